Source: an optimization exercise on an open RTL-to-GDS flow (aim: small area). Production flows keep margins and buffers that such runs may drop.
Where RTL was checked, it was by simulation tests only, not by an equivalence proof against the original.
Order is by start time. A run may have started before the one above it ended, and the first run may already hold edits.
The series may have gaps, and a smaller design here may also do less where the tests do not look.
For runs 6, 7, 9 and 10, only the layout was checked, not whether the RTL still works.
Power and IR drop assume default switching activity.

[design/flow/design.v]
module data_mem_responder #(
  parameter int LATENCY = 4,
  parameter int DEPTH   = 32
) (
  input  logic        clk_i,
  input  logic        rst_i,
  input  logic        req_i,
  input  logic        we_i,
  input  logic [31:0] addr_i,
  input  logic [31:0] wdata_i,
  output logic        ack_o,
  output logic [31:0] rdata_o,
  output logic        busy_o,
  output logic        err_o
);
  localparam int         AW       = $clog2(DEPTH);
  localparam logic [3:0] CNT_INIT = 4'(LATENCY - 1);
  typedef enum logic [1:0] {
    IDLE = 2'd0,
    WAIT = 2'd1,
    RESP = 2'd2
  } state_t;
  typedef struct packed {
    logic        we;
    logic [31:0] addr;
    logic [31:0] wdata;
  } mem_req_t;
  state_t                  state;
  logic [3:0]              cnt;
  mem_req_t                req_q;
  logic [DEPTH-1:0][31:0]  mem;
  logic                    src_we;
  logic [31:0]             src_addr;
  logic [AW-1:0]           src_idx;
  logic                    src_fault;
  logic [31:0]             src_rdata;
  logic [AW-1:0]           wr_idx;
  assign src_we    = (state == IDLE) ? we_i   : req_q.we;
  assign src_addr  = (state == IDLE) ? addr_i : req_q.addr;
  assign src_idx   = src_addr[AW+1:2];
  assign src_fault = (src_addr[1:0] != 2'b00) || (src_addr[31:AW+2] != '0);
  assign src_rdata = (src_we || src_fault) ? 32'h0 : mem[src_idx];
  assign wr_idx    = req_q.addr[AW+1:2];
  assign busy_o = rst_i && ((state != IDLE) || req_i);
  always_ff @(posedge clk_i or negedge rst_i) begin
    if (!rst_i) begin
      state   <= IDLE;
      cnt     <= '0;
      req_q   <= '0;
      ack_o   <= 1'b0;
      err_o   <= 1'b0;
      rdata_o <= '0;
      mem     <= '0;
    end else begin
      case (state)
        IDLE: begin
          if (req_i) begin
            req_q.we    <= we_i;
            req_q.addr  <= addr_i;
            req_q.wdata <= wdata_i;
            cnt   <= CNT_INIT;
            if (LATENCY > 1) begin
              state <= WAIT;
            end else begin
              state   <= RESP;
              ack_o   <= 1'b1;
              err_o   <= src_fault;
              rdata_o <= src_rdata;
            end
          end
        end
        WAIT: begin
          if (cnt != 4'd0) cnt <= cnt - 4'd1;
          if (cnt <= 4'd1) begin
            state   <= RESP;
            ack_o   <= 1'b1;
            err_o   <= src_fault;
            rdata_o <= src_rdata;
          end
        end
        RESP: begin
          if (req_q.we && !err_o) mem[wr_idx] <= req_q.wdata;
          state   <= IDLE;
          ack_o   <= 1'b0;
          err_o   <= 1'b0;
          rdata_o <= '0;
        end
        default: state <= IDLE;
      endcase
    end
  end
endmodule
[design/flow/run.sh]
#!/bin/bash
# synth_recipe.tcl (not shown) runs the flow's synth.tcl, then flattens the netlist and writes it again
# the make line also repeats each setting of config.mk as NAME=value (left out here)
make -C /OpenROAD-flow-scripts/flow DESIGN_CONFIG=/design/flow/config.mk WORK_HOME=/design/flow/orfs CLKGATE_MAP_FILE= SYNTH_SCRIPT=/design/flow/synth_recipe.tcl finish
[design/flow/config.mk]
export PLATFORM = sky130hd
export DESIGN_NAME = data_mem_responder
export DESIGN_NICKNAME = data_mem_responder
export VERILOG_FILES = /design/flow/design.v
export SDC_FILE = /design/flow/constraint.sdc
export NUM_CORES = 4
export LEC_CHECK = 0
export CAP_MARGIN = 20
export CORE_MARGIN = 2
export CORE_UTILIZATION = 40
export SLEW_MARGIN = 20
[design/flow/constraint.sdc]
create_clock -name core_clock -period 5.0 [get_ports {clk_i}]
set_input_delay 1.0000 -clock core_clock [delete_from_list [all_inputs] [get_ports {clk_i}]]
set_output_delay 1.0000 -clock core_clock [all_outputs]
set_load 0.01 [all_outputs]
==> results of run 1 <==
## critical path, delay by kind of cell, from the launching register on
family	cells	cell delay [ns]
DFF	1	0.57
and+or+nand+nor	5	1.80
muxes	1	0.37
buffers and inverters	2	0.56
adders and majority gates	2	0.55
## power by group through the flow
stage	Combinational (uW)	Sequential, uW	Clock [uW]
2_1_floorplan	6280	10500	0
3_3_place_gp	8600	11800	0
3_5_place_dp	8630	11800	0
4_1_cts	8660	11600	9780
5_1_grt	9180	11900	10200
6_report	8700	11700	9610
## routing by layer
| layer | vias to the layer above | track usage | wire length, um |
|---|---|---|---|
| li1 | 14003 | - | - |
| met1 | 17710 | 0.332 | 69100 |
| met2 | 995 | 0.372 | 72200 |
| met3 | 226 | 0.0388 | 8760 |
| met4 | 4 | 0.0733 | 3810 |
| met5 | - | 0 | 31 |
## placed cells by master, fill, tap and decap left out, types with 83 or more instances in the layout
cell	n
buf_4	92
mux2_2	1086
a21oi_1	83
clkbuf_16	135
o21ai_0	86
nand2_1	267
dfrtp_1	1119
nor2_1	114
clkdlybuf4s50_1	101
mux2i_1	158
## worst max path at each step
stage | endpoint | cells after the start | slack [ns]
2_1_floorplan | mem[10]$_DFFE_PN0P_ | 10 | 2.17
3_3_place_gp | rdata_o[7]$_DFFE_PN0P_ | 8 | 1.03
3_5_place_dp | rdata_o[10]$_DFFE_PN0P_ | 8 | 0.99
4_1_cts | mem[91]$_DFFE_PN0P_ | 10 | 1.06
5_1_grt | mem[91]$_DFFE_PN0P_ | 10 | 0.91
6_report | mem[89]$_DFFE_PN0P_ | 10 | 1.01
## kinds of logic after synthesis
family | Yosys count | share of synthesized area
compound gates | 440 | 0.0595
buf+inv | 363 | 0.0345
simple gates | 569 | 0.0491
fa+ha+maj | 4 | 0.000974
mux | 1331 | 0.306
xor+xnor | 4 | 0.000682
flops | 1129 | 0.550
## state kept, by name (all words and copies together) (netlist names)
| signal | flops |
|---|---|
| mem | 1024 |
| req_q | 65 |
| rdata_o | 32 |
| ack_o | 1 |
| state | 2 |
| cnt | 4 |
| err_o | 1 |
## layout make-up
cell class	count	area share
multi-input cells	2348	0.370
clock inverters	37	0.00747
repair buffers	220	0.0381
inverters	7	0.000448
clock buffers	192	0.0661
well taps	1662	0.0355
flip-flops and latches	1129	0.482
## per-stage QoR
stage	hold slack, ns	power (uW)	setup WS (ns)	util
after floorplan	0.458	16800	2.17	-
after global placement	0.464	20400	1.03	0.426
after detailed placement	0.477	20400	0.994	0.426
after CTS	0.0964	30100	1.06	0.459
after global routing	0.119	31200	0.906	0.460
final	0.121	30000	1.01	0.460
==> flow_metrics.env, run 1 <==
export IMPL_synth_avg_cell_area_um2=13.4
export IMPL_synth_edf_count=0
export IMPL_core_area_mm2=0.128
export IMPL_power_frac_seq=0.389
export IMPL_yosysWarnings=1
export IMPL_clockRootBuffer="clkbuf_16"
export IMPL_rr_endpoint="mem[89]$_DFFE_PN0P_"
export IMPL_yosys_top_cells_area="dfrtp_1 (55%), mux2_2 (24%), mux4_2 (3.6%), mux2i_1 (3.1%), nand2_1 (2.0%)"
export IMPL_grt_pass1_wl_mm=230
export IMPL_drive_above_1_share=0.394
export IMPL_layout_min_cycle_time_ns=3.99
export IMPL_clockBufferDepth=3
export IMPL_crit_arrival_ns=4.62
export IMPL_synth_area_leader_cell="dfrtp_1"
export IMPL_final_antenna_net_count=0
export IMPL_synth_most_common_cell="dfrtp_1"
export IMPL_yosysUniqueCellTypes=62
export IMPL_synth_area_mm2=0.0514
export IMPL_async_flop_share=1.00
export IMPL_drt_iter0_markers=2826
export IMPL_grt_total_usage=0.235
export IMPL_die_w_um=362
export IMPL_io_pins=103
export IMPL_yosysTopAreaCellShare=0.550
export IMPL_gp_congestion=0.764
export IMPL_reg2reg_from="req_q[34]$_DFFE_PN0P_"
export IMPL_dp_cells=5365
export IMPL_power_per_cell_area_mw_per_mm2=511
export IMPL_worst_pin_slew_ns=1.19
export IMPL_vias=32938
export IMPL_start_util=0.403
export IMPL_critical_path_class="reg -> reg"
export IMPL_grt_pass1_vias=33659
export IMPL_die_y_um=362
export IMPL_reg2regPathDepth=10
export IMPL_area_delta_synth_final_pct=14.0
export IMPL_seqCellArea_mm2=0.0283
export IMPL_power_frac_clock=0.321
export IMPL_start_kind="register"
export IMPL_rows=131
export IMPL_synthTopCellsByCount="dfrtp_1 (1129), mux2_2 (1086), nand2_1 (270)"
export IMPL_multi_input_area_mm2=0.0217
export IMPL_antenna_found_initial=3
export IMPL_ir_drop_mv=0.387
export IMPL_syn_inst=3840
export IMPL_dieArea_mm2=0.131
export IMPL_comb_power_share=0.290
export IMPL_hold_class="in -> async"
export IMPL_slowest_delay_ns=0.77
export IMPL_syn_num_nets=3912
export IMPL_synth_ff_type="dfrtp_1"
export IMPL_route_detailed_drc=0
export IMPL_r2r_slack_ns=1.01
export IMPL_fin_cells=5595
export IMPL_viasPerCell=5.89
export IMPL_cts_resized=0
export IMPL_path_cells="inv_1, ha_1, nand2b_1, nor2_1, ha_1, nor2_1, nand3_1, nor2_4, buf_4, mux2_2"
export IMPL_fin_setup_tns_ns=0
export IMPL_holdBufCountCts=0
export IMPL_clock_sinks=1129
export IMPL_htreeDepth=4
export IMPL_dr_pass1_iters=8
export IMPL_ys_seq_area_frac=0.550
export IMPL_skew_ns=0.0232
export IMPL_fin_area_mm2=0.0586
export IMPL_numCtsBuffers=130
export IMPL_placed_area_mm2=0.0543
export IMPL_dp_hpwl_mm=86.0
export IMPL_grt_max_degree=170
export IMPL_rsz0062_at_grt="no"
export IMPL_sw_frac_of_total=0.376
export IMPL_p_int_uw=18700
export IMPL_cts_tree="built"
export IMPL_cp_max_fo=10
export IMPL_slew_viol_final=0
export IMPL_p_sw_uw=11300
export IMPL_routed_wl_mm=154
export IMPL_hold_violations=0
export IMPL_clock_latency_ns=0.76
export IMPL_p_leak_uw=0.0274
export IMPL_fillers=11370
export IMPL_clock_fmax_mhz=251
export IMPL_relSlewSlack=0.204
export IMPL_num_antenna_cells=0
export IMPL_clkTransAtPathRegs_ns=0.06
export IMPL_crit_start="req_q[34]$_DFFE_PN0P_"
export IMPL_wl_per_cell_um=27.5
export IMPL_nets=3908
export IMPL_crit_path_end_kind="register"
export IMPL_setup_violations_final=0
export IMPL_finalCritPeriodShare=0.797
export IMPL_cp_required_ns=5.64
export IMPL_post_cts_buffers=0
export IMPL_place_port_buffers=102
export IMPL_synth_ff_latch_count=1129
export IMPL_overflow=0
export IMPL_status="no timing/DRC/antenna violations"
export IMPL_cap_violations=0
export IMPL_crit_path_top_delay_cell="nor2_4"
==> run 2, diff against run 1 <==
==> design/flow/design.v (replaced) <==
module data_mem_responder #(
  parameter int LATENCY = 4,
  parameter int DEPTH   = 32
) (
  input  logic        clk_i,
  input  logic        rst_i,
  input  logic        req_i,
  input  logic        we_i,
  input  logic [31:0] addr_i,
  input  logic [31:0] wdata_i,
  output logic        ack_o,
  output logic [31:0] rdata_o,
  output logic        busy_o,
  output logic        err_o
);
  localparam int NTAP = 8;
  logic [2:0]  st;
  logic        we_q;
  logic        fault_q;
  logic [4:0]  idx_q;
  logic [4:0]  rot;
  logic [31:0] buf_q;
  logic        bufv_q;
  logic [31:0] ring  [DEPTH];
  logic [DEPTH-1:0] ringv;
  logic        idle;
  logic        accept;
  logic        in_fault;
  logic [4:0]  cur_idx;
  logic [4:0]  s;
  logic        at_tap;
  logic [2:0]  tap;
  logic        wr;
  logic        cap;
  logic [31:0] rd_word;
  logic        rd_v;
  assign idle     = (st == 3'd0);
  assign accept   = idle && req_i;
  assign in_fault = (addr_i[1:0] != 2'b00) || (addr_i[31:7] != '0);
  assign cur_idx  = idle ? addr_i[6:2] : idx_q;
  assign s        = cur_idx + rot + 5'd1;
  assign at_tap   = (s[1:0] == 2'b00);
  assign tap      = s[4:2];
  assign wr       = !idle && we_q && !fault_q && at_tap;
  assign cap      = at_tap && (idle ? (req_i && !we_i) : (!we_q && st != 3'd4));
  logic [4:0]  rd_pos;
  assign rd_pos  = {tap, 2'b00} - 5'd1;
  assign rd_word = ring[rd_pos];
  assign rd_v    = ringv[rd_pos];
  assign busy_o  = rst_i && (!idle || req_i);
  assign ack_o   = (st == 3'd4);
  assign rdata_o = buf_q & {32{ack_o && !we_q && !fault_q && bufv_q}};
  always_ff @(posedge clk_i or negedge rst_i) begin
    if (!rst_i) begin
      st      <= 3'd0;
      err_o   <= 1'b0;
      rot     <= '0;
    end else begin
      rot <= rot + 5'd1;
      if (accept) st <= 3'd1;
      else if (!idle) st <= (st == 3'd4) ? 3'd0 : st + 3'd1;
      err_o <= (st == 3'd3) && fault_q;
    end
  end
  always_ff @(posedge clk_i) begin
    if (accept) begin
      we_q    <= we_i;
      fault_q <= in_fault;
      idx_q   <= addr_i[6:2];
    end
    if (accept && we_i) buf_q <= wdata_i;
    else if (cap) begin
      buf_q  <= rd_word;
      bufv_q <= rd_v;
    end
  end
  always_ff @(posedge clk_i) begin
    for (int j = 0; j < DEPTH; j++) begin
      if (j % (DEPTH / NTAP) == 0 && wr && tap == 3'(j / (DEPTH / NTAP)))
        ring[j] <= buf_q;
      else
        ring[j] <= ring[(j + DEPTH - 1) % DEPTH];
    end
  end
  always_ff @(posedge clk_i or negedge rst_i) begin
    if (!rst_i) begin
      ringv <= '0;
    end else begin
      for (int j = 0; j < DEPTH; j++) begin
        if (j % (DEPTH / NTAP) == 0 && wr && tap == 3'(j / (DEPTH / NTAP)))
          ringv[j] <= 1'b1;
        else
          ringv[j] <= ringv[(j + DEPTH - 1) % DEPTH];
      end
    end
  end
endmodule
==> flow_metrics.env, run 2 <==
export IMPL_status="no timing/DRC/antenna violations"
export IMPL_core_area_mm2=0.0730
export IMPL_grt_pass1_wl_mm=98.1
export IMPL_syn_inst=1991
export IMPL_fillers=6241
export IMPL_synth_area_leader_cell="dfxtp_1"
export IMPL_seqCellArea_mm2=0.0227
export IMPL_power_frac_clock=0.339
export IMPL_final_antenna_net_count=0
export IMPL_synth_avg_cell_area_um2=14.8
export IMPL_overflow=0
export IMPL_ir_drop_mv=0.628
export IMPL_synth_ff_type="dfxtp_1"
export IMPL_clockBufferDepth=3
export IMPL_finalCritPeriodShare=0.926
export IMPL_synth_ff_latch_count=1105
export IMPL_cp_max_fo=19
export IMPL_sw_frac_of_total=0.305
export IMPL_yosys_top_cells_area="dfxtp_1 (70%), mux2_2 (10%), edfxtp_1 (4.1%), dfrtp_1 (3.5%), nand2_1 (1.3%)"
export IMPL_yosysWarnings=2
export IMPL_hold_violations=0
export IMPL_antenna_found_initial=0
export IMPL_dr_pass1_iters=5
export IMPL_worst_slack_ns=0.371
export IMPL_dp_cells=3022
export IMPL_crit_arrival_ns=5.13
export IMPL_rsz0062_at_grt="no"
export IMPL_fin_cells=3214
export IMPL_largest_reg_flops=1024
export IMPL_relSlewSlack=0.312
export IMPL_place_port_buffers=102
export IMPL_final_cell_mix="dfxtp_1 (1024), mux2_2 (267), clkbuf_16 (106)"
export IMPL_grt_total_usage=0.173
export IMPL_clock_sinks=1105
export IMPL_wl_per_cell_um=20.3
export IMPL_power_frac_seq=0.459
export IMPL_async_flop_share=0.0371
export IMPL_skew_ns=0.0252
export IMPL_syn_num_nets=2070
export IMPL_vias=15361
export IMPL_post_cts_buffers=0
export IMPL_p_sw_uw=7010
export IMPL_synth_most_common_cell="dfxtp_1"
export IMPL_top_register="ring"
export IMPL_critical_path_class="reg -> reg"
export IMPL_hold_class="reg -> reg"
export IMPL_die_y_um=275
export IMPL_cts_resized=0
export IMPL_area_delta_synth_final_pct=20.2
export IMPL_nets=2245
export IMPL_layout_min_cycle_time_ns=4.63
export IMPL_routed_wl_mm=65.1
export IMPL_power_per_cell_area_mw_per_mm2=649
export IMPL_top_regs="ring x1024, buf_q x32, ringv x32"
export IMPL_dieArea_mm2=0.0758
export IMPL_clock_latency_ns=0.66
export IMPL_io_pins=103
export IMPL_grt_max_degree=43
export IMPL_comb_power_share=0.201
export IMPL_die_w_um=275
export IMPL_grt_pass1_vias=16005
export IMPL_p_int_uw=16000
export IMPL_numCtsBuffers=101
export IMPL_start_kind="register"
export IMPL_rows=99
export IMPL_dp_hpwl_mm=37.0
export IMPL_ys_seq_area_frac=0.772
export IMPL_clkTransAtPathRegs_ns=0.06
export IMPL_viasPerCell=4.78
export IMPL_cap_violations=0
export IMPL_yosysUniqueCellTypes=65
export IMPL_cts_tree="built"
export IMPL_drt_iter0_markers=992
export IMPL_clock_fmax_mhz=216
export IMPL_holdBufCountCts=0
export IMPL_htreeDepth=3
export IMPL_synth_edf_count=40
export IMPL_cp_required_ns=5.50
export IMPL_slew_viol_final=0
export IMPL_start_util=0.403
export IMPL_layout_commonest_cell="dfxtp_1"
export IMPL_multi_input_area_mm2=0.00636
export IMPL_clockRootBuffer="clkbuf_16"
export IMPL_synth_area_mm2=0.0294
export IMPL_setup_violations_final=0
export IMPL_yosysTopAreaCellShare=0.697
export IMPL_synthTopCellsByCount="dfxtp_1 (1024), mux2_2 (267), nand2_1 (102)"
export IMPL_p_leak_uw=0.0144
export IMPL_gp_congestion=0.778
export IMPL_route_detailed_drc=0
export IMPL_pre_cts_ws_ns=0.190
export IMPL_fin_setup_tns_ns=0
export IMPL_crit_path_end_kind="register"
export IMPL_worst_pin_slew_ns=1.03
export IMPL_drive_above_1_share=0.232
run 2: cell count changes in the layout (fill, tap and decap cells not counted), sizes merged, moves of 40 or more:
cell,change
clkbuf,-49
dfxtp,+1024
edfxtp,+40
nor2,-92
nand2,-169
mux2,-822
dfrtp,-1088
a21oi,-43
mux4,-78
o21ai,-44
mux2i,-149
buf,-68
run 2: through the flow:
stage / util / cell area [um^2] / total power [uW] / hold WS, ns
finish: 0.485 / 35400 / 23000 / 0.315
floorplan: - / 29400 / 13000 / 0.310
CTS: 0.485 / 35400 / 23100 / 0.310
global route: 0.485 / 35400 / 23800 / 0.320
global placement: 0.437 / 31900 / 15200 / 0.310
detailed placement: 0.437 / 31900 / 15300 / 0.312
run 2: layer usage:
metal	up-vias	wire length, um	GRT usage
met5	-	0	0
met4	0	2080	0.0646
met3	145	3170	0.0314
met2	439	30200	0.281
met1	7582	29700	0.232
li1	7195	-	-
run 2: worst max-delay path, cell delays in order (launching register included):
cell,delay [ns]
dfrtp_1,0.42
inv_1,0.07
ha_1,0.30
and2b_1,0.34
mux2i_1,0.24
ha_1,0.22
inv_1,0.07
fa_1,0.42
and3_4,0.17
a211oi_4,0.26
xnor3_2,0.38
nand2_1,0.13
a21oi_4,0.79
buf_4,0.30
a21oi_1,0.08
a31oi_1,0.22
run 2: layout make-up:
cell class / instances / share of cell area
clock inverters: 48 / 0.0131
diodes: 1 / 0.0000707
inverters: 14 / 0.00149
multi-input cells: 792 / 0.180
clock buffers: 143 / 0.0851
well taps: 959 / 0.0339
repair buffers: 152 / 0.0439
flip-flops and latches: 1105 / 0.643
run 2: path summary, 6_finish.rpt:
| path | from | end | slack [ns] | depth (start not counted) |
|---|---|---|---|---|
| hold reg to reg | ring[5][10]$_DFF_P_ | ring[6][10]$_DFF_P_ | 0.32 | 0 |
| setup / recovery | st[0]$_DFFE_PN0P_ | buf_q[15]$_DFFE_PP_ | 0.37 | 15 |
| min in group asynchronous | rst_i | st[1]$_DFFE_PN0P_ | 0.39 | 2 |
| setup reg to reg | st[0]$_DFFE_PN0P_ | buf_q[15]$_DFFE_PP_ | 0.37 | 15 |
| max in group asynchronous | rst_i | ringv[6]$_DFF_PN0_ | 4.25 | 2 |
| hold / removal | ring[5][10]$_DFF_P_ | ring[6][10]$_DFF_P_ | 0.32 | 0 |
run 2: power by group through the flow:
| stage | Combinational [uW] | Sequential (uW) | Clock [uW] |
|---|---|---|---|
| after global routing | 4810 | 10700 | 8310 |
| final | 4620 | 10600 | 7790 |
| after CTS | 4590 | 10600 | 7940 |
| after global placement | 4480 | 10700 | 0 |
| after floorplan | 2470 | 10500 | 0 |
| after detailed placement | 4570 | 10700 | 0 |
run 2: kinds of logic after synthesis:
logic type,after synthesis,share of synthesized area
flops,1105,0.772
buf+inv,94,0.0156
mux,282,0.109
simple gates,293,0.0485
fa+ha+maj,11,0.00493
xor+xnor,12,0.00561
compound gates,194,0.0438
==> run 3, diff against run 2 <==
--- a/design/flow/config.mk
+++ b/design/flow/config.mk
@@ -8,4 +8,7 @@
 export CAP_MARGIN = 20
 export CORE_MARGIN = 2
-export CORE_UTILIZATION = 40
+export CORE_UTILIZATION = 55
+export CTS_BUF_LIST = sky130_fd_sc_hd__clkbuf_16
+export CTS_CLUSTER_DIAMETER = 40
+export CTS_CLUSTER_SIZE = 30
 export SLEW_MARGIN = 20
==> flow_metrics.env, run 3 <==
export IMPL_sw_frac_of_total=0.316
export IMPL_cp_max_fo=13
export IMPL_synth_edf_count=40
export IMPL_power_frac_seq=0.439
export IMPL_htreeDepth=3
export IMPL_comb_power_share=0.197
export IMPL_synth_most_common_cell="dfxtp_1"
export IMPL_async_flop_share=0.0371
export IMPL_drt_iter0_markers=1042
export IMPL_final_cell_mix="dfxtp_1 (1024), mux2_2 (267), clkbuf_16 (119)"
export IMPL_wl_per_cell_um=21.7
export IMPL_core_area_mm2=0.0528
export IMPL_clock_latency_ns=0.68
export IMPL_fin_setup_tns_ns=0
export IMPL_die_w_um=235
export IMPL_antenna_found_initial=1
export IMPL_die_y_um=235
export IMPL_grt_pass1_wl_mm=98.3
export IMPL_p_sw_uw=7590
export IMPL_place_port_buffers=102
export IMPL_cp_required_ns=5.52
export IMPL_syn_num_nets=2070
export IMPL_layout_commonest_cell="dfxtp_1"
export IMPL_post_cts_buffers=0
export IMPL_rows=84
export IMPL_synth_ff_latch_count=1105
export IMPL_vias=15531
export IMPL_start_util=0.558
export IMPL_synth_area_leader_cell="dfxtp_1"
export IMPL_route_detailed_drc=0
export IMPL_grt_max_degree=43
export IMPL_ys_seq_area_frac=0.772
export IMPL_cts_tree="built"
export IMPL_yosysUniqueCellTypes=65
export IMPL_cap_violations=0
export IMPL_synth_ff_type="dfxtp_1"
export IMPL_reg2regPathDepth=15
export IMPL_ir_drop_mv=0.724
export IMPL_critical_path_class="reg -> reg"
export IMPL_setup_violations_final=0
export IMPL_worst_pin_slew_ns=1.17
export IMPL_syn_inst=1991
export IMPL_largest_reg_flops=1024
export IMPL_yosys_top_cells_area="dfxtp_1 (70%), mux2_2 (10%), edfxtp_1 (4.1%), dfrtp_1 (3.5%), nand2_1 (1.3%)"
export IMPL_drive_above_1_share=0.249
export IMPL_worst_slack_ns=0.346
export IMPL_clockBufferDepth=3
export IMPL_layout_min_cycle_time_ns=4.65
export IMPL_synth_avg_cell_area_um2=14.8
export IMPL_whs_endpoint="ring[25][29]$_DFF_P_"
export IMPL_routed_wl_mm=64.5
export IMPL_overflow=0
export IMPL_relSlewSlack=0.218
export IMPL_crit_path_end_kind="register"
export IMPL_status="no timing/DRC/antenna violations"
export IMPL_gp_congestion=0.765
export IMPL_power_frac_clock=0.364
export IMPL_dieArea_mm2=0.0554
export IMPL_fillers=3806
export IMPL_reg2reg_from="st[0]$_DFFE_PN0P_"
export IMPL_clockRootBuffer="clkbuf_16"
export IMPL_cts_resized=0
export IMPL_start_kind="register"
export IMPL_yosysTopAreaCellShare=0.697
export IMPL_clock_sinks=1105
export IMPL_p_leak_uw=0.0147
export IMPL_area_delta_synth_final_pct=21.0
export IMPL_top_regs="ring x1024, buf_q x32, ringv x32"
export IMPL_dp_hpwl_mm=36.8
export IMPL_viasPerCell=5.21
export IMPL_power_per_cell_area_mw_per_mm2=675
export IMPL_grt_pass1_vias=15964
export IMPL_grt_total_usage=0.237
export IMPL_num_antenna_cells=0
export IMPL_top_register="ring"
export IMPL_p_int_uw=16400
export IMPL_hold_path_depth=0
export IMPL_finalCritPeriodShare=0.931
export IMPL_slew_viol_final=0
export IMPL_clkTransAtPathRegs_ns=0.07
export IMPL_hold_class="reg -> reg"
export IMPL_holdBufCountCts=0
export IMPL_dr_pass1_iters=5
export IMPL_rr_endpoint="buf_q[19]$_DFFE_PP_"
export IMPL_synthTopCellsByCount="dfxtp_1 (1024), mux2_2 (267), nand2_1 (102)"
export IMPL_clock_fmax_mhz=215
export IMPL_rsz0062_at_grt="no"
export IMPL_pre_cts_ws_ns=0.0638
export IMPL_yosysWarnings=2
export IMPL_io_pins=103
export IMPL_hp_start="ring[24][29]$_DFF_P_"
export IMPL_nets=2268
export IMPL_r2r_slack_ns=0.35
export IMPL_final_antenna_net_count=0
export IMPL_numCtsBuffers=116
export IMPL_skew_ns=0.0204
export IMPL_synth_area_mm2=0.0294
export IMPL_hold_violations=0
export IMPL_crit_arrival_ns=5.17
-- run 3: cell counts after synthesis --
No cell type changed its count.
-- run 3: power groups by stage --
stage | clock, uW | sequential (uW) | combinational [uW]
finish | 8740 | 10500 | 4740
global placement | 0 | 10700 | 4570
CTS | 8880 | 10600 | 4660
floorplan | 0 | 10500 | 2470
global route | 9250 | 10700 | 4950
detailed placement | 0 | 10700 | 4640
-- run 3: metal layers --
metal	GRT usage	up-vias	part of all wire	wire (um)
li1	-	7268	-	-
met5	0	-	0	0
met1	0.328	7683	0.47	30100
met2	0.371	436	0.45	29300
met3	0.0476	144	0.050	3250
met4	0.0874	0	0.029	1880
-- run 3: layout make-up --
| type | count | area, um^2 | share of cell area |
|---|---|---|---|
| Tap cell | 688 | 861 | 0.0242 |
| Inverter | 14 | 52.6 | 0.00148 |
| Multi-Input combinational cell | 792 | 6350 | 0.178 |
| Timing Repair Buffer | 160 | 1600 | 0.0450 |
| Clock buffer | 119 | 2980 | 0.0836 |
| Clock inverter | 101 | 1040 | 0.0293 |
| Sequential cell | 1105 | 22700 | 0.638 |
-- run 3: worst max path at each step --
stage / startpoint / to
floorplan: st[0]$_DFFE_PN0P_ / buf_q[30]$_DFFE_PP_
global placement: addr_i[2] / buf_q[17]$_DFFE_PP_
detailed placement: addr_i[2] / buf_q[17]$_DFFE_PP_
CTS: st[0]$_DFFE_PN0P_ / buf_q[17]$_DFFE_PP_
global route: st[0]$_DFFE_PN0P_ / buf_q[17]$_DFFE_PP_
finish: st[0]$_DFFE_PN0P_ / buf_q[19]$_DFFE_PP_
-- run 3: kinds of logic (layout without fill, tap and decap cells) --
group / count (synthesis) / count (layout) / share of synthesized area
compound gates: 194 / 194 / 0.0438
xor+xnor: 12 / 12 / 0.00561
mux: 282 / 282 / 0.109
fa+ha+maj: 11 / 11 / 0.00493
buf+inv: 94 / 394 / 0.0156
simple gates: 293 / 293 / 0.0485
flops: 1105 / 1105 / 0.772
-- run 3: stage by stage --
stage                     cell area [um^2]  power (uW)  hold WS (ns)  std cells  utilization
after floorplan                      29400       13000         0.310       1991            -
after global placement               31600       15300         0.310       2759        0.599
after detailed placement             31600       15400         0.312       2759        0.599
after CTS                            35600       24100         0.319       2979        0.675
after global routing                 35600       24900         0.319       2979        0.675
final                                35600       24000         0.315       2979        0.675
-- run 3: worst max-delay path, stage by stage, from the launching register on --
cell and delay, ns:
dfrtp_1 0.42, inv_1 0.07, ha_1 0.30, and2b_1 0.35, mux2i_1 0.31, ha_1 0.23, inv_1 0.07, fa_1 0.42
and3_4 0.18, a211oi_4 0.26, xnor3_2 0.30, nand2_1 0.08, a21oi_2 0.84, buf_4 0.34, a221oi_1 0.11, a31oi_1 0.19
==> run 4, diff against run 3 <==
--- a/design/flow/config.mk
+++ b/design/flow/config.mk
@@ -9,6 +9,6 @@
 export CORE_MARGIN = 2
 export CORE_UTILIZATION = 55
-export CTS_BUF_LIST = sky130_fd_sc_hd__clkbuf_16
+export CTS_BUF_LIST = sky130_fd_sc_hd__clkbuf_8
 export CTS_CLUSTER_DIAMETER = 40
-export CTS_CLUSTER_SIZE = 30
+export CTS_CLUSTER_SIZE = 16
 export SLEW_MARGIN = 20
==> flow_metrics.env, run 4 <==
export IMPL_yosysUniqueCellTypes=65
export IMPL_finalCritPeriodShare=0.924
export IMPL_ir_drop_mv=0.767
export IMPL_synth_area_leader_cell="dfxtp_1"
export IMPL_placed_area_mm2=0.0316
export IMPL_grt_max_degree=43
export IMPL_clockBufferDepth=3
export IMPL_cp_required_ns=5.57
export IMPL_top_register="ring"
export IMPL_start_util=0.558
export IMPL_reg2reg_from="st[0]$_DFFE_PN0P_"
export IMPL_cap_violations=0
export IMPL_clockRootBuffer="clkbuf_8"
export IMPL_final_cell_mix="dfxtp_1 (1024), mux2_2 (267), clkbuf_8 (126)"
export IMPL_sw_frac_of_total=0.332
export IMPL_yosysWarnings=2
export IMPL_fin_area_mm2=0.0343
export IMPL_syn_num_nets=2070
export IMPL_antenna_found_initial=1
export IMPL_dr_pass1_iters=5
export IMPL_comb_power_share=0.219
export IMPL_synthSimpleGateAreaFrac=0.0485
export IMPL_muxShareOfSynthArea=0.109
export IMPL_hold_violations=0
export IMPL_fillers=3984
export IMPL_rsz0062_at_grt="no"
export IMPL_synthTopCellsByCount="dfxtp_1 (1024), mux2_2 (267), nand2_1 (102)"
export IMPL_setup_violations_final=0
export IMPL_power_frac_seq=0.486
export IMPL_gp_congestion=0.765
export IMPL_yosysTopAreaCellShare=0.697
export IMPL_synth_area_mm2=0.0294
export IMPL_routed_wl_mm=63.7
export IMPL_htreeDepth=3
export IMPL_dp_hpwl_mm=36.8
export IMPL_wl_per_cell_um=21.4
export IMPL_vias=15375
export IMPL_core_area_mm2=0.0528
export IMPL_async_flop_share=0.0371
export IMPL_r2r_slack_ns=0.38
export IMPL_num_antenna_cells=0
export IMPL_path_cells="inv_1, ha_1, and2b_1, mux2i_1, ha_1, inv_1, fa_1, and3_4, a211oi_4, xnor3_2, nand2_1, a21oi_2, buf_4, a221oi_1, a31oi_1"
export IMPL_clock_fmax_mhz=216
export IMPL_numCtsBuffers=116
export IMPL_top_regs="ring x1024, buf_q x32, ringv x32"
export IMPL_slew_viol_final=0
export IMPL_cp_max_fo=13
export IMPL_worst_pin_slew_ns=1.11
export IMPL_area_delta_synth_final_pct=16.5
export IMPL_yosys_top_cells_area="dfxtp_1 (70%), mux2_2 (10%), edfxtp_1 (4.1%), dfrtp_1 (3.5%), nand2_1 (1.3%)"
export IMPL_crit_path_top_delay_cell="a21oi_2"
export IMPL_slowest_delay_ns=0.81
export IMPL_skew_ns=0.0398
export IMPL_dieArea_mm2=0.0554
export IMPL_start_kind="register"
export IMPL_hold_class="reg -> reg"
export IMPL_synth_ff_type="dfxtp_1"
export IMPL_io_pins=103
export IMPL_fin_setup_tns_ns=0
export IMPL_grt_pass1_vias=15758
export IMPL_drt_iter0_markers=875
export IMPL_synth_comb_area_leader="multiplexers"
export IMPL_clkTransAtPathRegs_ns=0.10
export IMPL_whs_endpoint="ring[31][11]$_DFF_P_"
export IMPL_post_route_util=0.650
export IMPL_p_int_uw=14500
export IMPL_synth_xor_area_frac=0.00561
export IMPL_viasPerCell=5.16
export IMPL_ys_seq_area_frac=0.772
export IMPL_layout_commonest_cell="dfxtp_1"
export IMPL_largest_reg_flops=1024
export IMPL_nets=2268
export IMPL_hold_path_depth=0
export IMPL_layout_min_cycle_time_ns=4.62
export IMPL_clock_latency_ns=0.74
export IMPL_p_leak_uw=0.0140
export IMPL_rr_endpoint="buf_q[18]$_DFFE_PP_"
export IMPL_relSlewSlack=0.263
export IMPL_grt_pass1_wl_mm=96.8
export IMPL_power_per_cell_area_mw_per_mm2=631
export IMPL_syn_inst=1991
export IMPL_drive_above_1_share=0.251
export IMPL_overflow=0
export IMPL_power_frac_clock=0.295
export IMPL_hp_start="ring[30][11]$_DFF_P_"
export IMPL_route_detailed_drc=0
export IMPL_grt_total_usage=0.233
export IMPL_crit_path_end_kind="register"
export IMPL_reg2regPathDepth=15
export IMPL_place_port_buffers=102
export IMPL_status="no timing/DRC/antenna violations"
export IMPL_synth_edf_count=40
export IMPL_cts_tree="built"
export IMPL_die_w_um=235
export IMPL_synth_ff_latch_count=1105
export IMPL_clock_sinks=1105
export IMPL_synth_fa_ha_area_frac=0.00493
export IMPL_die_y_um=235
export IMPL_crit_arrival_ns=5.19
export IMPL_p_sw_uw=7200
export IMPL_synth_most_common_cell="dfxtp_1"
export IMPL_synth_compound_area_frac=0.0438
export IMPL_final_antenna_net_count=0
export IMPL_critical_path_class="reg -> reg"
export IMPL_rows=84
export IMPL_synth_avg_cell_area_um2=14.8
run 4: changes by cell type in the layout (fill, tap and decap cells not counted), moves of 2 or more:
cell / change
inv_1: +2
inv_8: -2
clkbuf_16: -119
clkinv_1: -6
clkinv_4: -7
inv_6: -3
clkbuf_8: +126
clkinvlp_4: +12
run 4: worst max-delay path by stage:
stage	start	slack, ns	to
after floorplan	st[0]$_DFFE_PN0P_	0.87	buf_q[30]$_DFFE_PP_
after global placement	addr_i[2]	0.24	buf_q[17]$_DFFE_PP_
after detailed placement	addr_i[2]	0.06	buf_q[17]$_DFFE_PP_
after CTS	st[0]$_DFFE_PN0P_	0.32	buf_q[17]$_DFFE_PP_
after global routing	st[0]$_DFFE_PN0P_	0.06	buf_q[17]$_DFFE_PP_
final	st[0]$_DFFE_PN0P_	0.38	buf_q[18]$_DFFE_PP_
run 4: worst max-delay path: cells and delay by family, from the launching register on:
kind                       cells  cell delay [ns]
adders and majority gates      3             0.95
buffers and inverters          3             0.47
xor gates and xnor gates       1             0.30
and+or+nand+nor                3             0.63
muxes                          1             0.31
AOI/OAI and AO/OA              4             1.37
DFF                            1             0.43
run 4: cell type report:
type                       count  area (um^2)  share of cell area
multi-input combinational    792         6350               0.185
inverter                      14         52.6             0.00153
clock inverter                94          968              0.0282
timing repair buffer         160         1600              0.0467
sequential                  1105        22700               0.663
clock buffer                 126         1730              0.0506
tap                          688          861              0.0251
run 4: logic make-up (layout without fill, tap and decap cells):
kind of cell,Yosys count,count (layout)
compound gates,194,194
fa+ha+maj,11,11
xor+xnor,12,12
flops,1105,1105
mux,282,282
simple gates,293,293
buf+inv,94,394
run 4: timing repair:
item,CTS,global route
resized for setup,0,1
endpoints found under the hold margin,0,0
setup buffers,0,0
endpoints found under the setup margin,0,2
hold buffers,0,0
run 4: metrics by stage:
stage	hold WS [ns]	setup WS, ns	instances	total power, uW
finish	0.304	0.379	2979	21700
global route	0.316	0.0628	2979	22500
CTS	0.281	0.316	2979	21700
detailed placement	0.312	0.0638	2759	15400
global placement	0.310	0.244	2759	15300
floorplan	0.310	0.871	1991	13000
run 4: routing by layer:
| layer | up-vias | track usage | part of all wire |
|---|---|---|---|
| li1 | 7257 | - | - |
| met1 | 7600 | 0.327 | 0.48 |
| met2 | 371 | 0.362 | 0.45 |
| met3 | 147 | 0.0429 | 0.040 |
| met4 | 0 | 0.0847 | 0.032 |
| met5 | - | 0 | 0 |
run 4: power by group through the flow:
stage                     combinational, uW  sequential (uW)  clock, uW
after floorplan                        2470            10500          0
after global placement                 4570            10700          0
after detailed placement               4640            10700          0
after CTS                              4660            10500       6520
after global routing                   4940            10700       6860
final                                  4740            10500       6380
==> run 5, diff against run 4 <==
==> design/flow/flow/run.sh (new file) <==
#!/bin/bash
# Own layout flow: the standard flow (standard.sh) with two changes:
#  - CTS without dummy loads, built from larger clkbuf_8 sink clusters;
#  - port buffers use buf_1 instead of the default choice.
# standard.sh's full output goes to standard.log; ORFS's per-step logs stay in orfs/logs.
set -e
export CTS_ARGS="-sink_clustering_enable -repair_clock_nets -dont_use_dummy_load -buf_list sky130_fd_sc_hd__clkbuf_8 -sink_clustering_size 20 -sink_clustering_max_diameter 50"
export BUFFER_PORTS_ARGS="-buffer_cell sky130_fd_sc_hd__buf_1"
bash standard.sh > standard.log 2>&1
==> design/flow/standard.sh (new file) <==
#!/bin/bash
# synth_recipe.tcl (not shown) runs the flow's synth.tcl, then flattens the netlist and writes it again
# the make line also repeats each setting of config.mk as NAME=value (left out here)
make -C /OpenROAD-flow-scripts/flow DESIGN_CONFIG=/design/flow/config.mk WORK_HOME=/design/flow/orfs CLKGATE_MAP_FILE= SYNTH_SCRIPT=/design/flow/synth_recipe.tcl "${@:-finish}"
--- a/design/flow/config.mk
+++ b/design/flow/config.mk
@@ -8,7 +8,4 @@
 export CAP_MARGIN = 20
 export CORE_MARGIN = 2
-export CORE_UTILIZATION = 55
-export CTS_BUF_LIST = sky130_fd_sc_hd__clkbuf_8
-export CTS_CLUSTER_DIAMETER = 40
-export CTS_CLUSTER_SIZE = 16
+export CORE_UTILIZATION = 70
 export SLEW_MARGIN = 20
removed: design/flow/run.sh
==> flow_metrics.env, run 5 <==
export IMPL_start_kind="register"
export IMPL_power_frac_clock=0.197
export IMPL_antenna_found_initial=0
export IMPL_slew_viol_final=0
export IMPL_largest_reg_flops=1024
export IMPL_grt_max_degree=45
export IMPL_grt_pass1_vias=15147
export IMPL_syn_inst=1991
export IMPL_fin_setup_tns_ns=0
export IMPL_cts_tree="built"
export IMPL_power_frac_seq=0.565
export IMPL_grt_pass1_wl_mm=90.0
export IMPL_core_area_mm2=0.0418
export IMPL_async_flop_share=0.0371
export IMPL_routed_wl_mm=59.5
export IMPL_ir_drop_mv=0.513
export IMPL_post_cts_buffers=0
export IMPL_worst_pin_slew_ns=1.08
export IMPL_dp_hpwl_mm=35.2
export IMPL_yosysTopAreaCellShare=0.697
export IMPL_die_y_um=209
export IMPL_hold_violations=0
export IMPL_setup_violations_final=0
export IMPL_crit_arrival_ns=5.03
export IMPL_viasPerCell=5.58
export IMPL_dieArea_mm2=0.0437
export IMPL_route_detailed_drc=0
export IMPL_synth_area_mm2=0.0294
export IMPL_drive_above_1_share=0.197
export IMPL_muxShareOfSynthArea=0.109
export IMPL_status="no timing/DRC/antenna violations"
export IMPL_comb_power_share=0.238
export IMPL_num_antenna_cells=0
export IMPL_p_sw_uw=6080
export IMPL_layout_min_cycle_time_ns=4.54
export IMPL_yosysUniqueCellTypes=65
export IMPL_power_uw=18600
export IMPL_syn_num_nets=2070
export IMPL_clkTransAtPathRegs_ns=0.10
export IMPL_p_leak_uw=0.0129
export IMPL_grt_total_usage=0.275
export IMPL_clockRootBuffer="clkbuf_8"
export IMPL_whs_endpoint="ring[14][24]$_DFF_P_"
export IMPL_numCtsBuffers=68
export IMPL_final_antenna_net_count=0
export IMPL_cap_violations=0
export IMPL_ys_seq_area_frac=0.772
export IMPL_synth_comb_area_leader="multiplexers"
export IMPL_synth_most_common_cell="dfxtp_1"
export IMPL_area_delta_synth_final_pct=7.43
export IMPL_synth_xor_area_frac=0.00561
export IMPL_synthTopCellsByCount="dfxtp_1 (1024), mux2_2 (267), nand2_1 (102)"
export IMPL_r2r_slack_ns=0.46
export IMPL_dr_pass1_iters=7
export IMPL_rows=75
export IMPL_cp_max_fo=11
export IMPL_skew_ns=0.0743
export IMPL_post_route_util=0.757
export IMPL_drt_iter0_markers=1166
export IMPL_top_register="ring"
export IMPL_critical_path_class="reg -> reg"
export IMPL_synth_edf_count=40
export IMPL_wl_per_cell_um=22.3
export IMPL_htreeDepth=3
export IMPL_reg2regPathDepth=15
export IMPL_gp_congestion=0.796
export IMPL_synth_compound_area_frac=0.0438
export IMPL_layout_commonest_cell="dfxtp_1"
export IMPL_start_util=0.705
export IMPL_placed_area_mm2=0.0307
export IMPL_hp_start="ring[13][24]$_DFF_P_"
export IMPL_pre_cts_ws_ns=0.380
export IMPL_cp_required_ns=5.49
export IMPL_crit_path_end_kind="register"
export IMPL_yosys_top_cells_area="dfxtp_1 (70%), mux2_2 (10%), edfxtp_1 (4.1%), dfrtp_1 (3.5%), nand2_1 (1.3%)"
export IMPL_reg2reg_from="st[0]$_DFFE_PN0P_"
export IMPL_rr_endpoint="buf_q[16]$_DFFE_PP_"
export IMPL_overflow=0
export IMPL_fillers=2656
export IMPL_rsz0062_at_grt="no"
export IMPL_relSlewSlack=0.279
export IMPL_synth_avg_cell_area_um2=14.8
export IMPL_clock_latency_ns=0.68
export IMPL_hold_path_depth=0
export IMPL_synth_fa_ha_area_frac=0.00493
export IMPL_finalCritPeriodShare=0.909
export IMPL_clock_fmax_mhz=220
export IMPL_final_cell_mix="dfxtp_1 (1024), mux2_2 (267), buf_1 (101)"
export IMPL_synth_area_leader_cell="dfxtp_1"
export IMPL_power_per_cell_area_mw_per_mm2=589
export IMPL_place_port_buffers=102
export IMPL_io_pins=103
export IMPL_nets=2215
export IMPL_synth_ff_type="dfxtp_1"
export IMPL_fin_area_mm2=0.0316
export IMPL_worst_slack_ns=0.455
export IMPL_clockBufferDepth=3
export IMPL_hold_class="reg -> reg"
export IMPL_top_regs="ring x1024, buf_q x32, ringv x32"
export IMPL_synth_ff_latch_count=1105
export IMPL_vias=14916
export IMPL_yosysWarnings=2
export IMPL_synthSimpleGateAreaFrac=0.0485
export IMPL_die_w_um=209
export IMPL_sw_frac_of_total=0.327
export IMPL_clock_sinks=1105
export IMPL_p_int_uw=12500
run 5: worst max-delay path, cell delays in order (launching register included):
cell	delay [ns]
dfrtp_1	0.42
inv_1	0.07
ha_1	0.29
and2b_1	0.32
mux2i_1	0.24
ha_1	0.21
inv_1	0.07
fa_1	0.41
and3_4	0.17
a211oi_4	0.26
xnor3_2	0.47
buf_4	0.25
xnor2_1	0.16
nor2_1	0.64
a32oi_1	0.22
a31oi_1	0.21
run 5: cell type report:
cell class	count	area, um^2	share of cell area
Inverter	14	52.6	0.00166
Sequential cell	1105	22700	0.719
Tap cell	539	674	0.0213
Timing Repair Buffer	155	870	0.0275
Clock buffer	68	936	0.0296
Multi-Input combinational cell	792	6360	0.201
run 5: stage by stage:
stage          hold WS (ns)  cells
6_report              0.272   2673
5_1_grt               0.268   2673
4_1_cts               0.271   2673
3_5_place_dp          0.312   2605
3_3_place_gp          0.310   2605
2_1_floorplan         0.310   1991
run 5: what timing repair did:
item / CTS / global route
hold buffers: 0 / 0
setup endpoints to repair: 0 / 1
resized for setup: 0 / 1
run 5: how the worst max path moves through the flow:
stage | from | to | slack, ns | cells past startpoint
final | st[0]$_DFFE_PN0P_ | buf_q[16]$_DFFE_PP_ | 0.46 | 15
after global routing | st[0]$_DFFE_PN0P_ | buf_q[16]$_DFFE_PP_ | 0.13 | 15
after CTS | st[0]$_DFFE_PN0P_ | buf_q[24]$_DFFE_PP_ | 0.38 | 15
after detailed placement | st[0]$_DFFE_PN0P_ | buf_q[12]$_DFFE_PP_ | 0.38 | 15
after global placement | st[0]$_DFFE_PN0P_ | buf_q[17]$_DFFE_PP_ | 0.51 | 15
after floorplan | st[0]$_DFFE_PN0P_ | buf_q[30]$_DFFE_PP_ | 0.87 | 17
run 5: cell families after synthesis:
logic type	after synthesis
and+or+nand+nor	293
AOI/OAI and AO/OA	194
adders and majority gates	11
buffers and inverters	94
muxes	282
xor gates and xnor gates	12
DFF	1105
run 5: power groups by stage:
stage	Sequential [uW]	Clock (uW)	Combinational [uW]
after floorplan	10500	0	2470
after global placement	10700	0	4240
after detailed placement	10700	0	4330
after CTS	10500	3730	4350
after global routing	10600	4030	4590
final	10500	3670	4430
run 5: metal layers:
metal	track usage	share of wire
met5	0	0
met4	0.108	0.036
met3	0.0448	0.048
met2	0.433	0.46
met1	0.387	0.46
==> run 6, diff against run 5 <==
--- a/design/flow/design.v
+++ b/design/flow/design.v
@@ -15,4 +15,5 @@
 );
   localparam int NTAP = 8;
+  localparam int SEG  = DEPTH / NTAP;
   logic [2:0]  st;
   logic        we_q;
@@ -31,8 +32,5 @@
   logic        at_tap;
   logic [2:0]  tap;
-  logic        wr;
   logic        cap;
-  logic [31:0] rd_word;
-  logic        rd_v;
   assign idle     = (st == 3'd0);
   assign accept   = idle && req_i;
@@ -42,10 +40,30 @@
   assign at_tap   = (s[1:0] == 2'b00);
   assign tap      = s[4:2];
-  assign wr       = !idle && we_q && !fault_q && at_tap;
   assign cap      = at_tap && (idle ? (req_i && !we_i) : (!we_q && st != 3'd4));
-  logic [4:0]  rd_pos;
-  assign rd_pos  = {tap, 2'b00} - 5'd1;
-  assign rd_word = ring[rd_pos];
-  assign rd_v    = ringv[rd_pos];
+  logic [4:0]      s_nx;
+  logic            wr_nx;
+  logic [NTAP-1:0] wsel;
+  logic [NTAP-1:0] wkeep;
+  assign s_nx  = cur_idx + rot + 5'd2;
+  assign wr_nx = (s_nx[1:0] == 2'b00) &&
+                 (accept ? (we_i && !in_fault)
+                         : (we_q && !fault_q && (st == 3'd1 || st == 3'd2 || st == 3'd3)));
+  logic [31:0] rd_word;
+  logic        rd_v;
+  always_comb begin
+    rd_word = '0;
+    rd_v    = 1'b0;
+    for (int k = 0; k < NTAP; k++) begin
+      if (((k + NTAP - 1) % NTAP) % 2 == 1)
+        rd_word = rd_word | (~ring[(k * SEG + DEPTH - 1) % DEPTH] & {32{cap && tap == 3'(k)}});
+      else
+        rd_word = rd_word | (ring[(k * SEG + DEPTH - 1) % DEPTH] & {32{cap && tap == 3'(k)}});
+      rd_v = rd_v | (ringv[(k * SEG + DEPTH - 1) % DEPTH] && cap && tap == 3'(k));
+    end
+  end
+  logic        ld_w;
+  logic        buf_hold;
+  assign ld_w     = accept && we_i;
+  assign buf_hold = !(ld_w || cap);
   assign busy_o  = rst_i && (!idle || req_i);
   assign ack_o   = (st == 3'd4);
@@ -53,7 +71,9 @@
   always_ff @(posedge clk_i or negedge rst_i) begin
     if (!rst_i) begin
-      st      <= 3'd0;
-      err_o   <= 1'b0;
-      rot     <= '0;
+      st    <= 3'd0;
+      err_o <= 1'b0;
+      rot   <= '0;
+      wsel  <= '0;
+      wkeep <= '1;
     end else begin
       rot <= rot + 5'd1;
@@ -61,4 +81,8 @@
       else if (!idle) st <= (st == 3'd4) ? 3'd0 : st + 3'd1;
       err_o <= (st == 3'd3) && fault_q;
+      for (int k = 0; k < NTAP; k++) begin
+        wsel[k]  <= wr_nx && (s_nx[4:2] == 3'(k));
+        wkeep[k] <= !(wr_nx && (s_nx[4:2] == 3'(k)));
+      end
     end
   end
@@ -69,14 +93,12 @@
       idx_q   <= addr_i[6:2];
     end
-    if (accept && we_i) buf_q <= wdata_i;
-    else if (cap) begin
-      buf_q  <= rd_word;
-      bufv_q <= rd_v;
-    end
+    buf_q <= rd_word | (wdata_i & {32{ld_w}}) | (buf_q & {32{buf_hold}});
+    if (cap) bufv_q <= rd_v;
   end
   always_ff @(posedge clk_i) begin
     for (int j = 0; j < DEPTH; j++) begin
-      if (j % (DEPTH / NTAP) == 0 && wr && tap == 3'(j / (DEPTH / NTAP)))
-        ring[j] <= buf_q;
+      if (j % SEG == 0)
+        ring[j] <= ~((ring[(j + DEPTH - 1) % DEPTH] | {32{wsel[j / SEG]}})
+                   & ((((j / SEG) % 2 == 1) ? buf_q : ~buf_q) | {32{wkeep[j / SEG]}}));
       else
         ring[j] <= ring[(j + DEPTH - 1) % DEPTH];
@@ -88,6 +110,6 @@
     end else begin
       for (int j = 0; j < DEPTH; j++) begin
-        if (j % (DEPTH / NTAP) == 0 && wr && tap == 3'(j / (DEPTH / NTAP)))
-          ringv[j] <= 1'b1;
+        if (j % SEG == 0)
+          ringv[j] <= ringv[(j + DEPTH - 1) % DEPTH] || wsel[j / SEG];
         else
           ringv[j] <= ringv[(j + DEPTH - 1) % DEPTH];
==> flow_metrics.env, run 6 <==
export IMPL_synth_area_mm2=0.0286
export IMPL_synth_avg_cell_area_um2=13.8
export IMPL_synth_compound_area_frac=0.113
export IMPL_synth_edf_count=8
export IMPL_comb_power_share=0.215
export IMPL_overflow=0
export IMPL_clock_fmax_mhz=216
export IMPL_relSlewSlack=0.173
export IMPL_yosysTopAreaCellShare=0.739
export IMPL_power_frac_seq=0.585
export IMPL_ys_seq_area_frac=0.797
export IMPL_reg2reg_from="st[0]$_DFFE_PN0P_"
export IMPL_p_leak_uw=0.0122
export IMPL_cp_required_ns=5.51
export IMPL_clockBufferDepth=3
export IMPL_synth_comb_area_leader="compound AO/OA/AOI/OAI gates"
export IMPL_routed_wl_mm=68.6
export IMPL_layout_min_cycle_time_ns=4.64
export IMPL_yosysWarnings=2
export IMPL_cap_violations=0
export IMPL_synthSimpleGateAreaFrac=0.0488
export IMPL_whs_ns=0.296
export IMPL_grt_max_degree=70
export IMPL_vias=16696
export IMPL_async_flop_share=0.0508
export IMPL_clock_latency_ns=0.66
export IMPL_synth_ff_latch_count=1121
export IMPL_hold_violations=0
export IMPL_finalCritPeriodShare=0.927
export IMPL_clockRootBuffer="clkbuf_8"
export IMPL_ir_drop_mv=0.413
export IMPL_cp_max_fo=12
export IMPL_status="no timing/DRC/antenna violations"
export IMPL_yosys_top_cells_area="dfxtp_1 (74%), o22ai_1 (5.9%), dfrtp_1 (4.3%), clkbuf_1 (1.1%), a221oi_1 (1.1%)"
export IMPL_muxShareOfSynthArea=0.00940
export IMPL_power_uw=18400
export IMPL_dr_pass1_iters=6
export IMPL_syn_inst=2077
export IMPL_p_sw_uw=5680
export IMPL_die_y_um=206
export IMPL_synthTopCellsByCount="dfxtp_1 (1056), o22ai_1 (270), clkbuf_1 (87)"
export IMPL_drt_iter0_markers=1592
export IMPL_grt_pass1_wl_mm=99.6
export IMPL_top_regs="ring x1024, buf_q x32, ringv x32"
export IMPL_start_kind="register"
export IMPL_fin_area_mm2=0.0305
export IMPL_layout_commonest_cell="dfxtp_1"
export IMPL_r2r_slack_ns=0.36
export IMPL_sw_frac_of_total=0.308
export IMPL_setup_violations_final=0
export IMPL_htreeDepth=3
export IMPL_skew_ns=0.0804
export IMPL_clkTransAtPathRegs_ns=0.12
export IMPL_grt_pass1_vias=16285
export IMPL_grt_total_usage=0.323
export IMPL_hp_start="ring[26][20]$_DFF_P_"
export IMPL_largest_reg_flops=1024
export IMPL_synth_most_common_cell="dfxtp_1"
export IMPL_io_pins=103
export IMPL_syn_num_nets=2158
export IMPL_crit_start="st[0]$_DFFE_PN0P_"
export IMPL_power_frac_clock=0.200
export IMPL_yosysUniqueCellTypes=68
export IMPL_clock_sinks=1121
export IMPL_power_per_cell_area_mw_per_mm2=603
export IMPL_route_detailed_drc=0
export IMPL_post_cts_buffers=0
export IMPL_area_delta_synth_final_pct=6.70
export IMPL_rows=74
export IMPL_slew_viol_final=0
export IMPL_post_route_util=0.753
export IMPL_synth_fa_ha_area_frac=0.00595
export IMPL_drive_above_1_share=0.0782
export IMPL_critical_path_class="reg -> reg"
export IMPL_gp_congestion=0.842
export IMPL_core_area_mm2=0.0406
export IMPL_start_util=0.706
export IMPL_dp_hpwl_mm=37.9
export IMPL_crit_arrival_ns=5.14
export IMPL_nets=2258
export IMPL_synth_ff_type="dfxtp_1"
export IMPL_fin_setup_tns_ns=0
export IMPL_final_cell_mix="dfxtp_1 (1056), o22ai_1 (270), buf_1 (101)"
export IMPL_placed_area_mm2=0.0296
export IMPL_cts_tree="built"
export IMPL_synth_xor_area_frac=0.00289
export IMPL_viasPerCell=6.16
export IMPL_crit_path_end_kind="register"
export IMPL_dieArea_mm2=0.0425
export IMPL_final_antenna_net_count=0
export IMPL_top_register="ring"
export IMPL_rsz0062_at_grt="no"
export IMPL_synth_area_leader_cell="dfxtp_1"
export IMPL_antenna_found_initial=1
export IMPL_numCtsBuffers=67
export IMPL_place_port_buffers=102
export IMPL_p_int_uw=12700
export IMPL_die_w_um=206
export IMPL_worst_pin_slew_ns=1.24
export IMPL_wl_per_cell_um=25.3
export IMPL_hold_class="reg -> reg"
run 6: cell count changes in the layout (fill, tap and decap cells not counted), sizes merged, moves of 28 or more:
cell    delta
edfxtp    -32
nor2      +33
inv       +39
nand3     -29
nor3      +28
o22ai    +269
mux2     -260
nand2     -41
dfxtp     +32
run 6: routing by layer:
layer  vias to the layer above  GRT usage  share of wire
met5                         -          0              0
met4                         0      0.138          0.035
met3                       186     0.0587          0.088
met2                       905      0.483           0.44
met1                      8193      0.466           0.44
li1                       7412          -              -
run 6: power groups by stage:
stage / sequential, uW / clock (uW) / combinational (uW)
3_5_place_dp: 10900 / 0 / 3810
5_1_grt: 10900 / 4000 / 4180
6_report: 10800 / 3690 / 3960
4_1_cts: 10800 / 3730 / 3830
3_3_place_gp: 10900 / 0 / 3690
2_1_floorplan: 10700 / 0 / 2510
run 6: worst paths after layout:
path	endpoint	cells after the start
worst max-delay path	buf_q[17]$_DFF_P_	19
worst min-delay path	ring[27][20]$_DFF_P_	0
worst max register to register	buf_q[17]$_DFF_P_	19
worst min register to register	ring[27][20]$_DFF_P_	0
max in group asynchronous	wsel[6]$_DFF_PN0_	2
min in group asynchronous	wsel[2]$_DFF_PN0_	2
run 6: layout make-up:
| type | instances | area [um^2] |
|---|---|---|
| Fill cell | 2620 | 10000 |
| Antenna cell | 3 | 7.51 |
| Timing Repair Buffer | 138 | 704 |
| Clock buffer | 67 | 922 |
| Inverter | 53 | 199 |
| Multi-Input combinational cell | 796 | 5200 |
| Sequential cell | 1121 | 22800 |
| Tap cell | 532 | 666 |
run 6: what timing repair did:
item | in CTS | in global routing
hold buffers | 0 | 0
resized for setup | 0 | 3
endpoints found under the setup margin | 0 | 19
run 6: cells by family (layout without fill, tap and decap cells):
kind of cell | Yosys count | count (layout)
AO/OA/AOI/OAI | 470 | 470
other | 0 | 3
AND/OR/NAND/NOR | 280 | 280
XOR/XNOR | 7 | 7
multiplexers | 26 | 26
buffers and inverters | 160 | 258
adder cells (fa/ha/maj) | 13 | 13
flip-flops | 1121 | 1121
run 6: stage by stage:
stage | instances | setup WS (ns)
5_1_grt | 2707 | 0.0289
4_1_cts | 2707 | 0.206
3_5_place_dp | 2640 | 0.208
6_report | 2710 | 0.363
3_3_place_gp | 2640 | 0.388
2_1_floorplan | 2077 | 0.728
run 6: critical path: stages, from the launching register on:
cell	delay [ns]
dfrtp_1	0.44
inv_1	0.10
ha_1	0.33
nor2b_1	0.21
buf_4	0.17
nand2_1	0.06
nand2_1	0.08
inv_1	0.06
fa_1	0.46
xor2_4	0.22
inv_2	0.14
ha_2	0.29
a21boi_0	0.15
or4_4	0.54
and3b_2	0.35
buf_4	0.22
nand2_1	0.07
o2111ai_1	0.11
a221oi_1	0.35
o221ai_1	0.18
==> run 7, diff against run 6 <==
--- a/design/flow/config.mk
+++ b/design/flow/config.mk
@@ -6,6 +6,6 @@
 export NUM_CORES = 4
 export LEC_CHECK = 0
-export CAP_MARGIN = 20
+export CAP_MARGIN = 0
 export CORE_MARGIN = 2
 export CORE_UTILIZATION = 70
-export SLEW_MARGIN = 20
+export SLEW_MARGIN = 0
==> flow_metrics.env, run 7 <==
export IMPL_crit_arrival_ns=5.13
export IMPL_area_delta_synth_final_pct=6.67
export IMPL_path_common_cell="nand2_1"
export IMPL_path_cells="inv_1, ha_1, nor2b_1, buf_4, nand2_1, nand2_1, inv_1, fa_1, xor2_4, inv_2, ha_2, a21boi_0, or4_4, and3b_2, buf_12, nand2_1, o2111ai_1, a221oi_1, o221ai_1"
export IMPL_seqCellArea_mm2=0.0228
export IMPL_relSlewSlack=0.124
export IMPL_comb_power_share=0.215
export IMPL_gp_congestion=0.842
export IMPL_layout_commonest_cell="dfxtp_1"
export IMPL_power_per_cell_area_mw_per_mm2=603
export IMPL_cp_required_ns=5.49
export IMPL_final_antenna_net_count=0
export IMPL_p_sw_uw=5680
export IMPL_top_regs="ring x1024, buf_q x32, ringv x32"
export IMPL_holdBufCountCts=0
export IMPL_ys_seq_area_frac=0.797
export IMPL_wl_per_cell_um=25.3
export IMPL_top_usage_layer="met2"
export IMPL_start_kind="register"
export IMPL_layout_min_cycle_time_ns=4.64
export IMPL_worst_pin_slew_ns=1.31
export IMPL_clkTransAtPathRegs_ns=0.11
export IMPL_routed_wl_mm=68.6
export IMPL_synth_avg_cell_area_um2=13.8
export IMPL_crit_path_top_delay_cell="or4_4"
export IMPL_ir_drop_mv=0.409
export IMPL_use_met3=0.0587
export IMPL_die_w_um=206
export IMPL_vias=16749
export IMPL_sw_frac_of_total=0.308
export IMPL_synth_area_leader_cell="dfxtp_1"
export IMPL_async_flop_share=0.0508
export IMPL_power_uw=18400
export IMPL_grt_total_usage=0.323
export IMPL_yosys_top_cells_area="dfxtp_1 (74%), o22ai_1 (5.9%), dfrtp_1 (4.3%), clkbuf_1 (1.1%), a221oi_1 (1.1%)"
export IMPL_clock_fmax_mhz=216
export IMPL_critical_path_class="reg -> reg"
export IMPL_fin_cells=2709
export IMPL_hold_violations=0
export IMPL_syn_inst=2077
export IMPL_rsz0062_at_grt="no"
export IMPL_dp_hpwl_mm=37.9
export IMPL_p_int_uw=12700
export IMPL_grt_pass1_wl_mm=99.6
export IMPL_largest_reg_flops=1024
export IMPL_slew_viol_final=0
export IMPL_yosysUniqueCellTypes=68
export IMPL_clockBufferDepth=3
export IMPL_clock_latency_ns=0.66
export IMPL_start_util=0.706
export IMPL_synth_area_mm2=0.0286
export IMPL_hold_class="reg -> reg"
export IMPL_grtUsageMet2=0.483
export IMPL_fin_area_mm2=0.0305
export IMPL_top_register="ring"
export IMPL_htreeDepth=3
export IMPL_numCtsBuffers=67
export IMPL_power_frac_seq=0.585
export IMPL_cp_max_fo=23
export IMPL_dp_cells=2640
export IMPL_nets=2258
export IMPL_grt_max_degree=70
export IMPL_multi_input_area_mm2=0.00520
export IMPL_rows=74
export IMPL_antenna_found_initial=1
export IMPL_finalCritPeriodShare=0.927
export IMPL_cap_violations=0
export IMPL_die_y_um=206
export IMPL_power_frac_clock=0.200
export IMPL_synth_ff_type="dfxtp_1"
export IMPL_overflow=0
export IMPL_syn_num_nets=2158
export IMPL_io_pins=103
export IMPL_grt_pass1_vias=16285
export IMPL_drive_above_1_share=0.0782
export IMPL_fin_setup_tns_ns=0
export IMPL_crit_path_end_kind="register"
export IMPL_core_area_mm2=0.0406
export IMPL_synth_ff_latch_count=1121
export IMPL_slowest_delay_ns=0.54
export IMPL_yosysTopAreaCellShare=0.739
export IMPL_synth_most_common_cell="dfxtp_1"
export IMPL_dieArea_mm2=0.0425
export IMPL_yosysWarnings=2
export IMPL_dr_pass1_iters=8
export IMPL_met1_usage=0.466
export IMPL_fillers=2620
export IMPL_skew_ns=0.0839
export IMPL_clockRootBuffer="clkbuf_8"
export IMPL_place_port_buffers=102
export IMPL_placed_area_mm2=0.0296
export IMPL_pre_cts_ws_ns=0.208
export IMPL_p_leak_uw=0.0122
export IMPL_status="no timing/DRC/antenna violations"
export IMPL_setup_violations_final=0
export IMPL_route_detailed_drc=0
export IMPL_synthTopCellsByCount="dfxtp_1 (1056), o22ai_1 (270), clkbuf_1 (87)"
export IMPL_clock_sinks=1121
export IMPL_drt_iter0_markers=1603
export IMPL_viasPerCell=6.18
export IMPL_cts_tree="built"
export IMPL_worst_slack_ns=0.364
export IMPL_synth_edf_count=8
export IMPL_final_cell_mix="dfxtp_1 (1056), o22ai_1 (270), buf_1 (101)"
-- run 7: changes by cell type in the layout (fill, tap and decap cells not counted) --
cell / before / now
dfrtp_4: 1 / 0
diode_2: 3 / 2
dfstp_2: 7 / 8
dfrtp_2: 7 / 8
dfstp_4: 1 / 0
-- run 7: worst paths after layout --
check / from / to / slack, ns / cells after the start
worst max-delay path: st[0]$_DFFE_PN0P_ / buf_q[1]$_DFF_P_ / 0.36 / 19
max in group asynchronous: rst_i / wsel[6]$_DFF_PN0_ / 3.96 / 2
worst max register to register: st[0]$_DFFE_PN0P_ / buf_q[1]$_DFF_P_ / 0.36 / 19
worst min register to register: ring[26][20]$_DFF_P_ / ring[27][20]$_DFF_P_ / 0.30 / 0
worst min-delay path: ring[26][20]$_DFF_P_ / ring[27][20]$_DFF_P_ / 0.30 / 0
min in group asynchronous: rst_i / ringv[25]$_DFF_PN0_ / 0.51 / 2
-- run 7: logic make-up after synthesis --
kind of cell	synth area share
compound gates	0.113
mux	0.00940
simple gates	0.0488
buf+inv	0.0224
xor+xnor	0.00289
fa+ha+maj	0.00595
flops	0.797
-- run 7: per-layer routing --
layer | vias to the layer above | routed length (um)
met5 | - | 0
met4 | 0 | 2470
met3 | 193 | 6370
met2 | 953 | 29900
met1 | 8188 | 29800
li1 | 7415 | -
-- run 7: per-stage QoR --
| stage | util | hold slack [ns] |
|---|---|---|
| 3_3_place_gp | 0.730 | 0.310 |
| 5_1_grt | 0.753 | 0.311 |
| 6_report | 0.753 | 0.297 |
| 3_5_place_dp | 0.730 | 0.312 |
| 2_1_floorplan | - | 0.310 |
| 4_1_cts | 0.752 | 0.301 |
-- run 7: final cells by class --
cell class	count	area share
inverters	53	0.00652
well taps	532	0.0218
repair buffers	138	0.0231
multi-input cells	796	0.170
flip-flops and latches	1121	0.748
diodes	2	0.000164
clock buffers	67	0.0302
-- run 7: power by group through the flow --
stage	registers [uW]	clock network [uW]	logic, uW
3_5_place_dp	10900	0	3810
4_1_cts	10800	3730	3830
6_report	10800	3680	3970
5_1_grt	10900	4000	4180
3_3_place_gp	10900	0	3690
2_1_floorplan	10700	0	2510
-- run 7: worst max-delay path, delay by kind of cell, from the launching register on --
kind	cells	cell delay [ns]
buffers and inverters	5	0.69
AND/OR/NAND/NOR	6	1.31
AO/OA/AOI/OAI	4	0.76
XOR/XNOR	1	0.22
adder cells (fa/ha/maj)	3	1.08
flip-flops	1	0.44
-- run 7: repair_timing --
item                                    4_1_cts  5_1_grt
resized for setup                             0        3
setup buffers                                 0        0
endpoints found under the setup margin        0       19
==> run 8, diff against run 7 <==
--- a/design/flow/design.v
+++ b/design/flow/design.v
@@ -25,4 +25,6 @@
   logic [31:0] ring  [DEPTH];
   logic [DEPTH-1:0] ringv;
+  logic        swept;     
+  logic        sweep;
   logic        idle;
   logic        accept;
@@ -40,11 +42,12 @@
   assign at_tap   = (s[1:0] == 2'b00);
   assign tap      = s[4:2];
+  assign sweep    = !swept && (rot[4:2] == 3'd0);
   assign cap      = at_tap && (idle ? (req_i && !we_i) : (!we_q && st != 3'd4));
-  logic [4:0]      s_nx;
   logic            wr_nx;
+  logic [2:0]      tap_nx;
   logic [NTAP-1:0] wsel;
   logic [NTAP-1:0] wkeep;
-  assign s_nx  = cur_idx + rot + 5'd2;
-  assign wr_nx = (s_nx[1:0] == 2'b00) &&
+  assign tap_nx = s[4:2] + 3'd1;
+  assign wr_nx  = (s[1:0] == 2'b11) &&
                  (accept ? (we_i && !in_fault)
                          : (we_q && !fault_q && (st == 3'd1 || st == 3'd2 || st == 3'd3)));
@@ -74,14 +77,16 @@
       err_o <= 1'b0;
       rot   <= '0;
+      swept <= 1'b0;
       wsel  <= '0;
       wkeep <= '1;
     end else begin
       rot <= rot + 5'd1;
+      if (rot == 5'd3) swept <= 1'b1;
       if (accept) st <= 3'd1;
       else if (!idle) st <= (st == 3'd4) ? 3'd0 : st + 3'd1;
       err_o <= (st == 3'd3) && fault_q;
       for (int k = 0; k < NTAP; k++) begin
-        wsel[k]  <= wr_nx && (s_nx[4:2] == 3'(k));
-        wkeep[k] <= !(wr_nx && (s_nx[4:2] == 3'(k)));
+        wsel[k]  <= wr_nx && (tap_nx == 3'(k));
+        wkeep[k] <= !(wr_nx && (tap_nx == 3'(k)));
       end
     end
@@ -94,5 +99,5 @@
     end
     buf_q <= rd_word | (wdata_i & {32{ld_w}}) | (buf_q & {32{buf_hold}});
-    if (cap) bufv_q <= rd_v;
+    if (cap) bufv_q <= rd_v && !sweep;
   end
   always_ff @(posedge clk_i) begin
@@ -105,14 +110,10 @@
     end
   end
-  always_ff @(posedge clk_i or negedge rst_i) begin
-    if (!rst_i) begin
-      ringv <= '0;
-    end else begin
-      for (int j = 0; j < DEPTH; j++) begin
-        if (j % SEG == 0)
-          ringv[j] <= ringv[(j + DEPTH - 1) % DEPTH] || wsel[j / SEG];
-        else
-          ringv[j] <= ringv[(j + DEPTH - 1) % DEPTH];
-      end
+  always_ff @(posedge clk_i) begin
+    for (int j = 0; j < DEPTH; j++) begin
+      if (j % SEG == 0)
+        ringv[j] <= (ringv[(j + DEPTH - 1) % DEPTH] && !sweep) || wsel[j / SEG];
+      else
+        ringv[j] <= ringv[(j + DEPTH - 1) % DEPTH];
     end
   end
--- a/design/flow/config.mk
+++ b/design/flow/config.mk
@@ -6,6 +6,6 @@
 export NUM_CORES = 4
 export LEC_CHECK = 0
-export CAP_MARGIN = 0
+export CAP_MARGIN = 20
 export CORE_MARGIN = 2
 export CORE_UTILIZATION = 70
-export SLEW_MARGIN = 0
+export SLEW_MARGIN = 20
==> flow_metrics.env, run 8 <==
export IMPL_overflow=0
export IMPL_yosysUniqueCellTypes=71
export IMPL_cp_required_ns=5.56
export IMPL_grt_pass1_wl_mm=95.3
export IMPL_clkTransAtPathRegs_ns=0.11
export IMPL_fin_setup_tns_ns=0
export IMPL_start_util=0.714
export IMPL_relSlewSlack=0.151
export IMPL_cap_violations=0
export IMPL_clockBufferDepth=3
export IMPL_p_leak_uw=0.0120
export IMPL_cts_resized=0
export IMPL_finalCritPeriodShare=0.908
export IMPL_muxShareOfSynthArea=0.0154
export IMPL_holdBufCountCts=0
export IMPL_dr_pass1_iters=5
export IMPL_num_antenna_cells=0
export IMPL_post_cts_buffers=0
export IMPL_setup_violations_final=0
export IMPL_synth_avg_cell_area_um2=14.4
export IMPL_place_port_buffers=102
export IMPL_synth_comb_area_leader="compound AO/OA/AOI/OAI gates"
export IMPL_clock_sinks=1122
export IMPL_clock_latency_ns=0.65
export IMPL_synth_ff_latch_count=1122
export IMPL_pre_cts_ws_ns=0.474
export IMPL_synth_area_mm2=0.0285
export IMPL_syn_num_nets=2059
export IMPL_dp_hpwl_mm=35.1
export IMPL_synthTopCellsByCount="dfxtp_1 (1088), o22ai_1 (256), clkbuf_1 (72)"
export IMPL_top_register="ring"
export IMPL_skew_ns=0.0693
export IMPL_yosys_top_cells_area="dfxtp_1 (76%), o22ai_1 (5.6%), dfrtp_1 (1.6%), o2bb2ai_1 (1.2%), a22o_1 (0.98%)"
export IMPL_power_uw=19600
export IMPL_cp_max_fo=57
export IMPL_status="no timing/DRC/antenna violations"
export IMPL_grt_total_usage=0.309
export IMPL_largest_reg_flops=1024
export IMPL_fillers=2505
export IMPL_route_detailed_drc=0
export IMPL_ys_seq_area_frac=0.796
export IMPL_async_flop_share=0.0232
export IMPL_whs_ns=0.305
export IMPL_die_y_um=206
export IMPL_worst_pin_slew_ns=1.27
export IMPL_vias=15763
export IMPL_synth_ff_type="dfxtp_1"
export IMPL_worst_slack_ns=0.462
export IMPL_synth_xor_area_frac=0.00154
export IMPL_yosysTopAreaCellShare=0.765
export IMPL_synth_edf_count=8
export IMPL_io_pins=103
export IMPL_ir_drop_mv=0.404
export IMPL_antenna_found_initial=0
export IMPL_routed_wl_mm=64.7
export IMPL_grt_pass1_vias=15413
export IMPL_multi_input_area_mm2=0.00517
export IMPL_layout_min_cycle_time_ns=4.54
export IMPL_die_w_um=206
export IMPL_power_per_cell_area_mw_per_mm2=648
export IMPL_numCtsBuffers=67
export IMPL_area_delta_synth_final_pct=6.03
export IMPL_synth_most_common_cell="dfxtp_1"
export IMPL_layout_commonest_cell="dfxtp_1"
export IMPL_htreeDepth=3
export IMPL_start_kind="register"
export IMPL_synth_area_leader_cell="dfxtp_1"
export IMPL_final_antenna_net_count=0
export IMPL_final_cell_mix="dfxtp_1 (1088), o22ai_1 (256), buf_1 (102)"
export IMPL_dieArea_mm2=0.0423
export IMPL_core_area_mm2=0.0399
export IMPL_drt_iter0_markers=1338
export IMPL_slew_viol_final=0
export IMPL_rows=73
export IMPL_drive_above_1_share=0.0774
export IMPL_grt_max_degree=58
export IMPL_crit_path_end_kind="register"
export IMPL_critical_path_class="reg -> reg"
export IMPL_hold_class="reg -> reg"
export IMPL_viasPerCell=6.08
export IMPL_gp_congestion=0.826
export IMPL_synth_fa_ha_area_frac=0.00685
export IMPL_clock_fmax_mhz=220
export IMPL_yosysWarnings=2
export IMPL_syn_inst=1976
export IMPL_synthSimpleGateAreaFrac=0.0360
export IMPL_hold_violations=0
export IMPL_rsz0062_at_grt="no"
export IMPL_crit_arrival_ns=5.10
export IMPL_wl_per_cell_um=25.0
export IMPL_top_regs="ring x1024, buf_q x32, ringv x32"
export IMPL_nets=2152
export IMPL_clockRootBuffer="clkbuf_8"
export IMPL_seqCellArea_mm2=0.0227
export IMPL_cts_tree="built"
export IMPL_synth_compound_area_frac=0.121
-- run 8: changes by cell type in the layout (fill, tap and decap cells not counted), sizes merged, moves of 31 or more --
cell     delta
nor2       -69
o2bb2ai    +38
o21ai      -34
a22o       +32
dfxtp      +32
dfrtp      -31
-- run 8: kinds of logic (layout without fill, tap and decap cells) --
family | Yosys count | after routing
flops | 1122 | 1122
compound gates | 468 | 468
simple gates | 178 | 178
buf+inv | 147 | 238
mux | 41 | 41
fa+ha+maj | 15 | 15
xor+xnor | 5 | 5
-- run 8: path summary, 6_finish.rpt --
path / start / to / slack, ns / cells after the start
max: st[0]$_DFFE_PN0P_ / wsel[5]$_DFF_PN0_ / 0.46 / 15
min: ring[5][27]$_DFF_P_ / ring[6][27]$_DFF_P_ / 0.31 / 0
max reg2reg: st[0]$_DFFE_PN0P_ / wsel[5]$_DFF_PN0_ / 0.46 / 15
min reg2reg: ring[5][27]$_DFF_P_ / ring[6][27]$_DFF_P_ / 0.31 / 0
max in group asynchronous: rst_i / wkeep[0]$_DFF_PN1_ / 4.31 / 2
min in group asynchronous: rst_i / st[2]$_DFFE_PN0P_ / 0.37 / 2
-- run 8: final cells by class --
type / instances / share of cell area
Timing Repair Buffer: 132 / 0.0205
Inverter: 39 / 0.00485
Tap cell: 525 / 0.0217
Clock buffer: 67 / 0.0305
Sequential cell: 1122 / 0.751
Multi-Input combinational cell: 707 / 0.171
-- run 8: metal layers --
layer  GRT usage  wire, um  up-vias
li1            -         -     7109
met1       0.441     28700     7813
met2       0.471     28700      667
met3      0.0545      4800      174
met4       0.128      2460        0
met5           0         0        -
-- run 8: where the power goes --
part | switching [uW] | leakage (uW) | total [uW] | internal [uW]
Combinational | 2070 | 0.00205 | 3300 | 1240
Sequential | 1130 | 0.00946 | 12600 | 11500
Clock | 2420 | 0.000482 | 3640 | 1220
-- run 8: through the flow --
stage | cells | cell area [um^2] | utilization
3_5_place_dp | 2525 | 29300 | 0.734
4_1_cts | 2592 | 30200 | 0.757
2_1_floorplan | 1976 | 28500 | -
6_report | 2592 | 30200 | 0.757
3_3_place_gp | 2525 | 29300 | 0.734
5_1_grt | 2592 | 30200 | 0.757
-- run 8: critical path, cell delays in order (launching register included) --
cell	delay, ns
dfrtp_1	0.42
inv_1	0.10
ha_1	0.28
and2b_1	0.35
mux2i_1	0.27
ha_1	0.19
inv_1	0.06
fa_1	0.45
nand3_1	0.11
and2_1	0.25
nand3_4	0.28
nand2_4	0.16
buf_4	0.73
ha_1	0.49
nor2_1	0.20
and3_1	0.17
==> run 9, diff against run 8 <==
--- a/design/flow/design.v
+++ b/design/flow/design.v
@@ -32,7 +32,4 @@
   logic [4:0]  cur_idx;
   logic [4:0]  s;
-  logic        at_tap;
-  logic [2:0]  tap;
-  logic        cap;
   assign idle     = (st == 3'd0);
   assign accept   = idle && req_i;
@@ -40,8 +37,5 @@
   assign cur_idx  = idle ? addr_i[6:2] : idx_q;
   assign s        = cur_idx + rot + 5'd1;
-  assign at_tap   = (s[1:0] == 2'b00);
-  assign tap      = s[4:2];
   assign sweep    = !swept && (rot[4:2] == 3'd0);
-  assign cap      = at_tap && (idle ? (req_i && !we_i) : (!we_q && st != 3'd4));
   logic            wr_nx;
   logic [2:0]      tap_nx;
@@ -52,6 +46,11 @@
                  (accept ? (we_i && !in_fault)
                          : (we_q && !fault_q && (st == 3'd1 || st == 3'd2 || st == 3'd3)));
-  logic [31:0] rd_word;
-  logic        rd_v;
+  logic            rd_nx;
+  logic [NTAP-1:0] rsel;
+  logic [31:0]     rd_word;
+  logic            rd_v;
+  logic            hit;
+  assign rd_nx = (s[1:0] == 2'b11) &&
+                 (accept ? !we_i : (!idle && !we_q && st != 3'd4));
   always_comb begin
     rd_word = '0;
@@ -59,17 +58,18 @@
     for (int k = 0; k < NTAP; k++) begin
       if (((k + NTAP - 1) % NTAP) % 2 == 1)
-        rd_word = rd_word | (~ring[(k * SEG + DEPTH - 1) % DEPTH] & {32{cap && tap == 3'(k)}});
+        rd_word = rd_word | (~ring[(k * SEG + DEPTH - 1) % DEPTH] & {32{rsel[k]}});
       else
-        rd_word = rd_word | (ring[(k * SEG + DEPTH - 1) % DEPTH] & {32{cap && tap == 3'(k)}});
-      rd_v = rd_v | (ringv[(k * SEG + DEPTH - 1) % DEPTH] && cap && tap == 3'(k));
+        rd_word = rd_word | (ring[(k * SEG + DEPTH - 1) % DEPTH] & {32{rsel[k]}});
+      rd_v = rd_v | (ringv[(k * SEG + DEPTH - 1) % DEPTH] && rsel[k]);
     end
   end
+  assign hit = |rsel;
   logic        ld_w;
-  logic        buf_hold;
-  assign ld_w     = accept && we_i;
-  assign buf_hold = !(ld_w || cap);
+  logic        buf_en;
+  assign ld_w   = accept && we_i;
+  assign buf_en = accept || (hit && !ack_o);
   assign busy_o  = rst_i && (!idle || req_i);
   assign ack_o   = (st == 3'd4);
-  assign rdata_o = buf_q & {32{ack_o && !we_q && !fault_q && bufv_q}};
+  assign rdata_o = (buf_q | rd_word) & {32{ack_o && !we_q && !fault_q && (bufv_q || rd_v)}};
   always_ff @(posedge clk_i or negedge rst_i) begin
     if (!rst_i) begin
@@ -79,4 +79,5 @@
       swept <= 1'b0;
       wsel  <= '0;
+      rsel  <= '0;
       wkeep <= '1;
     end else begin
@@ -87,4 +88,5 @@
       err_o <= (st == 3'd3) && fault_q;
       for (int k = 0; k < NTAP; k++) begin
+        rsel[k]  <= rd_nx && (tap_nx == 3'(k));
         wsel[k]  <= wr_nx && (tap_nx == 3'(k));
         wkeep[k] <= !(wr_nx && (tap_nx == 3'(k)));
@@ -98,6 +100,8 @@
       idx_q   <= addr_i[6:2];
     end
-    buf_q <= rd_word | (wdata_i & {32{ld_w}}) | (buf_q & {32{buf_hold}});
-    if (cap) bufv_q <= rd_v && !sweep;
+    if (buf_en) begin
+      buf_q  <= rd_word | (wdata_i & {32{ld_w}});
+      bufv_q <= rd_v && !sweep;
+    end
   end
   always_ff @(posedge clk_i) begin
==> flow_metrics.env, run 9 <==
export IMPL_cp_max_fo=18
export IMPL_crit_arrival_ns=3.04
export IMPL_top_register="ring"
export IMPL_synth_compound_area_frac=0.0987
export IMPL_cp_required_ns=4.00
export IMPL_synth_avg_cell_area_um2=14.2
export IMPL_area_delta_synth_final_pct=6.35
export IMPL_rsz0062_at_grt="no"
export IMPL_hold_violations=0
export IMPL_clock_latency_ns=0.65
export IMPL_synth_comb_area_leader="compound AO/OA/AOI/OAI gates"
export IMPL_top_regs="ring x1024, buf_q x32, ringv x32"
export IMPL_critical_path_class="reg -> out"
export IMPL_grt_max_degree=36
export IMPL_synth_xor_area_frac=0.00284
export IMPL_syn_inst=1962
export IMPL_vias=15424
export IMPL_synth_area_mm2=0.0278
export IMPL_num_antenna_cells=0
export IMPL_viasPerCell=5.98
export IMPL_layout_commonest_cell="dfxtp_1"
export IMPL_seqCellArea_mm2=0.0232
export IMPL_wl_per_cell_um=24.1
export IMPL_power_frac_seq=0.685
export IMPL_rows=73
export IMPL_layout_min_cycle_time_ns=4.04
export IMPL_yosysUniqueCellTypes=42
export IMPL_power_per_cell_area_mw_per_mm2=527
export IMPL_grtUsageMet2=0.461
export IMPL_cts_tree="built"
export IMPL_cts_resized=0
export IMPL_fin_setup_tns_ns=0
export IMPL_holdBufCountCts=0
export IMPL_hold_class="reg -> reg"
export IMPL_route_detailed_drc=0
export IMPL_finalCritPeriodShare=0.808
export IMPL_synthTopCellsByCount="dfxtp_1 (1056), o22ai_1 (273), nand2_1 (137)"
export IMPL_yosysTopAreaCellShare=0.760
export IMPL_slew_viol_final=0
export IMPL_htreeDepth=3
export IMPL_drt_iter0_markers=1470
export IMPL_synth_fa_ha_area_frac=0.00522
export IMPL_status="no timing/DRC/antenna violations"
export IMPL_synth_area_leader_cell="dfxtp_1"
export IMPL_clock_sinks=1130
export IMPL_use_met3=0.0601
export IMPL_numCtsBuffers=68
export IMPL_start_util=0.705
export IMPL_dr_pass1_iters=5
export IMPL_io_pins=103
export IMPL_synth_ff_latch_count=1130
export IMPL_async_flop_share=0.0301
export IMPL_final_antenna_net_count=0
export IMPL_synthSimpleGateAreaFrac=0.0366
export IMPL_start_kind="register"
export IMPL_fin_cells=2579
export IMPL_dieArea_mm2=0.0413
export IMPL_multi_input_area_mm2=0.00406
export IMPL_p_leak_uw=0.0117
export IMPL_worst_pin_slew_ns=1.26
export IMPL_synth_ff_type="dfxtp_1"
export IMPL_setup_violations_final=0
export IMPL_nets=2135
export IMPL_synth_edf_count=40
export IMPL_dp_cells=2511
export IMPL_final_cell_mix="dfxtp_1 (1056), o22ai_1 (273), nand2_1 (137)"
export IMPL_synth_most_common_cell="dfxtp_1"
export IMPL_yosys_top_cells_area="dfxtp_1 (76%), o22ai_1 (6.1%), edfxtp_1 (4.3%), dfrtp_1 (2.3%), nand2_1 (1.8%)"
export IMPL_crit_path_end_kind="output port"
export IMPL_muxShareOfSynthArea=0.00234
export IMPL_place_port_buffers=102
export IMPL_comb_power_share=0.076
export IMPL_p_int_uw=11700
export IMPL_gp_congestion=0.821
export IMPL_sw_frac_of_total=0.247
export IMPL_cap_violations=0
export IMPL_grt_total_usage=0.303
export IMPL_met1_usage=0.428
export IMPL_antenna_found_initial=0
export IMPL_clockRootBuffer="clkbuf_8"
export IMPL_overflow=0
export IMPL_power_frac_clock=0.239
export IMPL_fillers=2580
export IMPL_ys_seq_area_frac=0.835
export IMPL_clock_fmax_mhz=248
export IMPL_drive_above_1_share=0.0565
export IMPL_ir_drop_mv=0.394
export IMPL_core_area_mm2=0.0395
export IMPL_skew_ns=0.0526
export IMPL_die_y_um=203
export IMPL_p_sw_uw=3850
export IMPL_grt_pass1_vias=15303
export IMPL_clkTransAtPathRegs_ns=0.11
export IMPL_yosysWarnings=2
export IMPL_die_w_um=203
export IMPL_grt_pass1_wl_mm=92.0
export IMPL_clockBufferDepth=3
export IMPL_routed_wl_mm=62.2
export IMPL_relSlewSlack=0.158
export IMPL_syn_num_nets=2041
export IMPL_top_usage_layer="met2"
export IMPL_dp_hpwl_mm=32.9
export IMPL_largest_reg_flops=1024
export IMPL_post_cts_buffers=0
## run 9: cell types whose count changed after synthesis, sizes merged, moves of 25 or more
cell / change
nand2: +89
o21ai: +63
o2bb2ai: -38
and2: -34
buf: -33
dfxtp: -32
edfxtp: +32
and3: -28
mux2i: -26
nor3: +25
## run 9: logic make-up (layout without fill, tap and decap cells)
family	Yosys count	after routing
xor gates and xnor gates	9	9
AOI/OAI and AO/OA	441	441
buffers and inverters	140	232
muxes	6	6
and+or+nand+nor	225	225
adders and majority gates	11	11
DFF	1130	1130
## run 9: per-layer routing
layer | routed length [um] | vias to the layer above | share of wire
met2 | 27500 | 786 | 0.44
met1 | 26800 | 7541 | 0.43
met4 | 2680 | 0 | 0.043
li1 | - | 6902 | -
met5 | 0 | - | 0
met3 | 5170 | 195 | 0.083
## run 9: worst max-delay path, cell delays in order (launching register included)
cell and delay [ns]:
dfrtp_1 0.39, clkinv_1 0.65, buf_4 0.53, o221ai_1 0.23, nor3_1 0.09, a21oi_1 0.33
buf_1 0.19
## run 9: cell type report
cell class,count,area share
multi-input combinational,692,0.137
sequential,1130,0.785
inverter,43,0.00546
tap,525,0.0222
clock buffer,68,0.0317
timing repair buffer,121,0.0178
## run 9: power by group through the flow
stage,sequential [uW],combinational (uW),clock [uW]
after CTS,10700,1170,3770
after global routing,10800,1280,4070
after global placement,10800,1120,0
after floorplan,10600,800,0
after detailed placement,10800,1150,0
final,10700,1190,3720
## run 9: path summary, 6_finish.rpt
| check | depth (start not counted) | to | slack [ns] | from |
|---|---|---|---|---|
| setup / recovery | 6 | rdata_o[13] | 0.96 | rsel[6]$_DFF_PN0_ |
| hold / removal | 0 | ring[2][17]$_DFF_P_ | 0.31 | ring[1][17]$_DFF_P_ |
| setup reg to reg | 11 | wsel[0]$_DFF_PN0_ | 1.57 | st[0]$_DFFE_PN0P_ |
| hold reg to reg | 0 | ring[2][17]$_DFF_P_ | 0.31 | ring[1][17]$_DFF_P_ |
| max in group asynchronous | 1 | wsel[7]$_DFF_PN0_ | 3.92 | rst_i |
| min in group asynchronous | 1 | wsel[3]$_DFF_PN0_ | 0.46 | rst_i |
## run 9: metrics by stage
stage                     cell area, um^2  utilization  hold WS (ns)  setup slack, ns  total power, uW
after floorplan                     27800            -         0.310             1.21            11400
after detailed placement            28600        0.725         0.312             1.59            12000
after CTS                           29600        0.749         0.298             1.07            15600
after global placement              28600        0.725         0.309             1.73            11900
final                               29600        0.749         0.305            0.960            15600
after global routing                29600        0.749         0.307            0.905            16100
==> run 10, diff against run 9 <==
--- a/design/flow/config.mk
+++ b/design/flow/config.mk
@@ -8,4 +8,5 @@
 export CAP_MARGIN = 20
 export CORE_MARGIN = 2
-export CORE_UTILIZATION = 70
+export CORE_UTILIZATION = 80
+export PLACE_DENSITY = 0.85
 export SLEW_MARGIN = 20
==> flow_metrics.env, run 10 <==
export IMPL_syn_num_nets=2041
export IMPL_crit_path_end_kind="output port"
export IMPL_dp_hpwl_mm=35.4
export IMPL_syn_inst=1962
export IMPL_relSlewSlack=0.105
export IMPL_numCtsBuffers=67
export IMPL_setup_violations_final=0
export IMPL_sw_frac_of_total=0.256
export IMPL_crit_arrival_ns=3.41
export IMPL_hold_path_depth=0
export IMPL_synthTopCellsByCount="dfxtp_1 (1056), o22ai_1 (273), nand2_1 (137)"
export IMPL_grt_max_degree=36
export IMPL_clockRootBuffer="clkbuf_8"
export IMPL_holdBufCountCts=0
export IMPL_layout_commonest_cell="dfxtp_1"
export IMPL_worst_slack_ns=0.595
export IMPL_slew_viol_final=0
export IMPL_pre_cts_ws_ns=1.42
export IMPL_drt_iter0_markers=1495
export IMPL_cp_max_fo=17
export IMPL_p_sw_uw=4030
export IMPL_post_cts_buffers=0
export IMPL_yosysWarnings=2
export IMPL_antenna_found_initial=0
export IMPL_rsz0062_at_grt="no"
export IMPL_ir_drop_mv=0.421
export IMPL_cts_tree="built"
export IMPL_routed_wl_mm=67.2
export IMPL_reg2regPathDepth=11
export IMPL_clkTransAtPathRegs_ns=0.12
export IMPL_gp_congestion=0.813
export IMPL_final_antenna_net_count=0
export IMPL_start_kind="register"
export IMPL_grt_pass1_vias=16833
export IMPL_power_frac_seq=0.680
export IMPL_clock_sinks=1130
export IMPL_grt_total_usage=0.374
export IMPL_path_cells="inv_1, buf_12, o22ai_1, nor4_1, a21oi_1, buf_1"
export IMPL_die_y_um=190
export IMPL_top_regs="ring x1024, buf_q x32, ringv x32"
export IMPL_hold_violations=0
export IMPL_final_cell_mix="dfxtp_1 (1056), o22ai_1 (273), nand2_1 (137)"
export IMPL_synth_ff_latch_count=1130
export IMPL_place_port_buffers=102
export IMPL_whs_ns=0.303
export IMPL_largest_reg_flops=1024
export IMPL_synth_area_leader_cell="dfxtp_1"
export IMPL_hold_class="reg -> reg"
export IMPL_synth_avg_cell_area_um2=14.2
export IMPL_ys_seq_area_frac=0.835
export IMPL_synth_most_common_cell="dfxtp_1"
export IMPL_area_delta_synth_final_pct=5.94
export IMPL_cap_violations=0
export IMPL_p_int_uw=11700
export IMPL_num_antenna_cells=0
export IMPL_synth_area_mm2=0.0278
export IMPL_finalCritPeriodShare=0.881
export IMPL_io_pins=103
export IMPL_clock_fmax_mhz=227
export IMPL_layout_min_cycle_time_ns=4.41
export IMPL_comb_power_share=0.082
export IMPL_synth_edf_count=40
export IMPL_p_leak_uw=0.0117
export IMPL_route_detailed_drc=0
export IMPL_status="no timing/DRC/antenna violations"
export IMPL_dieArea_mm2=0.0363
export IMPL_worst_pin_slew_ns=1.34
export IMPL_drive_above_1_share=0.0546
export IMPL_overflow=0
export IMPL_cts_resized=0
export IMPL_crit_path_top_delay_cell="inv_1"
export IMPL_yosysTopAreaCellShare=0.760
export IMPL_start_util=0.809
export IMPL_yosys_top_cells_area="dfxtp_1 (76%), o22ai_1 (6.1%), edfxtp_1 (4.3%), dfrtp_1 (2.3%), nand2_1 (1.8%)"
export IMPL_top_register="ring"
export IMPL_viasPerCell=6.44
export IMPL_synth_ff_type="dfxtp_1"
export IMPL_yosysUniqueCellTypes=42
export IMPL_htreeDepth=3
export IMPL_vias=16140
export IMPL_fin_setup_tns_ns=0
export IMPL_power_frac_clock=0.238
export IMPL_post_route_util=0.857
export IMPL_power_uw=15700
export IMPL_dr_pass1_iters=6
export IMPL_slowest_delay_ns=0.85
export IMPL_nets=2131
export IMPL_core_area_mm2=0.0344
export IMPL_grt_pass1_wl_mm=99.3
export IMPL_clock_latency_ns=0.66
export IMPL_die_w_um=190
export IMPL_wl_per_cell_um=26.8
export IMPL_power_per_cell_area_mw_per_mm2=534
export IMPL_async_flop_share=0.0301
export IMPL_skew_ns=0.0502
export IMPL_critical_path_class="reg -> out"
export IMPL_clockBufferDepth=3
export IMPL_rows=68
export IMPL_cp_required_ns=4.00
run 10: cell counts after synthesis:
Identical to the previous run, type by type.
run 10: stage by stage:
step           instance area (um^2)  std cells
2_1_floorplan                 27800       1962
3_3_place_gp                  28500       2437
3_5_place_dp                  28500       2437
4_1_cts                       29400       2504
5_1_grt                       29500       2505
6_report                      29500       2505
run 10: cell type report:
class / count / area [um^2]
Timing Repair Buffer: 118 / 517
Tap cell: 455 / 569
Inverter: 43 / 161
Multi-Input combinational cell: 692 / 4060
Clock buffer: 67 / 922
Sequential cell: 1130 / 23200
Fill cell: 1569 / 4920
run 10: final timing paths:
kind                                          start             endpoint  slack (ns)
worst max-delay path              rsel[6]$_DFF_PN0_          rdata_o[10]        0.59
worst min-delay path            ring[20][8]$_DFF_P_  ring[21][8]$_DFF_P_        0.30
worst max register to register    st[0]$_DFFE_PN0P_    rsel[7]$_DFF_PN0_        1.52
worst min register to register  ring[20][8]$_DFF_P_  ring[21][8]$_DFF_P_        0.30
max in group asynchronous                     rst_i    rsel[1]$_DFF_PN0_        4.26
min in group asynchronous                     rst_i     rot[4]$_DFF_PN0_        0.36
run 10: worst max-delay path, delay by kind of cell, from the launching register on:
kind / cells / cell delay (ns)
flops: 1 / 0.42
buf+inv: 3 / 1.29
compound gates: 2 / 0.28
simple gates: 1 / 0.73
run 10: kinds of logic after synthesis:
| kind of cell | count (synthesis) | synth area share |
|---|---|---|
| AND/OR/NAND/NOR | 225 | 0.0366 |
| adder cells (fa/ha/maj) | 11 | 0.00522 |
| flip-flops | 1130 | 0.835 |
| multiplexers | 6 | 0.00234 |
| buffers and inverters | 140 | 0.0197 |
| XOR/XNOR | 9 | 0.00284 |
| AO/OA/AOI/OAI | 441 | 0.0987 |
run 10: metal layers:
metal | up-vias | routed length [um] | track usage
li1 | 6903 | - | -
met1 | 7800 | 25300 | 0.496
met2 | 1103 | 31300 | 0.592
met3 | 334 | 6860 | 0.0788
met4 | 0 | 3720 | 0.191
met5 | - | 0 | 0
run 10: power groups by stage:
| stage | logic (uW) | clock network (uW) | registers, uW |
|---|---|---|---|
| floorplan | 800 | 0 | 10600 |
| global placement | 1170 | 0 | 10800 |
| detailed placement | 1240 | 0 | 10900 |
| CTS | 1260 | 3740 | 10700 |
| global route | 1370 | 4050 | 10800 |
| finish | 1290 | 3750 | 10700 |
==> run 11, diff against run 10 <==
==> design/flow/design.v (replaced) <==
module data_mem_responder #(
  parameter int LATENCY = 4,
  parameter int DEPTH   = 32
) (
  input  logic        clk_i,
  input  logic        rst_i,
  input  logic        req_i,
  input  logic        we_i,
  input  logic [31:0] addr_i,
  input  logic [31:0] wdata_i,
  output logic        ack_o,
  output logic [31:0] rdata_o,
  output logic        busy_o,
  output logic        err_o
);
  localparam int NTAP = 8;
  localparam int SEG  = DEPTH / NTAP;
  logic [2:0]  st;
  logic        we_q;
  logic        fault_q;
  logic [4:0]  idx_q;
  logic [4:0]  rot;
  logic        swept;     
  logic [31:0] buf_q;
  logic [31:0] ring  [DEPTH];
  logic        idle;
  logic        accept;
  logic        in_fault;
  logic [4:0]  cur_idx;
  logic [4:0]  s;
  logic [2:0]  tap_nx;
  logic        clr_nx;
  assign idle     = (st == 3'd0);
  assign accept   = idle && req_i;
  assign in_fault = (addr_i[1:0] != 2'b00) || (addr_i[31:7] != '0);
  assign cur_idx  = idle ? addr_i[6:2] : idx_q;
  assign s        = cur_idx + rot + 5'd1;
  assign tap_nx   = s[4:2] + 3'd1;
  assign clr_nx   = !swept && (rot[4:2] == 3'd0) && (rot[1:0] != 2'b11);
  logic wr_nx;
  logic rd_nx;
  assign wr_nx = (s[1:0] == 2'b11) &&
                 (accept ? (we_i && !in_fault)
                         : (we_q && !fault_q && (st == 3'd1 || st == 3'd2 || st == 3'd3)));
  assign rd_nx = (s[1:0] == 2'b11) &&
                 (accept ? !we_i : (!idle && !we_q && st != 3'd4));
  logic [NTAP-1:0] tw;
  logic [NTAP-1:0] tk;
  logic [NTAP-1:0] rsel;
  logic [31:0] tap_d [NTAP];
  always_comb begin
    for (int k = 0; k < NTAP; k++) begin
      if (k % 2 == 0)
        tap_d[k] = ~((ring[(k * SEG + DEPTH - 1) % DEPTH] | {32{tw[k]}})
                   & (~buf_q | {32{tk[k]}}));
      else
        tap_d[k] = ~((ring[(k * SEG + DEPTH - 1) % DEPTH] & {32{tk[k]}})
                   | (buf_q & {32{tw[k]}}));
    end
  end
  logic [31:0] rd_word;
  logic        hit;
  always_comb begin
    rd_word = '0;
    for (int k = 0; k < NTAP; k++) begin
      if (k % 2 == 1)
        rd_word = rd_word | (~tap_d[k] & {32{rsel[k]}});
      else
        rd_word = rd_word | (tap_d[k] & {32{rsel[k]}});
    end
  end
  assign hit = |rsel;
  logic ld_w;
  logic buf_en;
  assign ld_w   = accept && we_i;
  assign buf_en = accept || (hit && !ack_o);
  assign busy_o  = rst_i && (!idle || req_i);
  assign ack_o   = (st == 3'd4);
  assign rdata_o = (buf_q | rd_word) & {32{ack_o && !we_q && !fault_q}};
  always_ff @(posedge clk_i or negedge rst_i) begin
    if (!rst_i) begin
      st    <= 3'd0;
      err_o <= 1'b0;
      rot   <= '0;
      swept <= 1'b0;
      rsel  <= '0;
      for (int k = 0; k < NTAP; k++) begin
        tw[k] <= (k % 2 == 0);
        tk[k] <= (k % 2 == 0);
      end
    end else begin
      rot <= rot + 5'd1;
      if (rot == 5'd3) swept <= 1'b1;
      if (accept) st <= 3'd1;
      else if (!idle) st <= (st == 3'd4) ? 3'd0 : st + 3'd1;
      err_o <= (st == 3'd3) && fault_q;
      for (int k = 0; k < NTAP; k++) begin
        rsel[k] <= rd_nx && (tap_nx == 3'(k));
        if (k % 2 == 0) begin
          tw[k] <= (wr_nx && (tap_nx == 3'(k))) || clr_nx;
          tk[k] <= !(wr_nx && (tap_nx == 3'(k)));
        end else begin
          tw[k] <= wr_nx && (tap_nx == 3'(k));
          tk[k] <= !(wr_nx && (tap_nx == 3'(k))) && !clr_nx;
        end
      end
    end
  end
  always_ff @(posedge clk_i) begin
    if (accept) begin
      we_q    <= we_i;
      fault_q <= in_fault;
      idx_q   <= addr_i[6:2];
    end
    if (buf_en) buf_q <= rd_word | (wdata_i & {32{ld_w}});
  end
  always_ff @(posedge clk_i) begin
    for (int j = 0; j < DEPTH; j++) begin
      if (j % SEG == 0)
        ring[j] <= tap_d[j / SEG];
      else
        ring[j] <= ring[(j + DEPTH - 1) % DEPTH];
    end
  end
endmodule
--- a/design/flow/config.mk
+++ b/design/flow/config.mk
@@ -8,5 +8,4 @@
 export CAP_MARGIN = 20
 export CORE_MARGIN = 2
-export CORE_UTILIZATION = 80
-export PLACE_DENSITY = 0.85
+export CORE_UTILIZATION = 70
 export SLEW_MARGIN = 20
==> flow_metrics.env, run 11 <==
export IMPL_slew_viol_final=0
export IMPL_synth_ff_type="dfxtp_1"
export IMPL_clkTransAtPathRegs_ns=0.11
export IMPL_worst_pin_slew_ns=1.23
export IMPL_start_util=0.707
export IMPL_met3WireLength_mm=5.02
export IMPL_wl_met2_mm=25.5
export IMPL_clock_fmax_mhz=234
export IMPL_crit_path_top_delay_cell="clkinv_1"
export IMPL_clockBufferDepth=3
export IMPL_final_cell_mix="dfxtp_1 (1024), o22ai_1 (170), a22oi_1 (145)"
export IMPL_start_kind="register"
export IMPL_yosysUniqueCellTypes=53
export IMPL_vias=14741
export IMPL_crit_path_end_kind="output port"
export IMPL_die_w_um=201
export IMPL_synthTopCellsByCount="dfxtp_1 (1024), o22ai_1 (170), a22oi_1 (145)"
export IMPL_hold_violations=0
export IMPL_hp_start="ring[30][14]$_DFF_P_"
export IMPL_grt_pass1_wl_mm=87.2
export IMPL_fin_setup_tns_ns=0
export IMPL_clockRootBuffer="clkbuf_8"
export IMPL_critical_path_class="reg -> out"
export IMPL_htreeDepth=3
export IMPL_overflow=0
export IMPL_synth_edf_count=39
export IMPL_syn_inst=1884
export IMPL_reg2reg_from="st[1]$_DFFE_PN0P_"
export IMPL_wl_per_cell_um=23.3
export IMPL_synth_ff_latch_count=1097
export IMPL_cp_max_fo=17
export IMPL_antenna_found_initial=0
export IMPL_relSlewSlack=0.177
export IMPL_area_delta_synth_final_pct=6.26
export IMPL_async_flop_share=0.0310
export IMPL_rsz0062_at_grt="no"
export IMPL_wl_met1_mm=25.5
export IMPL_layout_commonest_cell="dfxtp_1"
export IMPL_numCtsBuffers=66
export IMPL_power_per_cell_area_mw_per_mm2=501
export IMPL_cp_required_ns=4.00
export IMPL_yosysTopAreaCellShare=0.754
export IMPL_rows=72
export IMPL_p_leak_uw=0.0110
export IMPL_grt_pass1_vias=14868
export IMPL_skew_ns=0.0659
export IMPL_top_regs="ring x1024, buf_q x32"
export IMPL_clock_sinks=1097
export IMPL_synth_area_mm2=0.0272
export IMPL_yosysWarnings=3
export IMPL_num_antenna_cells=0
export IMPL_yosys_top_cells_area="dfxtp_1 (75%), edfxtp_1 (4.3%), a22oi_1 (4.0%), o22ai_1 (3.9%), dfrtp_1 (2.4%)"
export IMPL_top_layer_used="met4"
export IMPL_cap_violations=0
export IMPL_routed_wl_mm=58.1
export IMPL_final_antenna_net_count=0
export IMPL_hold_class="reg -> reg"
export IMPL_nets=2056
export IMPL_place_port_buffers=102
export IMPL_ys_seq_area_frac=0.829
export IMPL_fillers=2495
export IMPL_power_uw=14500
export IMPL_dieArea_mm2=0.0404
export IMPL_ir_drop_mv=0.372
export IMPL_synth_area_leader_cell="dfxtp_1"
export IMPL_path_cells="clkinv_1, buf_4, nor2_1, a211oi_1, and3_1, a21oi_1, buf_1"
export IMPL_cp_num_buf_inv=3
export IMPL_post_cts_buffers=0
export IMPL_die_y_um=201
export IMPL_largest_reg_flops=1024
export IMPL_whs_ns=0.297
export IMPL_drt_iter0_markers=1298
export IMPL_grt_total_usage=0.291
export IMPL_io_pins=103
export IMPL_viasPerCell=5.91
export IMPL_cts_tree="built"
export IMPL_synth_most_common_cell="dfxtp_1"
export IMPL_route_detailed_drc=0
export IMPL_status="no timing/DRC/antenna violations"
export IMPL_finalCritPeriodShare=0.854
export IMPL_crit_arrival_ns=3.27
export IMPL_cp_top_family="buffers and inverters"
export IMPL_setup_violations_final=0
export IMPL_holdBufCountCts=0
export IMPL_core_area_mm2=0.0385
export IMPL_crit_start="rsel[3]$_DFF_PN0_"
export IMPL_gp_congestion=0.831
export IMPL_syn_num_nets=1963
export IMPL_top_register="ring"
export IMPL_layout_min_cycle_time_ns=4.27
export IMPL_synth_avg_cell_area_um2=14.4
export IMPL_dr_pass1_iters=6
export IMPL_dp_hpwl_mm=31.4
export IMPL_cts_resized=0
export IMPL_slowest_delay_ns=0.73
export IMPL_grt_max_degree=36
export IMPL_clock_latency_ns=0.66
export IMPL_drive_above_1_share=0.0567
[run 11: changes by cell type after synthesis, moves of 17 or more]
| cell | previous run | this run |
|---|---|---|
| and3_1 | 0 | 25 |
| a21oi_1 | 32 | 60 |
| nor2_1 | 4 | 48 |
| nand2_1 | 137 | 68 |
| dfxtp_1 | 1056 | 1024 |
| a211oi_1 | 0 | 17 |
| a22oi_1 | 17 | 145 |
| o22ai_1 | 273 | 170 |
| o21ai_0 | 72 | 2 |
[run 11: area by class of cell]
type	instances	area (um^2)	share of cell area
flip-flops and latches	1097	22500	0.780
multi-input cells	652	4140	0.143
clock buffers	66	908	0.0314
well taps	518	648	0.0224
repair buffers	115	482	0.0167
inverters	45	169	0.00585
[run 11: through the flow]
| stage | worst slack (ns) | utilization | instance area, um^2 | instances |
|---|---|---|---|---|
| 4_1_cts | 0.736 | 0.751 | 28900 | 2493 |
| 2_1_floorplan | 2.09 | - | 27200 | 1884 |
| 3_3_place_gp | 1.53 | 0.727 | 28000 | 2427 |
| 3_5_place_dp | 1.46 | 0.727 | 28000 | 2427 |
| 5_1_grt | 0.571 | 0.751 | 28900 | 2493 |
| 6_report | 0.729 | 0.751 | 28900 | 2493 |
[run 11: final timing paths]
kind	to	slack (ns)	cells after the start
setup / recovery	rdata_o[8]	0.73	7
hold / removal	ring[31][14]$_DFF_P_	0.30	0
setup reg to reg	tw[3]$_DFF_PN0_	1.56	11
hold reg to reg	ring[31][14]$_DFF_P_	0.30	0
max in group asynchronous	tw[7]$_DFF_PN0_	3.95	1
min in group asynchronous	rsel[6]$_DFF_PN0_	0.46	1
[run 11: metal layers]
layer,vias up,GRT usage
li1,6684,-
met1,7206,0.421
met2,688,0.433
met3,163,0.0567
met4,0,0.124
met5,-,0
[run 11: cells by family after synthesis]
| kind of cell | count (synthesis) | share of synthesized area |
|---|---|---|
| simple gates | 189 | 0.0326 |
| flops | 1097 | 0.829 |
| mux | 5 | 0.00198 |
| fa+ha+maj | 11 | 0.00534 |
| compound gates | 438 | 0.109 |
| buf+inv | 135 | 0.0196 |
| xor+xnor | 9 | 0.00290 |
[run 11: where the power goes]
| group | total, uW | internal, uW | switching [uW] |
|---|---|---|---|
| Combinational | 995 | 241 | 754 |
| Clock | 3580 | 1200 | 2380 |
| Sequential | 9890 | 9490 | 396 |
| Total | 14500 | 10900 | 3530 |
==> run 12, diff against run 11 <==
--- a/design/flow/design.v
+++ b/design/flow/design.v
@@ -113,5 +113,5 @@
       idx_q   <= addr_i[6:2];
     end
-    if (buf_en) buf_q <= rd_word | (wdata_i & {32{ld_w}});
+    buf_q <= rd_word | (wdata_i & {32{ld_w}}) | (buf_q & {32{!buf_en}});
   end
   always_ff @(posedge clk_i) begin
==> flow_metrics.env, run 12 <==
export IMPL_synth_ff_type="dfxtp_1"
export IMPL_yosysTopAreaCellShare=0.782
export IMPL_placed_area_mm2=0.0278
export IMPL_clock_latency_ns=0.65
export IMPL_dp_cells=2424
export IMPL_p_leak_uw=0.0108
export IMPL_synth_most_common_cell="dfxtp_1"
export IMPL_ys_seq_area_frac=0.822
export IMPL_critical_path_class="reg -> out"
export IMPL_slew_viol_final=0
export IMPL_largest_reg_flops=1024
export IMPL_r2r_slack_ns=1.57
export IMPL_overflow=0
export IMPL_routed_wl_mm=59.9
export IMPL_top_regs="ring x1024, buf_q x32"
export IMPL_hold_class="reg -> reg"
export IMPL_grt_pass1_wl_mm=88.5
export IMPL_nets=2060
export IMPL_synth_area_leader_cell="dfxtp_1"
export IMPL_dp_hpwl_mm=31.8
export IMPL_drive_above_1_share=0.0561
export IMPL_route_detailed_drc=0
export IMPL_htreeDepth=3
export IMPL_use_met3=0.0580
export IMPL_final_cell_mix="dfxtp_1 (1056), a22oi_1 (182), o22ai_1 (169)"
export IMPL_cap_violations=0
export IMPL_fin_area_mm2=0.0287
export IMPL_top_register="ring"
export IMPL_relSlewSlack=0.177
export IMPL_yosysWarnings=3
export IMPL_cp_required_ns=4.00
export IMPL_worst_pin_slew_ns=1.24
export IMPL_wl_per_cell_um=24.0
export IMPL_yosysUniqueCellTypes=52
export IMPL_grt_total_usage=0.296
export IMPL_numCtsBuffers=66
export IMPL_grt_pass1_vias=14799
export IMPL_skew_ns=0.0414
export IMPL_setup_violations_final=0
export IMPL_layout_commonest_cell="dfxtp_1"
export IMPL_cts_resized=0
export IMPL_cp_top_family="buffers and inverters"
export IMPL_status="no timing/DRC/antenna violations"
export IMPL_die_y_um=200
export IMPL_dr_pass1_iters=7
export IMPL_viasPerCell=5.99
export IMPL_fin_setup_tns_ns=0
export IMPL_path_cells="clkinv_1, buf_4, nor2_1, a211oi_1, and3_1, a21oi_1, buf_1"
export IMPL_whs_ns=0.292
export IMPL_cts_tree="built"
export IMPL_clock_sinks=1097
export IMPL_core_area_mm2=0.0378
export IMPL_grtUsageMet2=0.448
export IMPL_final_antenna_net_count=0
export IMPL_holdBufCountCts=0
export IMPL_area_delta_synth_final_pct=6.25
export IMPL_place_port_buffers=102
export IMPL_syn_inst=1891
export IMPL_crit_path_end_kind="output port"
export IMPL_clkTransAtPathRegs_ns=0.11
export IMPL_synthTopCellsByCount="dfxtp_1 (1056), a22oi_1 (182), o22ai_1 (169)"
export IMPL_met1_usage=0.427
export IMPL_vias=14913
export IMPL_antenna_found_initial=1
export IMPL_grt_max_degree=36
export IMPL_fin_cells=2491
export IMPL_clockRootBuffer="clkbuf_8"
export IMPL_top_usage_layer="met2"
export IMPL_io_pins=103
export IMPL_synth_area_mm2=0.0270
export IMPL_async_flop_share=0.0310
export IMPL_clock_fmax_mhz=234
export IMPL_slowest_delay_ns=0.77
export IMPL_finalCritPeriodShare=0.856
export IMPL_crit_path_top_delay_cell="clkinv_1"
export IMPL_synth_edf_count=7
export IMPL_power_per_cell_area_mw_per_mm2=493
export IMPL_gp_congestion=0.799
export IMPL_ir_drop_mv=0.379
export IMPL_synth_avg_cell_area_um2=14.3
export IMPL_dieArea_mm2=0.0402
export IMPL_rsz0062_at_grt="no"
export IMPL_synth_ff_latch_count=1097
export IMPL_clockBufferDepth=3
export IMPL_crit_arrival_ns=3.28
export IMPL_die_w_um=200
export IMPL_syn_num_nets=1970
export IMPL_cp_num_buf_inv=3
export IMPL_post_cts_buffers=0
export IMPL_start_util=0.714
export IMPL_rows=71
export IMPL_hold_violations=0
export IMPL_cp_max_fo=17
export IMPL_layout_min_cycle_time_ns=4.28
export IMPL_yosys_top_cells_area="dfxtp_1 (78%), a22oi_1 (5.1%), o22ai_1 (3.9%), dfrtp_1 (2.4%), clkbuf_1 (1.2%)"
export IMPL_start_kind="register"
export IMPL_drt_iter0_markers=1416
-- run 12: layout make-up --
type                            instances  area [um^2]
Fill cell                            2477         9140
Tap cell                              511          639
Multi-Input combinational cell        654         4270
Timing Repair Buffer                  116          489
Sequential cell                      1097        22200
Clock buffer                           66          908
Inverter                               46          173
Antenna cell                            1         2.50
-- run 12: metrics by stage --
step | total power [uW] | utilization | setup slack, ns
2_1_floorplan | 10300 | - | 2.26
5_1_grt | 14700 | 0.758 | 0.616
6_report | 14200 | 0.759 | 0.718
4_1_cts | 14200 | 0.758 | 0.584
3_3_place_gp | 10700 | 0.734 | 1.33
3_5_place_dp | 10700 | 0.734 | 1.27
-- run 12: power breakdown --
part           internal, uW  total [uW]  switching (uW)
Clock                  1200        3590            2390
Sequential             9120        9500             387
Combinational           305        1070             766
Total                 10600       14200            3540
-- run 12: metal layers --
layer | up-vias | routed length (um)
met3 | 160 | 5290
li1 | 6744 | -
met1 | 7293 | 26100
met2 | 716 | 26500
met4 | 0 | 1970
met5 | - | 0
-- run 12: path summary, 6_finish.rpt --
kind                                      startpoint                    to  cells past startpoint
max in group asynchronous                      rst_i       tk[3]$_DFF_PN0_                      1
min in group asynchronous                      rst_i      rot[3]$_DFF_PN0_                      1
worst max register to register     st[0]$_DFFE_PN0P_       tk[3]$_DFF_PN0_                     11
worst min register to register  ring[22][31]$_DFF_P_  ring[23][31]$_DFF_P_                      0
worst max-delay path               rsel[3]$_DFF_PN0_           rdata_o[30]                      7
worst min-delay path            ring[22][31]$_DFF_P_  ring[23][31]$_DFF_P_                      0
-- run 12: cell families after synthesis --
| group | synth area share |
|---|---|
| simple gates | 0.0287 |
| flops | 0.822 |
| compound gates | 0.118 |
| fa+ha+maj | 0.00537 |
| mux | 0.00199 |
| buf+inv | 0.0206 |
| xor+xnor | 0.00292 |

-- separate check: timing with driven ports --
No port has a modelled driver above. Below, the same layouts with a new extraction and two added sets of constraints. Step 1 (the two cells are an assumption about what drives the block):
set clk [get_ports {clk_i}]
set_driving_cell -lib_cell sky130_fd_sc_hd__clkbuf_16 $clk
set_driving_cell -lib_cell sky130_fd_sc_hd__buf_2 [delete_from_list [all_inputs] $clk]
Step 2 adds t to the input delays and takes it off the output delays; t is the mean of the earliest and latest rising clock arrival at the registers after step 1. Input paths then give back, and output paths get back, about the clock's delay inside the block. Three values: ideal ports, drivers, drivers and shift; two values: the first two.
| run | t, ns | setup WS [ns] | worst setup path after step 2 |
|---|---|---|---|
| run 1 | 0.828 | 1.014 / 1.014 / 0.929 | input to register |
| run 2 | 0.712 | 0.371 / 0.371 / 0.154 | input to register |
| run 3 | 0.726 | 0.346 / 0.346 / 0.115 | input to register |
| run 4 | 0.776 | 0.379 / 0.379 / 0.150 | input to register |
| run 5 | 0.691 | 0.455 / 0.455 / 0.455 | register to register |
| run 6 | 0.680 | 0.363 / 0.363 / 0.338 | input to register |
| run 7 | 0.681 | 0.364 / 0.364 / 0.340 | input to register |
| run 8 | 0.669 | 0.462 / 0.462 / 0.462 | register to register |
| run 9 | 0.679 | 0.960 / 0.908 / 1.567 | register to register |
| run 10 | 0.690 | 0.595 / 0.543 / 1.232 | register to output |
| run 11 | 0.681 | 0.729 / 0.676 / 1.357 | register to output |
| run 12 | 0.683 | 0.718 / 0.662 / 1.345 | register to output |
After both steps every run listed still meets setup and hold. For run 3, which loses most, drivers alone change the setup slack by 0.000 ns; drivers and shift together by -0.231 ns.
